Context: an optimization exercise on an open-source flow, tuned for a short achievable clock period and few clock cycles. The choices shown serve that exercise and are no tape-out recipe.
Only simulation tests tie the RTL to the original design; equivalence was not proved.
The runs stand in the order in which they began. Some may have run side by side, so a run need not build on the results above it, and the first need not be the original design.
Some runs may be left out. An edit can pass the tests and still lose a function that they never use.
Power figures rest on the tool's default switching activity, not on a simulated workload.

[design/flow/run.sh]
#!/bin/bash
# synth_recipe.tcl (not shown) runs the flow's synth.tcl, then flattens the netlist and writes it again
# the make line also repeats each setting of config.mk as NAME=value (left out here)
make -C /OpenROAD-flow-scripts/flow DESIGN_CONFIG=/design/flow/config.mk WORK_HOME=/design/flow/orfs CLKGATE_MAP_FILE= SYNTH_SCRIPT=/design/flow/synth_recipe.tcl finish
[design/flow/config.mk]
export PLATFORM = sky130hd
export DESIGN_NAME = rv32i_core
export DESIGN_NICKNAME = rv32i_core
export VERILOG_FILES = /design/flow/design.v
export SDC_FILE = /design/flow/constraint.sdc
export NUM_CORES = 4
export LEC_CHECK = 0
export CAP_MARGIN = 20
export CORE_MARGIN = 2
export CORE_UTILIZATION = 40
export SLEW_MARGIN = 20
[design/flow/constraint.sdc]
create_clock -name core_clock -period 8.0 [get_ports {clk}]
set_input_delay 1.6000 -clock core_clock [delete_from_list [all_inputs] [get_ports {clk}]]
set_output_delay 1.6000 -clock core_clock [all_outputs]
set_load 0.01 [all_outputs]
[design/flow/design.v]
package cpu_pkg;
    typedef logic [31:0] data_t;
    typedef logic [4:0]  reg_addr_t;
    typedef logic [6:0]  opcode_t;
    localparam opcode_t OPC_OP     = 7'b0110011;
    localparam opcode_t OPC_OPIMM  = 7'b0010011;
    localparam opcode_t OPC_LUI    = 7'b0110111;
    localparam opcode_t OPC_BRANCH = 7'b1100011;
    localparam opcode_t OPC_JAL    = 7'b1101111;
    localparam opcode_t OPC_STORE  = 7'b0100011;
    typedef enum logic [2:0] {
        ALU_ADD,
        ALU_SUB,
        ALU_AND,
        ALU_OR,
        ALU_XOR,
        ALU_SLT,
        ALU_PASS_B
    } alu_op_t;
    typedef enum logic {SRC1_RS1, SRC1_PC} alu_src1_sel_t;
    typedef enum logic {SRC2_RS2, SRC2_IMM} alu_src2_sel_t;
    typedef enum logic [1:0] {CMP_NONE, CMP_EQ, CMP_NE} cmp_op_t;
    typedef enum logic {WB_ALU, WB_PC4} wb_data_sel_t;
    typedef struct packed {
        logic  valid;
        data_t pc;
        data_t instr;
    } if_id_t;
    typedef struct packed {
        logic          valid;
        data_t         pc;
        data_t         pc_next;
        data_t         rs1_data;
        data_t         rs2_data;
        data_t         imm;
        reg_addr_t     rd;
        reg_addr_t     rs1;
        reg_addr_t     rs2;
        logic          jump;
        logic          branch;
        alu_src1_sel_t alu_src1_sel;
        alu_src2_sel_t alu_src2_sel;
        alu_op_t       alu_op;
        cmp_op_t       cmp_op;
        logic          mem_write;
        logic          reg_write;
        wb_data_sel_t  wb_data_sel;
    } id_ex_t;
    typedef struct packed {
        logic      valid;
        data_t     pc;
        reg_addr_t rd;
        logic      reg_write;
        data_t     wdata;
        logic      mem_write;
        data_t     store_addr;
        data_t     store_data;
    } ex_wb_t;
    typedef ex_wb_t retire_t;
    localparam int IF_ID_W = 65;
    localparam int ID_EX_W = 188;
    localparam int EX_WB_W = 136;
    localparam if_id_t IF_ID_BUBBLE = '0;
    localparam ex_wb_t EX_WB_BUBBLE = '0;
    localparam id_ex_t ID_EX_BUBBLE = '0;
endpackage
module pipe_reg #(
    parameter int           W      = 32,
    parameter logic [W-1:0] BUBBLE = '0
) (
    input  logic     clk,
    input  logic     reset_i,
    input  logic     stall_i,
    input  logic     flush_i,
    input  logic [W-1:0] d_i,
    output logic [W-1:0] q_o
);
    logic [W-1:0] q;
    always_ff @(posedge clk) begin
        if (reset_i || flush_i) begin
            q <= BUBBLE;
        end else if (!stall_i) begin
            q <= d_i;
        end
    end
    assign q_o = q;
endmodule
module fetch_unit #(
    parameter cpu_pkg::data_t RESET_PC = '0
) (
    input  logic             clk,
    input  logic             reset_i,
    input  logic             stall_i,
    input  logic             redirect_i,
    input  cpu_pkg::data_t   target_i,
    input  cpu_pkg::data_t   imem_data_i,
    output cpu_pkg::data_t   imem_addr_o,
    output cpu_pkg::if_id_t  if_o
);
    cpu_pkg::data_t pc_q;
    always_ff @(posedge clk) begin
        if (reset_i) begin
            pc_q <= RESET_PC;
        end else if (redirect_i) begin
            pc_q <= target_i;
        end else if (!stall_i) begin
            pc_q <= pc_q + 32'd4;
        end
    end
    assign imem_addr_o = {2'b00, pc_q[31:2]};
    assign if_o.valid = !stall_i;
    assign if_o.pc    = pc_q;
    assign if_o.instr = imem_data_i;
endmodule
module hazard_ctrl (
    input  logic imem_ready_i,
    input  logic redirect_i,
    output logic fetch_stall_o,
    output logic if_id_stall_o,
    output logic if_id_flush_o,
    output logic id_ex_flush_o
);
    logic imem_wait;
    assign imem_wait = !imem_ready_i;
    assign fetch_stall_o = imem_wait && !redirect_i;
    assign if_id_stall_o = imem_wait;
    assign if_id_flush_o = redirect_i;
    assign id_ex_flush_o = redirect_i || imem_wait;
endmodule
module decoder (
    input  cpu_pkg::if_id_t   if_i,
    input  cpu_pkg::data_t    rs1_data_i,
    input  cpu_pkg::data_t    rs2_data_i,
    output cpu_pkg::reg_addr_t rs1_o,
    output cpu_pkg::reg_addr_t rs2_o,
    output cpu_pkg::id_ex_t   id_o
);
    cpu_pkg::opcode_t   opcode;
    logic [2:0] funct3;
    logic [6:0] funct7;
    cpu_pkg::data_t     imm_i;
    cpu_pkg::data_t     imm_s;
    cpu_pkg::data_t     imm_b;
    cpu_pkg::data_t     imm_u;
    cpu_pkg::data_t     imm_j;
    cpu_pkg::alu_op_t   op_alu;
    logic      op_legal;
    logic      legal;
    assign opcode = if_i.instr[6:0];
    assign funct3 = if_i.instr[14:12];
    assign funct7 = if_i.instr[31:25];
    assign rs1_o  = if_i.instr[19:15];
    assign rs2_o  = if_i.instr[24:20];
    assign imm_i = {{20{if_i.instr[31]}}, if_i.instr[31:20]};
    assign imm_s = {{20{if_i.instr[31]}}, if_i.instr[31:25], if_i.instr[11:7]};
    assign imm_b = {{19{if_i.instr[31]}}, if_i.instr[31], if_i.instr[7],
                    if_i.instr[30:25], if_i.instr[11:8], 1'b0};
    assign imm_u = {if_i.instr[31:12], 12'b0};
    assign imm_j = {{11{if_i.instr[31]}}, if_i.instr[31], if_i.instr[19:12],
                    if_i.instr[20], if_i.instr[30:21], 1'b0};
    always_comb begin
        op_legal = 1'b1;
        op_alu   = cpu_pkg::ALU_ADD;
        case ({funct7, funct3})
            10'b0000000_000: op_alu = cpu_pkg::ALU_ADD;
            10'b0100000_000: op_alu = cpu_pkg::ALU_SUB;
            10'b0000000_111: op_alu = cpu_pkg::ALU_AND;
            10'b0000000_110: op_alu = cpu_pkg::ALU_OR;
            10'b0000000_100: op_alu = cpu_pkg::ALU_XOR;
            10'b0000000_010: op_alu = cpu_pkg::ALU_SLT;
            default:         op_legal = 1'b0;
        endcase
    end
    always_comb begin
        id_o          = cpu_pkg::ID_EX_BUBBLE;
        legal         = 1'b0;
        id_o.valid    = 1'b1;
        id_o.pc       = if_i.pc;
        id_o.pc_next  = if_i.pc + 32'd4;
        id_o.rs1_data = rs1_data_i;
        id_o.rs2_data = rs2_data_i;
        id_o.rd       = if_i.instr[11:7];
        id_o.rs1      = rs1_o;
        id_o.rs2      = rs2_o;
        case (opcode)
            cpu_pkg::OPC_OP: begin
                legal          = op_legal;
                id_o.alu_op    = op_alu;
                id_o.reg_write = 1'b1;
            end
            cpu_pkg::OPC_OPIMM: begin
                legal             = (funct3 == 3'b000);
                id_o.imm          = imm_i;
                id_o.alu_src2_sel = cpu_pkg::SRC2_IMM;
                id_o.reg_write    = 1'b1;
            end
            cpu_pkg::OPC_LUI: begin
                legal             = 1'b1;
                id_o.imm          = imm_u;
                id_o.alu_src2_sel = cpu_pkg::SRC2_IMM;
                id_o.alu_op       = cpu_pkg::ALU_PASS_B;
                id_o.reg_write    = 1'b1;
            end
            cpu_pkg::OPC_BRANCH: begin
                legal             = (funct3 == 3'b000) || (funct3 == 3'b001);
                id_o.imm          = imm_b;
                id_o.branch       = 1'b1;
                id_o.cmp_op       = funct3[0] ? cpu_pkg::CMP_NE : cpu_pkg::CMP_EQ;
                id_o.alu_src1_sel = cpu_pkg::SRC1_PC;
                id_o.alu_src2_sel = cpu_pkg::SRC2_IMM;
            end
            cpu_pkg::OPC_JAL: begin
                legal             = 1'b1;
                id_o.imm          = imm_j;
                id_o.jump         = 1'b1;
                id_o.alu_src1_sel = cpu_pkg::SRC1_PC;
                id_o.alu_src2_sel = cpu_pkg::SRC2_IMM;
                id_o.reg_write    = 1'b1;
                id_o.wb_data_sel  = cpu_pkg::WB_PC4;
            end
            cpu_pkg::OPC_STORE: begin
                legal             = (funct3 == 3'b010);
                id_o.imm          = imm_s;
                id_o.alu_src2_sel = cpu_pkg::SRC2_IMM;
                id_o.mem_write    = 1'b1;
            end
            default: legal = 1'b0;
        endcase
        id_o.reg_write = id_o.reg_write && (id_o.rd != '0);
        if (!legal || !if_i.valid) begin
            id_o = cpu_pkg::ID_EX_BUBBLE;
        end
    end
endmodule
module reg_file (
    input  logic               clk,
    input  logic               reset_i,
    input  cpu_pkg::reg_addr_t raddr1_i,
    input  cpu_pkg::reg_addr_t raddr2_i,
    output cpu_pkg::data_t     rdata1_o,
    output cpu_pkg::data_t     rdata2_o,
    input  cpu_pkg::ex_wb_t    wb_i
);
    cpu_pkg::data_t regs [32];
    logic  we;
    assign we = wb_i.valid && wb_i.reg_write && (wb_i.rd != '0);
    always_ff @(posedge clk) begin
        if (reset_i) begin
            for (int i = 0; i < 32; i++) begin
                regs[i] <= '0;
            end
        end else if (we) begin
            regs[wb_i.rd] <= wb_i.wdata;
        end
    end
    assign rdata1_o = (we && wb_i.rd == raddr1_i) ? wb_i.wdata : regs[raddr1_i];
    assign rdata2_o = (we && wb_i.rd == raddr2_i) ? wb_i.wdata : regs[raddr2_i];
endmodule
module execute_unit (
    input  cpu_pkg::id_ex_t ex_i,
    input  cpu_pkg::ex_wb_t wb_i,
    output logic            redirect_o,
    output cpu_pkg::data_t  target_o,
    output cpu_pkg::ex_wb_t ex_o
);
    logic  fwd_ok;
    cpu_pkg::data_t rs1_val;
    cpu_pkg::data_t rs2_val;
    cpu_pkg::data_t op_a;
    cpu_pkg::data_t op_b;
    cpu_pkg::data_t alu_res;
    cpu_pkg::data_t result;
    logic  taken;
    logic  reg_write;
    logic  mem_write;
    assign fwd_ok  = wb_i.valid && wb_i.reg_write && (wb_i.rd != '0);
    assign rs1_val = (fwd_ok && wb_i.rd == ex_i.rs1) ? wb_i.wdata : ex_i.rs1_data;
    assign rs2_val = (fwd_ok && wb_i.rd == ex_i.rs2) ? wb_i.wdata : ex_i.rs2_data;
    assign op_a = (ex_i.alu_src1_sel == cpu_pkg::SRC1_PC)  ? ex_i.pc  : rs1_val;
    assign op_b = (ex_i.alu_src2_sel == cpu_pkg::SRC2_IMM) ? ex_i.imm : rs2_val;
    always_comb begin
        case (ex_i.alu_op)
            cpu_pkg::ALU_ADD:    alu_res = op_a + op_b;
            cpu_pkg::ALU_SUB:    alu_res = op_a - op_b;
            cpu_pkg::ALU_AND:    alu_res = op_a & op_b;
            cpu_pkg::ALU_OR:     alu_res = op_a | op_b;
            cpu_pkg::ALU_XOR:    alu_res = op_a ^ op_b;
            cpu_pkg::ALU_SLT:    alu_res = {31'b0, $signed(op_a) < $signed(op_b)};
            cpu_pkg::ALU_PASS_B: alu_res = op_b;
            default:    alu_res = '0;
        endcase
    end
    always_comb begin
        case (ex_i.cmp_op)
            cpu_pkg::CMP_EQ:  taken = (rs1_val == rs2_val);
            cpu_pkg::CMP_NE:  taken = (rs1_val != rs2_val);
            default: taken = 1'b0;
        endcase
    end
    assign redirect_o = ex_i.valid && (ex_i.jump || (ex_i.branch && taken));
    assign target_o   = alu_res;
    assign reg_write = ex_i.valid && ex_i.reg_write;
    assign mem_write = ex_i.valid && ex_i.mem_write;
    assign result    = (ex_i.wb_data_sel == cpu_pkg::WB_PC4) ? ex_i.pc_next : alu_res;
    assign ex_o.valid      = ex_i.valid;
    assign ex_o.pc         = ex_i.pc;
    assign ex_o.rd         = ex_i.rd;
    assign ex_o.reg_write  = reg_write;
    assign ex_o.wdata      = reg_write ? result : '0;
    assign ex_o.mem_write  = mem_write;
    assign ex_o.store_addr = mem_write ? alu_res : '0;
    assign ex_o.store_data = mem_write ? rs2_val : '0;
endmodule
module core_top #(
    parameter cpu_pkg::data_t RESET_PC = 32'h0000_0000
) (
    input  logic            clk,
    input  logic            reset_i,
    input  logic            imem_ready_i,
    input  cpu_pkg::data_t  imem_data_i,
    output cpu_pkg::data_t  imem_addr_o,
    output cpu_pkg::retire_t commit_o
);
    cpu_pkg::if_id_t    if_d;
    cpu_pkg::if_id_t    if_q;
    cpu_pkg::id_ex_t    id_d;
    cpu_pkg::id_ex_t    id_q;
    cpu_pkg::ex_wb_t    ex_d;
    cpu_pkg::ex_wb_t    wb_q;
    cpu_pkg::reg_addr_t rs1_addr;
    cpu_pkg::reg_addr_t rs2_addr;
    cpu_pkg::data_t     rs1_data;
    cpu_pkg::data_t     rs2_data;
    logic      redirect;
    cpu_pkg::data_t     target;
    logic      fetch_stall;
    logic      if_id_stall;
    logic      if_id_flush;
    logic      id_ex_flush;
    hazard_ctrl u_hazard (
        .imem_ready_i  (imem_ready_i),
        .redirect_i    (redirect),
        .fetch_stall_o (fetch_stall),
        .if_id_stall_o (if_id_stall),
        .if_id_flush_o (if_id_flush),
        .id_ex_flush_o (id_ex_flush)
    );
    fetch_unit #(.RESET_PC(RESET_PC)) u_fetch (
        .clk         (clk),
        .reset_i     (reset_i),
        .stall_i     (fetch_stall),
        .redirect_i  (redirect),
        .target_i    (target),
        .imem_data_i (imem_data_i),
        .imem_addr_o (imem_addr_o),
        .if_o        (if_d)
    );
    pipe_reg #(.W(cpu_pkg::IF_ID_W), .BUBBLE(cpu_pkg::IF_ID_BUBBLE)) u_if_id (
        .clk     (clk),
        .reset_i (reset_i),
        .stall_i (if_id_stall),
        .flush_i (if_id_flush),
        .d_i     (if_d),
        .q_o     (if_q)
    );
    decoder u_decoder (
        .if_i       (if_q),
        .rs1_data_i (rs1_data),
        .rs2_data_i (rs2_data),
        .rs1_o      (rs1_addr),
        .rs2_o      (rs2_addr),
        .id_o       (id_d)
    );
    reg_file u_reg_file (
        .clk      (clk),
        .reset_i  (reset_i),
        .raddr1_i (rs1_addr),
        .raddr2_i (rs2_addr),
        .rdata1_o (rs1_data),
        .rdata2_o (rs2_data),
        .wb_i     (wb_q)
    );
    pipe_reg #(.W(cpu_pkg::ID_EX_W), .BUBBLE(cpu_pkg::ID_EX_BUBBLE)) u_id_ex (
        .clk     (clk),
        .reset_i (reset_i),
        .stall_i (1'b0),
        .flush_i (id_ex_flush),
        .d_i     (id_d),
        .q_o     (id_q)
    );
    execute_unit u_execute (
        .ex_i       (id_q),
        .wb_i       (wb_q),
        .redirect_o (redirect),
        .target_o   (target),
        .ex_o       (ex_d)
    );
    pipe_reg #(.W(cpu_pkg::EX_WB_W), .BUBBLE(cpu_pkg::EX_WB_BUBBLE)) u_ex_wb (
        .clk     (clk),
        .reset_i (reset_i),
        .stall_i (1'b0),
        .flush_i (1'b0),
        .d_i     (ex_d),
        .q_o     (wb_q)
    );
    assign commit_o = wb_q;
endmodule
module rv32i_core (
    input  logic        clk,
    input  logic        reset_i,
    input  logic        imem_ready_i,
    input  logic [31:0] imem_data_i,
    output logic [31:0] imem_addr_o,
    output logic        commit_valid_o,
    output logic [31:0] commit_pc_o,
    output logic [4:0]  commit_rd_o,
    output logic        commit_reg_write_o,
    output logic [31:0] commit_wdata_o,
    output logic        commit_mem_write_o,
    output logic [31:0] commit_store_addr_o,
    output logic [31:0] commit_store_data_o
);
    cpu_pkg::retire_t commit;
    core_top #(.RESET_PC(32'h0000_0000)) u_core (
        .clk          (clk),
        .reset_i      (reset_i),
        .imem_ready_i (imem_ready_i),
        .imem_data_i  (imem_data_i),
        .imem_addr_o  (imem_addr_o),
        .commit_o     (commit)
    );
    assign commit_valid_o      = commit.valid;
    assign commit_pc_o         = commit.pc;
    assign commit_rd_o         = commit.rd;
    assign commit_reg_write_o  = commit.reg_write;
    assign commit_wdata_o      = commit.wdata;
    assign commit_mem_write_o  = commit.mem_write;
    assign commit_store_addr_o = commit.store_addr;
    assign commit_store_data_o = commit.store_data;
endmodule
==> results.txt, run 1 <==
number of buffers inserted by hold repair at cts 0; Final GP Congestion 0.976; Worst setup EP type register; synthesis-stage register bit count 1,452; number of nets still failing antenna checks after routing 0; number of nets in the final layout 6,196; total internal power 13,100 uW; worst setup path end u_core.u_fetch.pc_q[22]$_SDFFE_PP0P_; power per unit of standard cell area 197 nW/um2; peak clock frequency supported by timing 136 MHz; hpwl dp 189 mm; shortest clock period the worst path allows after layout 7.33 ns; type of the most critical hold path register to register; Setup TNS Final 0 ns; count of synthesis-stage warnings from yosys 7; floorplan row count 161; number of antenna violations at the first check in global routing 30; via count of the first global-routing pass 54,000; reg2reg end u_core.u_fetch.pc_q[22]$_SDFFE_PP0P_; detailed-route wire length per cell 33.7 um; main flop type after synthesis edfxtp_1; Sw Share 24.3%; Avg Cell Area, Syn 12.7 um2; number of max-cap violations 0; post-synth design cell area 77,600 um2; synthesized-area fraction occupied by and/or/nand/nor cells 14.4%; Synth area leaders edfxtp_1, mux4_2, dfxtp_1; share of async-settable or async-resettable flops after synthesis 0%; global-route usage over all layers 29.3%; share of Yosys cell area claimed by the top area cell type 39.6%; run status finished clean; remaining design rule violation count 0; via count of the routed design 54,400; share of synthesized area spent on multiplexers 21.2%; ports placed on the boundary 203; VDD IR-drop max 0.247 mV; count of TritonRoute iterations in the first routing pass 6; CTS H-Tree Depth 4; slew at the pin with the worst max-slew slack 1.18 ns; Root Buffer clkbuf_16; effective utilization at floorplan 40.3%; clock power share 42.0%; post-CTS setup buffer count 0; combinational family with the most area after synthesis multiplexers; critical path class register to register; source of the critical timing path u_core.u_ex_wb.q[101]$_SDFF_PP0_; power spent charging and discharging nets 4200 uW; die height 444 um; complex-gate fraction of the synthesized area 6.56%; Leak 0.0302 uW; Max Clock Skew 0.0361 ns; total wire length 294 mm; grt total ovfl 0; slew margin rel. 21.5%; CP startpoint kind register; via density per instance 6.25; layout overhead on the synthesized area 12.8%; number of CTS-inserted buffers 159; cell area after placement 82,400 um2; Clock Pin Slew Worst Setup and Hold Paths 0.07 ns; number of different library cells in the post-synthesis netlist 91; Crit path required time 8.76 ns; adder-cell area share of the yosys netlist 1.91%; core region area 193,000 um2; data arrival time of the critical path 8.09 ns; sink count of the clock tree 1,452; setup slack of the most critical reg-to-reg path 0.67 ns; fraction of layout cells with a size suffix above 1 19.0%; design area 87,500 um2; Skew-Pair Late Insertion Delay 0.86 ns; combinational power share 8.7%; Iter 0 DRT Violations 6,979; post-route setup slack 0.669 ns; Crit Path Max Fanout 13; share of the synthesized netlist area taken by xor and xnor gates 1.37%; number of flops mapped to enable cells by yosys 1,024; cell taking the most area after synthesis edfxtp_1; final count of hold timing violations 0; post-route clock period utilization 91.6%; reg-to-reg startpoint u_core.u_ex_wb.q[101]$_SDFF_PP0_; length in cells of the worst reg-to-reg path 21; Layout fillers 17,100; Bufs on Longest Clock Path 3; max-slew violation count 0; global-route wire length before repair 412 mm; number of buffers added on ports 200; post-cts gate resize count 0; gate count after technology mapping 6,090; Die Footprint 198,000 um2; clock tree from TritonCTS done; share of the yosys chip area belonging to registers 50.7%; RSZ-0062 raised after global routing no; share of total power in sequential cells 49.3%; placement-stage worst setup slack 0.905 ns; final count of negative-setup-slack endpoints 0; width of the die 444 um; pin count of the biggest net entering global routing 133
[cells in the final DEF, fill, tap and decap left out, drive strengths merged, types with 52 or more instances in the layout]
| master | count |
|---|---|
| and2 | 1029 |
| edfxtp | 1024 |
| mux4 | 641 |
| nor2 | 456 |
| dfxtp | 428 |
| a21oi | 228 |
| clkbuf | 217 |
| clkdlybuf4s50 | 198 |
| mux2i | 194 |
| buf | 194 |
| nand2 | 170 |
| o21ai | 137 |
| inv | 126 |
| ha | 115 |
| nor3 | 94 |
| a211oi | 74 |
| xor2 | 65 |
| and3 | 55 |
| nor2b | 55 |
| clkinv | 53 |
| or3 | 52 |
| xnor2 | 52 |
[area by class of cell]
| class | count | area, um2 | share of cell area (%) |
|---|---|---|---|
| Tap cell | 2526 | 3160 | 3.61 |
| Multi-Input combinational cell | 3920 | 35900 | 41.0 |
| Sequential cell | 1452 | 39400 | 45.0 |
| Clock buffer | 217 | 4380 | 5.01 |
| Antenna cell | 12 | 30.0 | 0.0343 |
| Timing Repair Buffer | 392 | 3580 | 4.09 |
| Inverter | 119 | 449 | 0.513 |
| Clock inverter | 68 | 659 | 0.754 |
[flip-flops by register name (all words and copies together), names as in the netlist, named ones only]
name / flops
u_core.u_id_ex.q: 185
u_core.u_ex_wb.q: 136
u_core.u_if_id.q: 65
u_core.u_reg_file.regs: 1024
u_core.u_fetch.pc_q: 32
[how the worst min path moves through the flow]
| stage | endpoint | startpoint | slack, ns | cells after the start |
|---|---|---|---|---|
| floorplan | u_core.u_ex_wb.q[100]$_SDFF_PP0_ | u_core.u_id_ex.q[24]$_SDFF_PP0_ | 0.41 | 1 |
| global placement | u_core.u_ex_wb.q[95]$_SDFF_PP0_ | u_core.u_id_ex.q[153]$_SDFF_PP0_ | 0.43 | 2 |
| detailed placement | u_core.u_id_ex.q[156]$_SDFF_PP0_ | u_core.u_if_id.q[33]$_SDFFE_PP0P_ | 0.45 | 1 |
| CTS | u_core.u_ex_wb.q[95]$_SDFF_PP0_ | u_core.u_id_ex.q[153]$_SDFF_PP0_ | 0.46 | 2 |
| global route | u_core.u_ex_wb.q[71]$_SDFF_PP0_ | u_core.u_id_ex.q[129]$_SDFF_PP0_ | 0.48 | 2 |
| finish | u_core.u_ex_wb.q[74]$_SDFF_PP0_ | u_core.u_id_ex.q[132]$_SDFF_PP0_ | 0.45 | 2 |
[layer usage]
layer	GRT usage [%]	vias up	share of wire, %
met5	0	-	0.030
met4	15.1	14	5.6
met3	5.65	685	9.2
met2	46.9	3119	47
met1	38.0	28100	38
li1	-	22500	-
[synth_stat cells (14+ instances only)]
master / n
o31ai_1: 16
mux2i_1: 193
nand2b_1: 19
a211oi_1: 74
a21o_1: 21
xnor2_1: 49
a22oi_1: 32
nor2_1: 455
edfxtp_1: 1024
a221oi_1: 22
and2_1: 1029
buf_1: 64
clkbuf_1: 488
o32ai_1: 29
o22ai_1: 27
and3_1: 55
o21ai_0: 136
ha_1: 115
inv_1: 115
nand4_1: 26
buf_4: 46
mux4_2: 641
nor2b_1: 55
or3_1: 52
buf_2: 34
o221ai_1: 16
a21oi_1: 228
nand3_1: 42
dfxtp_1: 428
a32oi_1: 34
nand2_1: 170
xor2_1: 63
a221o_1: 14
nor3_1: 93
[worst max-delay path: stages, from the launching register on]
cell      delay, ns
dfxtp_1        0.31
buf_4          0.19
or3_1          0.67
o311a_1        0.52
nand3_2        0.69
buf_4          0.45
mux2i_1        0.16
a21oi_1        0.43
ha_1           0.26
inv_1          0.07
fa_1           0.46
nor2b_1        0.18
o31ai_1        0.56
o41ai_1        0.17
buf_4          0.19
o211ai_1       0.38
a21oi_1        0.13
o31ai_1        0.31
a21oi_1        0.11
o21ai_0        0.65
a21oi_1        0.09
a211oi_1       0.23
[kinds of logic after synthesis]
family / Yosys count
and+or+nand+nor: 2050
DFF: 1452
muxes: 839
AOI/OAI and AO/OA: 763
buffers and inverters: 751
adders and majority gates: 117
xor gates and xnor gates: 117
other: 1
[power by group through the flow]
stage                     clock network (uW)  registers [uW]  logic (uW)
after floorplan                            0            8570         991
after global placement                     0            8640        1470
after detailed placement                   0            8670        1480
after CTS                               7340            8510        1480
after global routing                    7610            8550        1540
final                                   7260            8520        1500
[per-stage QoR]
stage	instances	util (%)	hold WS, ns	total power [uW]
global route	8694	45.4	0.478	17700
finish	8706	45.4	0.454	17300
CTS	8692	45.4	0.459	17300
floorplan	6123	-	0.414	9570
detailed placement	8407	42.8	0.447	10200
global placement	8405	42.8	0.435	10100
Testbench counts, summed over its fixed seeds: cycles 71,216.
==> run 2: changes to the inputs <==
==> design/flow/design.v (replaced) <==
package cpu_pkg;
    typedef logic [31:0] data_t;
    typedef logic [4:0]  reg_addr_t;
    typedef logic [6:0]  opcode_t;
    localparam opcode_t OPC_OP     = 7'b0110011;
    localparam opcode_t OPC_OPIMM  = 7'b0010011;
    localparam opcode_t OPC_LUI    = 7'b0110111;
    localparam opcode_t OPC_BRANCH = 7'b1100011;
    localparam opcode_t OPC_JAL    = 7'b1101111;
    localparam opcode_t OPC_STORE  = 7'b0100011;
endpackage
module core_top (
    input  logic        clk,
    input  logic        reset_i,
    input  logic        imem_ready_i,
    input  logic [31:0] imem_data_i,
    output logic [31:0] imem_addr_o,
    output logic        commit_valid_o,
    output logic [31:0] commit_pc_o,
    output logic [4:0]  commit_rd_o,
    output logic        commit_reg_write_o,
    output logic [31:0] commit_wdata_o,
    output logic        commit_mem_write_o,
    output logic [31:0] commit_store_addr_o,
    output logic [31:0] commit_store_data_o
);
    localparam int CI = 4;               
    localparam int CN = 1 << CI;         
    localparam int TW = 30 - CI;         
    localparam int PT = 4;               
    logic [29:0] pc_q;                   
    logic [CN-1:0] c_v;
    logic [TW-1:0] c_tag [CN];
    logic [31:0]   c_ins [CN];
    logic [CN-1:0] c_pt;
    logic [29:0]   c_nxt [CN];
    logic        d_v;
    logic        d_mem;                  
    logic [CN-1:0] d_hv;                 
    logic        d_cf;                   
    logic [29:0] d_pc;
    logic [29:0] d_pc1;
    logic [31:0] d_ins;
    logic        d_fpt;                  
    logic [29:0] d_tj, d_tb;             
    logic        e_v;
    logic [29:0] e_pc;
    logic [31:0] e_a;                    
    logic [31:0] e_b;                    
    logic [31:0] e_bx;                   
    logic [31:0] e_s;                    
    logic        e_sub, e_add, e_and, e_or, e_xor, e_slt;
    logic [4:0]  e_rd;
    logic        e_rw;
    logic        e_mw;
    logic        e_br;
    logic        e_bne;
    logic        e_pred;
    logic [29:0] e_alt;                  
    logic        m_q;
    logic [29:0] m_pc;
    logic        m_nc;                   
    logic        e_bad;                  
    logic        w_v;
    logic [29:0] w_pc;
    logic [4:0]  w_rd;
    logic        w_rw;
    logic [31:0] w_res;                  
    logic        w_mw;
    logic [31:0] w_sd;
    logic        k_v;
    logic [29:0] k_pc;
    logic [4:0]  k_rd;
    logic        k_rw;
    logic [31:0] k_res;
    logic        k_mw;
    logic [31:0] k_sd;
    logic [31:0] regs [32];
    logic [31:0] r_ok;
    logic [CN-1:0] f_hv;
    logic          f_hit;
    logic          f_nc;                 
    logic [31:0]   f_cins;
    logic [31:0]   f_ins;
    logic          f_pt;
    logic [29:0]   f_cnxt;
    logic [29:0]   f_pc1;
    logic [29:0]   m_offj, m_offb;
    always_comb begin
        f_cins = '0;
        f_cnxt = '0;
        for (int i = 0; i < CN; i++) begin
            f_hv[i] = c_v[i] && !f_nc && (pc_q[CI-1:0] == CI'(i)) &&
                      (c_tag[i][PT-1:0] == pc_q[CI+PT-1:CI]);
            f_cins  = f_cins | ({32{f_hv[i]}} & c_ins[i]);
            f_cnxt  = f_cnxt | ({30{f_hv[i]}} & c_nxt[i]);
        end
    end
    assign f_hit = |f_hv;
    assign f_pt  = |(f_hv & c_pt);
    assign f_ins = f_hit ? f_cins : imem_data_i;
    assign f_pc1 = pc_q + 30'd1;
    assign m_offj = {{12{imem_data_i[31]}}, imem_data_i[19:12], imem_data_i[20], imem_data_i[30:22]};
    assign m_offb = {{20{imem_data_i[31]}}, imem_data_i[7], imem_data_i[30:25], imem_data_i[11:9]};
    assign imem_addr_o = {2'b00, pc_q};
    logic [6:0]  opc;
    logic [2:0]  f3;
    logic [6:0]  f7;
    logic [4:0]  rs1, rs2, rd;
    logic        is_op, is_addi, is_lui, is_br, is_jal, is_sw, legal;
    logic        op_add, op_sub, op_and, op_or, op_xor, op_slt;
    logic [31:0] imm_i, imm_s, imm_u;
    logic [29:0] off_b;
    logic [29:0] d_tgtb;
    logic [29:0] d_tgt;
    logic        d_pred;
    logic        d_go;
    logic        d_redir;
    logic [31:0] rs1_oh, rs2_oh;
    logic [31:0] rf1, rf2, rv1, rv2;
    logic        d_rw;
    assign opc = d_ins[6:0];
    assign f3  = d_ins[14:12];
    assign f7  = d_ins[31:25];
    assign rs1 = d_ins[19:15];
    assign rs2 = d_ins[24:20];
    assign rd  = d_ins[11:7];
    assign op_add = (f7 == 7'b0000000) && (f3 == 3'b000);
    assign op_sub = (f7 == 7'b0100000) && (f3 == 3'b000);
    assign op_and = (f7 == 7'b0000000) && (f3 == 3'b111);
    assign op_or  = (f7 == 7'b0000000) && (f3 == 3'b110);
    assign op_xor = (f7 == 7'b0000000) && (f3 == 3'b100);
    assign op_slt = (f7 == 7'b0000000) && (f3 == 3'b010);
    assign is_op   = (opc == cpu_pkg::OPC_OP) &&
                     (op_add || op_sub || op_and || op_or || op_xor || op_slt);
    assign is_addi = (opc == cpu_pkg::OPC_OPIMM) && (f3 == 3'b000);
    assign is_lui  = (opc == cpu_pkg::OPC_LUI);
    assign is_br   = (opc == cpu_pkg::OPC_BRANCH) && (f3[2:1] == 2'b00);
    assign is_jal  = (opc == cpu_pkg::OPC_JAL);
    assign is_sw   = (opc == cpu_pkg::OPC_STORE) && (f3 == 3'b010);
    assign legal   = is_op || is_addi || is_lui || is_br || is_jal || is_sw;
    assign imm_i = {{20{d_ins[31]}}, d_ins[31:20]};
    assign imm_s = {{20{d_ins[31]}}, d_ins[31:25], d_ins[11:7]};
    assign imm_u = {d_ins[31:12], 12'b0};
    assign off_b  = {{20{d_ins[31]}}, d_ins[7], d_ins[30:25], d_ins[11:9]};
    assign d_tgtb = d_pc + off_b;
    assign d_tgt  = d_ins[3] ? d_tj : d_tb;
    assign d_pred = is_jal || (is_br && d_ins[31]);
    assign d_go     = d_v && !m_q;
    assign d_redir  = d_go && d_pred && !d_fpt;
    logic d_bad;
    always_comb begin
        d_bad = d_cf;
        for (int i = 0; i < CN; i++) begin
            d_bad = d_bad | (d_hv[i] && (c_tag[i][TW-1:PT] != d_pc[29:CI+PT]));
        end
    end
    always_comb begin
        for (int i = 0; i < 32; i++) begin
            rs1_oh[i] = (i != 0) && (rs1 == 5'(i));
            rs2_oh[i] = (i != 0) && (rs2 == 5'(i));
        end
        rf1 = '0;
        rf2 = '0;
        for (int i = 1; i < 32; i++) begin
            rf1 = rf1 | ({32{rs1_oh[i] && r_ok[i]}} & regs[i]);
            rf2 = rf2 | ({32{rs2_oh[i] && r_ok[i]}} & regs[i]);
        end
    end
    assign rv1 = (w_rw && w_rd == rs1) ? w_res : rf1;
    assign rv2 = (w_rw && w_rd == rs2) ? w_res : rf2;
    assign d_rw = (is_op || is_addi || is_lui || is_jal) && (rd != 5'd0);
    logic        fw1, fw2, sub_n;
    logic [31:0] opb;
    assign fw1   = !is_lui && !is_jal && e_rw && (e_rd == rs1);
    assign fw2   = e_rw && (e_rd == rs2);
    assign sub_n = is_op && (op_sub || op_slt);
    assign opb   = is_op ? (fw2 ? res : rv2) :
                   (is_jal ? 32'd0 : (is_lui ? imm_u : (is_sw ? imm_s : imm_i)));
    logic        e_ok;
    logic [31:0] a, b, s, sum, res;
    logic        eq, taken, lt;
    logic        e_mis;
    assign e_ok = !m_q && !e_bad;
    assign a   = e_a;
    assign b   = e_b;
    assign s   = e_s;
    assign sum = a + e_bx + {31'b0, e_sub};
    assign lt  = (a[31] ^ b[31]) ? a[31] : sum[31];
    assign res = ({32{e_add}} & sum)
               | ({32{e_and}} & (a & b))
               | ({32{e_or}}  & (a | b))
               | ({32{e_xor}} & (a ^ b))
               | {31'b0, e_slt & lt};
    assign eq    = (a == s);
    assign taken = eq ^ e_bne;
    assign e_mis = e_ok && e_br && (taken != e_pred);
    always_ff @(posedge clk) begin
        if (reset_i) begin
            pc_q <= '0;
        end else if (m_q) begin
            pc_q <= m_pc;
        end else if (d_redir) begin
            pc_q <= d_tgt;
        end else if (f_hit) begin
            pc_q <= f_cnxt;
        end else if (imem_ready_i) begin
            pc_q <= f_pc1;
        end
    end
    always_ff @(posedge clk) begin
        if (reset_i) begin
            c_v <= '0;
        end else if (d_v && d_mem) begin
            c_v[d_pc[CI-1:0]] <= 1'b1;
        end
    end
    always_ff @(posedge clk) begin
        if (d_v && d_mem) begin
            c_tag[d_pc[CI-1:0]] <= d_pc[29:CI];
            c_ins[d_pc[CI-1:0]] <= d_ins;
            c_pt[d_pc[CI-1:0]]  <= d_pred;
            c_nxt[d_pc[CI-1:0]] <= d_pred ? d_tgt : d_pc1;
        end
    end
    always_ff @(posedge clk) begin
        if (reset_i || m_q || d_redir) begin
            d_v <= 1'b0;
        end else begin
            d_v <= f_hit || imem_ready_i;
        end
        d_mem <= !f_hit;
        d_hv  <= f_hv;
        d_cf  <= d_v && d_mem && (d_pc[CI-1:0] == pc_q[CI-1:0]);
        d_pc  <= pc_q;
        d_pc1 <= f_pc1;
        d_ins <= f_ins;
        d_fpt <= f_pt;
        d_tj  <= pc_q + m_offj;
        d_tb  <= pc_q + m_offb;
    end
    always_ff @(posedge clk) begin
        if (reset_i) begin
            e_v   <= 1'b0;
            e_bad <= 1'b0;
            e_rw <= 1'b0;
            e_mw <= 1'b0;
            e_br <= 1'b0;
        end else begin
            e_v   <= d_go && legal;
            e_bad <= d_go && !d_mem && d_bad;
            e_rw <= d_go && d_rw;
            e_mw <= d_go && is_sw;
            e_br <= d_go && is_br;
        end
        e_pc   <= d_pc;
        e_a    <= fw1 ? res : (is_jal ? {d_pc1, 2'b00} : (is_lui ? 32'd0 : rv1));
        e_b    <= opb;
        e_bx   <= opb ^ {32{sub_n}};
        e_s    <= fw2 ? res : rv2;
        e_sub  <= sub_n;
        e_add  <= !(is_op && (op_and || op_or || op_xor || op_slt));
        e_and  <= is_op && op_and;
        e_or   <= is_op && op_or;
        e_xor  <= is_op && op_xor;
        e_slt  <= is_op && op_slt;
        e_rd   <= rd;
        e_bne  <= f3[0];
        e_pred <= d_pred;
        e_alt  <= d_pred ? d_pc1 : d_tgtb;
    end
    always_ff @(posedge clk) begin
        if (reset_i) begin
            f_nc <= 1'b0;
        end else if (m_q && m_nc) begin
            f_nc <= 1'b1;
        end else if (imem_ready_i) begin
            f_nc <= 1'b0;
        end
    end
    always_ff @(posedge clk) begin
        if (reset_i) begin
            m_q <= 1'b0;
        end else begin
            m_q <= e_mis || (e_bad && !m_q);
        end
        m_pc <= e_bad ? e_pc : e_alt;
        m_nc <= e_bad;
    end
    always_ff @(posedge clk) begin
        if (reset_i) begin
            w_v  <= 1'b0;
            w_rw <= 1'b0;
            w_mw <= 1'b0;
        end else begin
            w_v  <= e_v && e_ok;
            w_rw <= e_rw && e_ok;
            w_mw <= e_mw && e_ok;
        end
        w_pc  <= e_pc;
        w_rd  <= e_rd;
        w_res <= res;
        w_sd  <= s;
    end
    always_ff @(posedge clk) begin
        for (int i = 1; i < 32; i++) begin
            if (w_rw && w_rd == 5'(i)) begin
                regs[i] <= w_res;
            end
        end
    end
    always_ff @(posedge clk) begin
        if (reset_i) begin
            r_ok <= '0;
        end else begin
            for (int i = 1; i < 32; i++) begin
                if (w_rw && w_rd == 5'(i)) r_ok[i] <= 1'b1;
            end
        end
    end
    always_ff @(posedge clk) begin
        if (reset_i) begin
            k_v  <= 1'b0;
            k_rw <= 1'b0;
            k_mw <= 1'b0;
        end else begin
            k_v  <= w_v;
            k_rw <= w_rw;
            k_mw <= w_mw;
        end
        k_pc  <= w_pc;
        k_rd  <= w_rd;
        k_res <= w_res;
        k_sd  <= w_sd;
    end
    assign commit_valid_o      = k_v;
    assign commit_pc_o         = {k_pc, 2'b00};
    assign commit_rd_o         = k_rd;
    assign commit_reg_write_o  = k_rw;
    assign commit_wdata_o      = k_res;
    assign commit_mem_write_o  = k_mw;
    assign commit_store_addr_o = k_res;
    assign commit_store_data_o = k_sd;
endmodule
module rv32i_core (
    input  logic        clk,
    input  logic        reset_i,
    input  logic        imem_ready_i,
    input  logic [31:0] imem_data_i,
    output logic [31:0] imem_addr_o,
    output logic        commit_valid_o,
    output logic [31:0] commit_pc_o,
    output logic [4:0]  commit_rd_o,
    output logic        commit_reg_write_o,
    output logic [31:0] commit_wdata_o,
    output logic        commit_mem_write_o,
    output logic [31:0] commit_store_addr_o,
    output logic [31:0] commit_store_data_o
);
    core_top u_core (
        .clk                 (clk),
        .reset_i             (reset_i),
        .imem_ready_i        (imem_ready_i),
        .imem_data_i         (imem_data_i),
        .imem_addr_o         (imem_addr_o),
        .commit_valid_o      (commit_valid_o),
        .commit_pc_o         (commit_pc_o),
        .commit_rd_o         (commit_rd_o),
        .commit_reg_write_o  (commit_reg_write_o),
        .commit_wdata_o      (commit_wdata_o),
        .commit_mem_write_o  (commit_mem_write_o),
        .commit_store_addr_o (commit_store_addr_o),
        .commit_store_data_o (commit_store_data_o)
    );
endmodule
--- a/design/flow/config.mk
+++ b/design/flow/config.mk
@@ -6,6 +6,11 @@
 export NUM_CORES = 4
 export LEC_CHECK = 0
+export ABC_CLOCK_PERIOD_IN_PS = 2500
 export CAP_MARGIN = 20
+export CELL_PAD_IN_SITES_DETAIL_PLACEMENT = 1
+export CELL_PAD_IN_SITES_GLOBAL_PLACEMENT = 1
 export CORE_MARGIN = 2
 export CORE_UTILIZATION = 40
+export PLACE_DENSITY = 0.5
+export SETUP_SLACK_MARGIN = 5
 export SLEW_MARGIN = 20
==> results.txt, run 2 <==
run status finished clean (unchanged); hpwl dp 334 mm (was 189 mm); slowest stage cell on the critical path dfxtp_1 (was nand3_2); share of the yosys chip area belonging to registers 70.0% (was 50.7%); sink count of the clock tree 3,108 (was 1,452); slew at the pin with the worst max-slew slack 1.37 ns (was 1.18 ns); Final GP Congestion 0.898 (was 0.976); shortest clock period the worst path allows after layout 3.50 ns (was 7.33 ns); storage element area 86,800 um2 (was 39,400 um2); highest metal layer used by the detailed router met5 (unchanged); Avg Cell Area, Syn 14.3 um2 (was 12.7 um2); Skew-Pair Late Insertion Delay 1.02 ns (was 0.86 ns); die height 560 um (was 444 um); number of max-cap violations 0 (unchanged); type of the most critical hold path register to register (unchanged); number of nets in the final layout 10,000 (was 6,196); ports placed on the boundary 203 (unchanged); remaining design rule violation count 0 (unchanged); design area 163,000 um2 (was 87,500 um2); Setup TNS Final 0 ns (unchanged); floorplan row count 204 (was 161); number of different library cells in the post-synthesis netlist 88 (was 91); Clock Pin Slew Worst Setup and Hold Paths 0.06 ns (was 0.07 ns); power per unit of standard cell area 219 nW/um2 (was 197 nW/um2); number of buffers added on ports 198 (was 200); number of flops mapped to enable cells by yosys 2,416 (was 1,024); data arrival time of the critical path 4.42 ns (was 8.09 ns); Iter 0 DRT Violations 17,100 (was 6,979); post-layout utilization of the core 52.8% (was 45.4%); number of buffers inserted by hold repair at cts 0 (unchanged); Worst setup EP type register (unchanged); share of async-settable or async-resettable flops after synthesis 0% (unchanged); global-route usage over all layers 40.7% (was 29.3%); share of Yosys cell area claimed by the top area cell type 58.7% (was 39.6%); Largest register FFs 992 (was 1,024); grt total ovfl 0 (unchanged); routed length on met3 77.7 mm (was 26.9 mm); CP startpoint kind register (unchanged); routed wire length on met2 287 mm (was 138 mm); delay of the slowest cell on the worst path 0.92 ns (was 0.69 ns); Synth area leaders edfxtp_1, dfxtp_1, a22oi_1 (was edfxtp_1, mux4_2, dfxtp_1); most frequent cells after synthesis edfxtp_1, a22oi_1, dfxtp_1, xor2_1, nor2_1 (was and2_1, edfxtp_1, mux4_2, clkbuf_1, nor2_1); global-route wire length before repair 862 mm (was 412 mm); number of nets still failing antenna checks after routing 0 (unchanged); peak clock frequency supported by timing 286 MHz (was 136 MHz); most common cell after layout, fill and taps aside edfxtp_1 (was and2_1); Max Clock Skew 0.0586 ns (was 0.0361 ns); via density per instance 6.77 (was 6.25); Root Buffer clkbuf_16 (unchanged); final count of negative-setup-slack endpoints 0 (unchanged); Leak 0.0574 uW (was 0.0302 uW); via count of the routed design 96,800 (was 54,400); Top reg by flops u_core.regs (was u_core.u_reg_file.regs); core region area 308,000 um2 (was 193,000 um2); M1 wire length 240 mm (was 113 mm); width of the die 560 um (was 444 um); pin count of the biggest net entering global routing 89 (was 133); Crit path required time 8.93 ns (was 8.76 ns); detailed-route wire length per cell 46.4 um (was 33.7 um); Crit Path Max Fanout 16 (was 13); final count of hold timing violations 0 (unchanged); most frequent cell after synthesis edfxtp_1 (was and2_1); fraction of layout cells with a size suffix above 1 30.8% (was 19.0%); effective utilization at floorplan 40.1% (was 40.3%); post-route clock period utilization 43.7% (was 91.6%); setup slack of the most critical reg-to-reg path 4.50 ns (was 0.67 ns); cell area after placement 132,000 um2 (was 82,400 um2); count of TritonRoute iterations in the first routing pass 9 (was 6); count of synthesis-stage warnings from yosys 2 (was 7); placement-stage worst setup slack 2.78 ns (was 0.905 ns); post-route setup slack 4.50 ns (was 0.669 ns); synthesis-stage register bit count 3,108 (was 1,452); total wire length 664 mm (was 294 mm); Die Footprint 313,000 um2 (was 198,000 um2); critical path class register to register (unchanged); gate count after technology mapping 8,631 (was 6,090); area occupied by multi-input gates 40,800 um2 (was 35,900 um2); via count of the first global-routing pass 92,200 (was 54,000); RSZ-0062 raised after global routing yes (was no); layout overhead on the synthesized area 31.7% (was 12.8%); main flop type after synthesis edfxtp_1 (unchanged); post-synth design cell area 124,000 um2 (was 77,600 um2); Design Power 35,600 uW (was 17,300 uW); commonest non-fill, non-tap cells in the layout edfxtp_1, a22oi_1, buf_4, dfxtp_1, xor2_1 (was and2_1, edfxtp_1, mux4_2, nor2_1, dfxtp_1); CP Cell Sequence and3_4 -> a22oi_1 -> nand3_1 -> a21oi_1 -> nand4_1 -> o221ai_4 -> o21ai_2 -> mux2_2 (was buf_4 -> or3_1 -> o311a_1 -> nand3_2 -> buf_4 -> mux2i_1 -> a21oi_1 -> ha_1 -> inv_1 -> fa_1 -> nor2b_1 -> o31ai_1 -> o41ai_1 -> buf_4 -> o211ai_1 -> a21oi_1 -> o31ai_1 -> a21oi_1 -> o21ai_0 -> a21oi_1 -> a211oi_1); number of antenna violations at the first check in global routing 72 (was 30); VDD IR-drop max 0.177 mV (was 0.247 mV); Bufs on Longest Clock Path 4 (was 3); cell taking the most area after synthesis edfxtp_1 (unchanged); Layout fillers 29,000 (was 17,100); number of CTS-inserted buffers 343 (was 159); clock tree from TritonCTS done (unchanged); max-slew violation count 0 (unchanged); CTS H-Tree Depth 5 (was 4); slew margin rel. 8.77% (was 21.5%)
## run 2: cell types whose count changed after synthesis, sizes merged, moves of 273 or more
| cell | delta |
|---|---|
| edfxtp | +1392 |
| and2 | -1009 |
| a22oi | +765 |
| mux4 | -641 |
| xor2 | +325 |
| a22o | +292 |
| a221oi | +273 |
## run 2: area by class of cell
class                   instances  share of cell area (%)
diodes                         69                   0.106
flip-flops and latches       3108                    53.3
clock inverters               177                    1.12
repair buffers               1431                    10.9
repair inverters                2                 0.00846
inverters                     150                   0.365
clock buffers                 461                    5.88
well taps                    4120                    3.17
multi-input cells            4781                    25.1
## run 2: path summary, 6_finish.rpt
path | cells past startpoint | to | start
setup reg to reg | 8 | u_core.e_a[19]$_DFF_P_ | u_core.r_ok[10]$_SDFFE_PP0P_
hold reg to reg | 0 | u_core.k_sd[6]$_DFF_P_ | u_core.w_sd[6]$_DFF_P_
setup / recovery | 8 | u_core.e_a[19]$_DFF_P_ | u_core.r_ok[10]$_SDFFE_PP0P_
hold / removal | 0 | u_core.k_sd[6]$_DFF_P_ | u_core.w_sd[6]$_DFF_P_
## run 2: through the flow
step,hold WS [ns],instances
after floorplan,0.310,8634
after global placement,0.310,12600
after detailed placement,0.313,12600
after CTS,0.325,14000
after global routing,0.334,14300
final,0.322,14300
## run 2: cell families (layout without fill, tap and decap cells)
family,Yosys count,in the layout,share of synthesized area (%)
xor gates and xnor gates,631,631,4.47
buffers and inverters,761,2221,2.64
other,1,73,0.00304
and+or+nand+nor,1580,1596,6.45
DFF,3108,3108,70.0
AOI/OAI and AO/OA,2275,2275,13.8
adders and majority gates,179,179,1.84
muxes,96,96,0.831
## run 2: layer usage
layer  vias up  track usage, %
li1      36700               -
met1     50100            50.8
met2      7693            61.1
met3      2322            11.2
met4        31            28.3
met5         -               0
## run 2: timing repair
item / 4_1_cts / 5_1_grt
gates cloned: 85 / 14
setup endpoints to repair: 1918 / 561
setup buffers: 616 / 230
resized for setup: 2386 / 580
pin swaps: 438 / 443
## run 2: worst max-delay path, delay by kind of cell (launching register included)
kind,cells,cell delay (ns)
AO/OA/AOI/OAI,4,1.00
AND/OR/NAND/NOR,3,1.26
flip-flops,1,0.92
multiplexers,1,0.19
## run 2: power breakdown
group,internal [uW],switching [uW],total [uW]
registers,17600,209,17800
clock network,9330,7000,16300
logic,532,975,1510
total,27400,8180,35600
Testbench counts for the RTL of run 2, summed over its fixed seeds: cycles 41,637.
==> run 3: changes to the inputs <==
--- a/design/flow/design.v
+++ b/design/flow/design.v
@@ -57,5 +57,6 @@
     logic        e_bne;
     logic        e_pred;
-    logic [29:0] e_alt;                  
+    logic [29:0] e_pc1;                  
+    logic [29:0] e_offb;                 
     logic        m_q;
     logic [29:0] m_pc;
@@ -112,5 +113,4 @@
     logic [31:0] imm_i, imm_s, imm_u;
     logic [29:0] off_b;
-    logic [29:0] d_tgtb;
     logic [29:0] d_tgt;
     logic        d_pred;
@@ -144,5 +144,4 @@
     assign imm_u = {d_ins[31:12], 12'b0};
     assign off_b  = {{20{d_ins[31]}}, d_ins[7], d_ins[30:25], d_ins[11:9]};
-    assign d_tgtb = d_pc + off_b;
     assign d_tgt  = d_ins[3] ? d_tj : d_tb;
     assign d_pred = is_jal || (is_br && d_ins[31]);
@@ -196,16 +195,17 @@
     assign taken = eq ^ e_bne;
     assign e_mis = e_ok && e_br && (taken != e_pred);
+    logic        p_early;
+    logic [29:0] p_val;
+    assign p_early = reset_i || m_q || d_redir;
+    always_comb begin
+        if (reset_i)           p_val = '0;
+        else if (m_q)          p_val = m_pc;
+        else if (d_redir)      p_val = d_tgt;
+        else if (f_hit)        p_val = '0;
+        else if (imem_ready_i) p_val = f_pc1;
+        else                   p_val = pc_q;
+    end
     always_ff @(posedge clk) begin
-        if (reset_i) begin
-            pc_q <= '0;
-        end else if (m_q) begin
-            pc_q <= m_pc;
-        end else if (d_redir) begin
-            pc_q <= d_tgt;
-        end else if (f_hit) begin
-            pc_q <= f_cnxt;
-        end else if (imem_ready_i) begin
-            pc_q <= f_pc1;
-        end
+        pc_q <= p_val | ({30{!p_early}} & f_cnxt);
     end
     always_ff @(posedge clk) begin
@@ -268,5 +268,6 @@
         e_bne  <= f3[0];
         e_pred <= d_pred;
-        e_alt  <= d_pred ? d_pc1 : d_tgtb;
+        e_pc1  <= d_pc1;
+        e_offb <= off_b;
     end
     always_ff @(posedge clk) begin
@@ -285,5 +286,5 @@
             m_q <= e_mis || (e_bad && !m_q);
         end
-        m_pc <= e_bad ? e_pc : e_alt;
+        m_pc <= e_bad ? e_pc : (e_pred ? e_pc1 : e_pc + e_offb);
         m_nc <= e_bad;
     end
==> results.txt, run 3 <==
Top reg by flops u_core.regs (unchanged); Largest register FFs 992 (unchanged); global-route wire length before repair 861 mm (was 862 mm); share of the synthesized netlist area taken by xor and xnor gates 4.71% (was 4.47%); detailed-route wire length per cell 47.1 um (was 46.4 um); RSZ-0062 raised after global routing yes (unchanged); final count of negative-setup-slack endpoints 0 (unchanged); run status finished clean (unchanged); floorplan row count 203 (was 204); design area 162,000 um2 (was 163,000 um2); share of the yosys chip area belonging to registers 70.3% (was 70.0%); instance count along the most critical hold path 0 (unchanged); delay of the slowest cell on the worst path 0.60 ns (was 0.92 ns); most frequent cells after synthesis edfxtp_1, dfxtp_1, a22oi_1, a221oi_1, a22o_1 (was edfxtp_1, a22oi_1, dfxtp_1, xor2_1, nor2_1); shortest clock period the worst path allows after layout 3.42 ns (was 3.50 ns); synthesized-area fraction occupied by and/or/nand/nor cells 5.86% (was 6.45%); count of synthesis-stage warnings from yosys 2 (unchanged); Clock Pin Slew Worst Setup and Hold Paths 0.06 ns (about the same); post-synth design cell area 123,000 um2 (was 124,000 um2); core region area 306,000 um2 (was 308,000 um2); Skew-Pair Late Insertion Delay 0.97 ns (was 1.02 ns); number of max-cap violations 0 (unchanged); Avg Cell Area, Syn 14.5 um2 (was 14.3 um2); width of the die 559 um (was 560 um); number of buffers inserted by hold repair at cts 0 (unchanged); slew margin rel. 15.9% (was 8.77%); remaining design rule violation count 0 (unchanged); Layout fillers 28,700 (was 29,000); post-route clock period utilization 42.7% (was 43.7%); Bufs on Longest Clock Path 4 (unchanged); Max Clock Skew 0.0586 ns (about the same); complex-gate fraction of the synthesized area 14.2% (was 13.8%); Synth area leaders edfxtp_1, dfxtp_1, a22oi_1 (unchanged); most used cell along the critical path buf_12; number of nets in the final layout 9,882 (was 10,000); slowest stage cell on the critical path nor3_4 (was dfxtp_1); via count of the routed design 95,300 (was 96,800); length in cells of the worst reg-to-reg path 13 (was 8); data arrival time of the critical path 4.22 ns (was 4.42 ns); type of the most critical hold path register to register (unchanged); cell area after placement 131,000 um2 (was 132,000 um2); power per unit of standard cell area 220 nW/um2 (was 219 nW/um2); critical path class register to register (unchanged); combinational family with the most area after synthesis compound AO/OA/AOI/OAI gates (unchanged); via count of the first global-routing pass 91,800 (was 92,200); most common cell after layout, fill and taps aside edfxtp_1 (unchanged); slew at the pin with the worst max-slew slack 1.26 ns (was 1.37 ns); number of CTS-inserted buffers 343 (unchanged); Worst setup EP type register (unchanged); fraction of layout cells with a size suffix above 1 31.4% (was 30.8%); Crit Path Max Fanout 8 (was 16); peak clock frequency supported by timing 293 MHz (was 286 MHz); share of Yosys cell area claimed by the top area cell type 58.9% (was 58.7%); clock tree from TritonCTS done (unchanged); worst hold slack after final layout 0.307 ns (was 0.322 ns); CP Cell Sequence buf_12 -> and3b_2 -> and3_4 -> buf_12 -> a22o_1 -> a221oi_2 -> nand3_1 -> nor3_4 -> nand2_4 -> o211ai_1 -> o21a_2 -> xnor2_1 -> o21ai_1 (was and3_4 -> a22oi_1 -> nand3_1 -> a21oi_1 -> nand4_1 -> o221ai_4 -> o21ai_2 -> mux2_2); Setup TNS Final 0 ns (unchanged); CP startpoint kind register (unchanged); grt total ovfl 0 (unchanged); gate count after technology mapping 8,523 (was 8,631); max-slew violation count 0 (unchanged); via density per instance 6.76 (was 6.77); WP buf/inv 2 (was 0); cell taking the most area after synthesis edfxtp_1 (unchanged); Final GP Congestion 0.947 (was 0.898); share of async-settable or async-resettable flops after synthesis 0% (unchanged); commonest non-fill, non-tap cells in the layout edfxtp_1, buf_4, a22oi_1, dfxtp_1, a22o_1 (was edfxtp_1, a22oi_1, buf_4, dfxtp_1, xor2_1); most frequent cell after synthesis edfxtp_1 (unchanged); synthesis-stage register bit count 3,115 (was 3,108); pin count of the biggest net entering global routing 89 (unchanged); main flop type after synthesis edfxtp_1 (unchanged); Leak 0.0576 uW (was 0.0574 uW); cell type group with the largest total delay on the critical path simple AND/OR/NAND/NOR gates (unchanged); effective utilization at floorplan 40.2% (was 40.1%); total wire length 665 mm (was 664 mm); number of flops mapped to enable cells by yosys 2,416 (unchanged); final count of hold timing violations 0 (unchanged); sink count of the clock tree 3,115 (was 3,108); number of different library cells in the post-synthesis netlist 84 (was 88); Die Footprint 312,000 um2 (was 313,000 um2); count of TritonRoute iterations in the first routing pass 14 (was 9); number of nets still failing antenna checks after routing 0 (unchanged); number of antenna violations at the first check in global routing 59 (was 72); Iter 0 DRT Violations 15,200 (was 17,100); share of synthesized area spent on multiplexers 0.496% (was 0.831%); Root Buffer clkbuf_16 (unchanged); ports placed on the boundary 203 (unchanged); die height 559 um (was 560 um); VDD IR-drop max 0.178 mV (was 0.177 mV); adder-cell area share of the yosys netlist 1.85% (was 1.84%); number of buffers added on ports 198 (unchanged); critical path depth 13 (was 8); Crit path required time 8.81 ns (was 8.93 ns); global-route usage over all layers 40.8% (was 40.7%); hpwl dp 349 mm (was 334 mm); layout overhead on the synthesized area 31.5% (was 31.7%); CTS H-Tree Depth 5 (unchanged)
==> run 3: changes by cell type after synthesis, sizes merged, moves of 41 or more <==
cell    delta
a22oi    -180
a22o     +115
nor4      -41
a221oi   +118
nor2      -41
nand3     -58
==> run 3: repair_timing <==
item	in CTS	in global routing
endpoints found under the hold margin	0	0
gates cloned	75	17
setup buffers	548	246
resized for setup	2402	589
setup endpoints to repair	1263	1014
pin swaps	370	361
==> run 3: cell type report <==
| cell class | instances | area [um2] | share of cell area [%] |
|---|---|---|---|
| flip-flops and latches | 3115 | 87000 | 53.7 |
| multi-input cells | 4663 | 40700 | 25.1 |
| repair buffers | 1396 | 16900 | 10.4 |
| clock buffers | 474 | 9700 | 5.99 |
| well taps | 4100 | 5130 | 3.17 |
| clock inverters | 160 | 1820 | 1.12 |
| inverters | 147 | 611 | 0.377 |
| diodes | 49 | 123 | 0.0757 |
| repair inverters | 3 | 66.3 | 0.0409 |
==> run 3: worst reg2reg max path, delay by kind of cell, from the launching register on <==
kind | cells | cell delay, ns
flops | 1 | 0.46
simple gates | 5 | 1.47
compound gates | 5 | 0.88
buf+inv | 2 | 0.37
xor+xnor | 1 | 0.14
==> run 3: final timing paths <==
path	start	slack, ns	end
setup / recovery	u_core.d_ins[23]$_DFF_P_	4.58	u_core.e_bx[16]$_DFF_P_
hold / removal	u_core.w_sd[5]$_DFF_P_	0.31	u_core.k_sd[5]$_DFF_P_
setup reg to reg	u_core.d_ins[23]$_DFF_P_	4.58	u_core.e_bx[16]$_DFF_P_
hold reg to reg	u_core.w_sd[5]$_DFF_P_	0.31	u_core.k_sd[5]$_DFF_P_
==> run 3: kinds of logic (layout without fill, tap and decap cells) <==
kind of cell | Yosys count | in the layout
other cells | 1 | 53
compound gates | 2310 | 2310
xor+xnor | 662 | 662
buf+inv | 762 | 2180
fa+ha+maj | 179 | 179
mux | 59 | 59
flops | 3115 | 3115
simple gates | 1435 | 1449
==> run 3: per-layer routing <==
layer,vias up,share of wire [%],track usage [%]
met2,7345,44,62.3
li1,36200,-,-
met3,2529,11,11.6
met5,-,0.016,0.213
met1,49200,36,48.8
met4,16,9.8,31.1
==> run 3: stage by stage <==
stage	setup WS [ns]	std cells	total power, uW	util (%)
after global routing	4.56	14100	36400	52.9
after CTS	4.69	13800	35600	51.1
after floorplan	4.12	8526	18500	-
final	4.58	14100	35600	52.9
after detailed placement	2.63	12500	19100	42.9
after global placement	2.38	12500	19100	42.9
==> run 3: power by group <==
group | total (uW) | internal, uW | switching (uW)
clock network | 16500 | 9590 | 6880
registers | 17800 | 17600 | 214
logic | 1380 | 475 | 904
total | 35600 | 27600 | 8000
Testbench counts for the RTL of run 3, summed over its fixed seeds: cycles 41,637.
==> run 4: changes to the inputs <==
--- a/design/flow/design.v
+++ b/design/flow/design.v
@@ -118,5 +118,5 @@
     logic        d_redir;
     logic [31:0] rs1_oh, rs2_oh;
-    logic [31:0] rf1, rf2, rv1, rv2;
+    logic [31:0] rf1, rf2;
     logic        d_rw;
     assign opc = d_ins[6:0];
@@ -167,14 +167,23 @@
         end
     end
-    assign rv1 = (w_rw && w_rd == rs1) ? w_res : rf1;
-    assign rv2 = (w_rw && w_rd == rs2) ? w_res : rf2;
+    logic byp1, byp2;
+    assign byp1 = w_rw && w_rd == rs1;
+    assign byp2 = w_rw && w_rd == rs2;
     assign d_rw = (is_op || is_addi || is_lui || is_jal) && (rd != 5'd0);
-    logic        fw1, fw2, sub_n;
-    logic [31:0] opb;
+    logic        fw1, fw2, fwb, sub_n;
+    logic        a_rf, b_rf;
+    logic [31:0] a_o, b_o, a_n, b_n, s_n;
     assign fw1   = !is_lui && !is_jal && e_rw && (e_rd == rs1);
     assign fw2   = e_rw && (e_rd == rs2);
+    assign fwb   = is_op && fw2;
     assign sub_n = is_op && (op_sub || op_slt);
-    assign opb   = is_op ? (fw2 ? res : rv2) :
+    assign a_rf  = !is_lui && !is_jal && !byp1;
+    assign a_o   = is_jal ? {d_pc1, 2'b00} : ((!is_lui && byp1) ? w_res : 32'd0);
+    assign a_n   = fw1 ? res : (a_rf ? rf1 : a_o);
+    assign b_rf  = is_op && !byp2;
+    assign b_o   = is_op ? w_res :
                    (is_jal ? 32'd0 : (is_lui ? imm_u : (is_sw ? imm_s : imm_i)));
+    assign b_n   = fwb ? res : (b_rf ? rf2 : b_o);
+    assign s_n   = fw2 ? res : (byp2 ? w_res : rf2);
     logic        e_ok;
     logic [31:0] a, b, s, sum, res;
@@ -255,8 +264,8 @@
         end
         e_pc   <= d_pc;
-        e_a    <= fw1 ? res : (is_jal ? {d_pc1, 2'b00} : (is_lui ? 32'd0 : rv1));
-        e_b    <= opb;
-        e_bx   <= opb ^ {32{sub_n}};
-        e_s    <= fw2 ? res : rv2;
+        e_a    <= a_n;
+        e_b    <= b_n;
+        e_bx   <= b_n ^ {32{sub_n}};
+        e_s    <= s_n;
         e_sub  <= sub_n;
         e_add  <= !(is_op && (op_and || op_or || op_xor || op_slt));
==> results.txt, run 4 <==
most frequent cell after synthesis edfxtp_1 (unchanged); global-route wire length before repair 868 mm (was 861 mm); run status finished clean (unchanged); max-slew violation count 0 (unchanged); slew margin rel. 12.7% (was 15.9%); Synth area leaders edfxtp_1, dfxtp_1, a22oi_1 (unchanged); power per unit of standard cell area 218 nW/um2 (was 220 nW/um2); share of the yosys chip area belonging to registers 69.8% (was 70.3%); synthesis-stage register bit count 3,115 (unchanged); count of synthesis-stage warnings from yosys 2 (unchanged); Crit path required time 8.79 ns (was 8.81 ns); number of different library cells in the post-synthesis netlist 92 (was 84); width of the die 561 um (was 559 um); Skew-Pair Late Insertion Delay 0.97 ns (about the same); number of nets still failing antenna checks after routing 0 (unchanged); cell taking the most area after synthesis edfxtp_1 (unchanged); via density per instance 6.82 (was 6.76); data arrival time of the critical path 4.28 ns (was 4.22 ns); final count of hold timing violations 0 (unchanged); Iter 0 DRT Violations 16,400 (was 15,200); number of max-cap violations 0 (unchanged); Largest register FFs 992 (unchanged); slowest stage cell on the critical path nor4_4 (was nor3_4); sink count of the clock tree 3,115 (unchanged); critical path class register to register (unchanged); clock tree from TritonCTS done (unchanged); Clock Pin Slew Worst Setup and Hold Paths 0.06 ns (about the same); share of async-settable or async-resettable flops after synthesis 0% (unchanged); Max Clock Skew 0.0651 ns (was 0.0586 ns); Top reg by flops u_core.regs (unchanged); worst hold slack after final layout 0.325 ns (was 0.307 ns); shortest clock period the worst path allows after layout 3.49 ns (was 3.42 ns); effective utilization at floorplan 40.2% (about the same); Design Power 35,700 uW (was 35,600 uW); post-route clock period utilization 43.6% (was 42.7%); final count of negative-setup-slack endpoints 0 (unchanged); peak clock frequency supported by timing 287 MHz (was 293 MHz); pin count of the biggest net entering global routing 89 (unchanged); VDD IR-drop max 0.174 mV (was 0.178 mV); delay of the slowest cell on the worst path 0.50 ns (was 0.60 ns); Crit Path Max Fanout 7 (was 8); detailed-route wire length per cell 46.8 um (was 47.1 um); slew at the pin with the worst max-slew slack 1.31 ns (was 1.26 ns); number of antenna violations at the first check in global routing 82 (was 59); RSZ-0062 raised after global routing yes (unchanged); Worst setup EP type register (unchanged); total wire length 672 mm (was 665 mm); cell type group with the largest total delay on the critical path simple AND/OR/NAND/NOR gates (unchanged); Setup TNS Final 0 ns (unchanged); number of CTS-inserted buffers 342 (was 343); floorplan row count 204 (was 203); CP startpoint kind register (unchanged); type of the most critical hold path register to register (unchanged); design area 164,000 um2 (was 162,000 um2); Die Footprint 315,000 um2 (was 312,000 um2); die height 561 um (was 559 um); remaining design rule violation count 0 (unchanged); CTS H-Tree Depth 5 (unchanged); via count of the routed design 97,900 (was 95,300); most used cell along the critical path buf_12 (unchanged); layout overhead on the synthesized area 32.4% (was 31.5%); number of buffers added on ports 198 (unchanged); most frequent cells after synthesis edfxtp_1, dfxtp_1, a22oi_1, a22o_1, a221oi_1 (was edfxtp_1, dfxtp_1, a22oi_1, a221oi_1, a22o_1); hpwl dp 328 mm (was 349 mm); count of TritonRoute iterations in the first routing pass 10 (was 14); CP Cell Sequence buf_12 -> and3b_2 -> buf_6 -> and2_4 -> buf_12 -> buf_16 -> a22o_1 -> a221oi_2 -> nand3_1 -> nor4_4 -> o2bb2ai_4 -> mux2i_4 -> o21ai_1 -> a22oi_1 (was buf_12 -> and3b_2 -> and3_4 -> buf_12 -> a22o_1 -> a221oi_2 -> nand3_1 -> nor3_4 -> nand2_4 -> o211ai_1 -> o21a_2 -> xnor2_1 -> o21ai_1); most common cell after layout, fill and taps aside edfxtp_1 (unchanged); number of flops mapped to enable cells by yosys 2,416 (unchanged); ports placed on the boundary 203 (unchanged); post-layout utilization of the core 53.2% (was 52.9%); fraction of layout cells with a size suffix above 1 31.7% (was 31.4%); Final GP Congestion 0.894 (was 0.947); commonest non-fill, non-tap cells in the layout edfxtp_1, buf_4, a22oi_1, dfxtp_1, a22o_1 (unchanged); core region area 309,000 um2 (was 306,000 um2); gate count after technology mapping 8,648 (was 8,523); grt total ovfl 0 (unchanged); post-synth design cell area 124,000 um2 (was 123,000 um2); Layout fillers 28,800 (was 28,700); share of Yosys cell area claimed by the top area cell type 58.5% (was 58.9%); WP buf/inv 4 (was 2); Bufs on Longest Clock Path 4 (unchanged); main flop type after synthesis edfxtp_1 (unchanged); cell area after placement 132,000 um2 (was 131,000 um2); Avg Cell Area, Syn 14.3 um2 (was 14.5 um2); via count of the first global-routing pass 91,900 (was 91,800); global-route usage over all layers 41.0% (was 40.8%); Leak 0.0586 uW (was 0.0576 uW); number of nets in the final layout 10,100 (was 9,882); Root Buffer clkbuf_16 (unchanged)
-- run 4: cell count changes after synthesis, sizes merged, moves of 13 or more --
cell	delta
a41oi	-13
or3	+14
nor4	+17
a31oi	+29
and3	-18
a21oi	-30
clkbuf	-39
a211oi	-41
mux2i	+14
nand2	+61
xnor2	-17
nand3	+48
buf	+37
o21ai	-18
-- run 4: kinds of logic after synthesis --
| logic type | share of synthesized area (%) |
|---|---|
| flip-flops | 69.8 |
| AO/OA/AOI/OAI | 13.9 |
| AND/OR/NAND/NOR | 6.61 |
| buffers and inverters | 2.72 |
| XOR/XNOR | 4.51 |
| adder cells (fa/ha/maj) | 1.83 |
| multiplexers | 0.696 |
| other | 0.00302 |
-- run 4: path summary, 6_finish.rpt --
check	start	end	slack (ns)	cells past startpoint
hold / removal	u_core.w_pc[14]$_DFF_P_	u_core.k_pc[14]$_DFF_P_	0.32	0
setup reg to reg	u_core.d_ins[23]$_DFF_P_	u_core.e_bx[7]$_DFF_P_	4.51	14
hold reg to reg	u_core.w_pc[14]$_DFF_P_	u_core.k_pc[14]$_DFF_P_	0.32	0
setup / recovery	u_core.d_ins[23]$_DFF_P_	u_core.e_bx[7]$_DFF_P_	4.51	14
-- run 4: per-stage QoR --
step	cells	setup WS, ns
CTS	14000	4.67
finish	14400	4.51
floorplan	8651	4.13
global route	14300	4.53
detailed placement	12600	3.21
global placement	12600	3.13
-- run 4: worst reg2reg max path, stage by stage (launching register included) --
cell and delay (ns):
dfxtp_4 0.37, buf_12 0.17, and3b_2 0.28, buf_6 0.12, and2_4 0.17, buf_12 0.17
buf_16 0.17, a22o_1 0.26, a221oi_2 0.21, nand3_1 0.20, nor4_4 0.50, o2bb2ai_4 0.28
mux2i_4 0.16, o21ai_1 0.18, a22oi_1 0.08
-- run 4: layout make-up --
class | instances | area, um2 | area share, %
Sequential cell | 3115 | 87000 | 53.0
Inverter | 152 | 618 | 0.376
Clock buffer | 482 | 9780 | 5.96
Antenna cell | 63 | 158 | 0.0960
Tap cell | 4120 | 5150 | 3.14
Clock inverter | 152 | 1660 | 1.01
Timing Repair Buffer | 1474 | 18100 | 11.0
Multi-Input combinational cell | 4806 | 41700 | 25.4
-- run 4: what timing repair did --
| item | 4_1_cts | 5_1_grt |
|---|---|---|
| resized for setup | 2241 | 693 |
| setup endpoints to repair | 1312 | 748 |
| endpoints found under the hold margin | 0 | 0 |
| gates cloned | 82 | 24 |
| hold buffers | 0 | 0 |
| setup buffers | 626 | 288 |
| pin swaps | 378 | 396 |
-- run 4: where the power goes --
group          leakage, uW  switching (uW)  internal (uW)
Clock              0.00564            6910           9510
Sequential          0.0279             177          17600
Combinational       0.0250             999            504
-- run 4: metal layers --
layer  wire, um  part of all wire (%)  GRT usage (%)
met5        574                 0.085          0.723
met3      78900                    12           13.3
met4      59700                   8.9           29.0
met1     245000                    37           51.2
met2     287000                    43           59.9
Testbench counts for the RTL of run 4, summed over its fixed seeds: cycles 41,637.
==> run 5: changes to the inputs <==
--- a/design/flow/design.v
+++ b/design/flow/design.v
@@ -29,4 +29,9 @@
     localparam int TW = 30 - CI;         
     localparam int PT = 4;               
+    function automatic logic [31:0] reg_oh(input logic [4:0] r);
+        for (int i = 0; i < 32; i++) begin
+            reg_oh[i] = (i != 0) && (r == 5'(i));
+        end
+    endfunction
     logic [29:0] pc_q;                   
     logic [CN-1:0] c_v;
@@ -35,4 +40,6 @@
     logic [CN-1:0] c_pt;
     logic [29:0]   c_nxt [CN];
+    logic [31:0]   c_r1  [CN];           
+    logic [31:0]   c_r2  [CN];
     logic        d_v;
     logic        d_mem;                  
@@ -42,4 +49,5 @@
     logic [29:0] d_pc1;
     logic [31:0] d_ins;
+    logic [31:0] d_r1, d_r2;             
     logic        d_fpt;                  
     logic [29:0] d_tj, d_tb;             
@@ -82,5 +90,5 @@
     logic          f_hit;
     logic          f_nc;                 
-    logic [31:0]   f_cins;
+    logic [31:0]   f_cins, f_cr1, f_cr2;
     logic [31:0]   f_ins;
     logic          f_pt;
@@ -90,4 +98,6 @@
     always_comb begin
         f_cins = '0;
+        f_cr1  = '0;
+        f_cr2  = '0;
         f_cnxt = '0;
         for (int i = 0; i < CN; i++) begin
@@ -95,4 +105,6 @@
                       (c_tag[i][PT-1:0] == pc_q[CI+PT-1:CI]);
             f_cins  = f_cins | ({32{f_hv[i]}} & c_ins[i]);
+            f_cr1   = f_cr1  | ({32{f_hv[i]}} & c_r1[i]);
+            f_cr2   = f_cr2  | ({32{f_hv[i]}} & c_r2[i]);
             f_cnxt  = f_cnxt | ({30{f_hv[i]}} & c_nxt[i]);
         end
@@ -118,5 +130,5 @@
     logic        d_redir;
     logic [31:0] rs1_oh, rs2_oh;
-    logic [31:0] rf1, rf2;
+    logic [31:0] rf1, rf2, rv1, rv2;
     logic        d_rw;
     assign opc = d_ins[6:0];
@@ -157,6 +169,6 @@
     always_comb begin
         for (int i = 0; i < 32; i++) begin
-            rs1_oh[i] = (i != 0) && (rs1 == 5'(i));
-            rs2_oh[i] = (i != 0) && (rs2 == 5'(i));
+            rs1_oh[i] = d_r1[i];
+            rs2_oh[i] = d_r2[i];
         end
         rf1 = '0;
@@ -167,23 +179,14 @@
         end
     end
-    logic byp1, byp2;
-    assign byp1 = w_rw && w_rd == rs1;
-    assign byp2 = w_rw && w_rd == rs2;
+    assign rv1 = (w_rw && w_rd == rs1) ? w_res : rf1;
+    assign rv2 = (w_rw && w_rd == rs2) ? w_res : rf2;
     assign d_rw = (is_op || is_addi || is_lui || is_jal) && (rd != 5'd0);
-    logic        fw1, fw2, fwb, sub_n;
-    logic        a_rf, b_rf;
-    logic [31:0] a_o, b_o, a_n, b_n, s_n;
+    logic        fw1, fw2, sub_n;
+    logic [31:0] opb;
     assign fw1   = !is_lui && !is_jal && e_rw && (e_rd == rs1);
     assign fw2   = e_rw && (e_rd == rs2);
-    assign fwb   = is_op && fw2;
     assign sub_n = is_op && (op_sub || op_slt);
-    assign a_rf  = !is_lui && !is_jal && !byp1;
-    assign a_o   = is_jal ? {d_pc1, 2'b00} : ((!is_lui && byp1) ? w_res : 32'd0);
-    assign a_n   = fw1 ? res : (a_rf ? rf1 : a_o);
-    assign b_rf  = is_op && !byp2;
-    assign b_o   = is_op ? w_res :
+    assign opb   = is_op ? (fw2 ? res : rv2) :
                    (is_jal ? 32'd0 : (is_lui ? imm_u : (is_sw ? imm_s : imm_i)));
-    assign b_n   = fwb ? res : (b_rf ? rf2 : b_o);
-    assign s_n   = fw2 ? res : (byp2 ? w_res : rf2);
     logic        e_ok;
     logic [31:0] a, b, s, sum, res;
@@ -231,4 +234,6 @@
             c_pt[d_pc[CI-1:0]]  <= d_pred;
             c_nxt[d_pc[CI-1:0]] <= d_pred ? d_tgt : d_pc1;
+            c_r1[d_pc[CI-1:0]]  <= d_r1;
+            c_r2[d_pc[CI-1:0]]  <= d_r2;
         end
     end
@@ -245,4 +250,11 @@
         d_pc1 <= f_pc1;
         d_ins <= f_ins;
+        if (f_hit) begin
+            d_r1 <= f_cr1;
+            d_r2 <= f_cr2;
+        end else begin
+            d_r1 <= reg_oh(imem_data_i[19:15]);
+            d_r2 <= reg_oh(imem_data_i[24:20]);
+        end
         d_fpt <= f_pt;
         d_tj  <= pc_q + m_offj;
@@ -264,8 +276,8 @@
         end
         e_pc   <= d_pc;
-        e_a    <= a_n;
-        e_b    <= b_n;
-        e_bx   <= b_n ^ {32{sub_n}};
-        e_s    <= s_n;
+        e_a    <= fw1 ? res : (is_jal ? {d_pc1, 2'b00} : (is_lui ? 32'd0 : rv1));
+        e_b    <= opb;
+        e_bx   <= opb ^ {32{sub_n}};
+        e_s    <= fw2 ? res : rv2;
         e_sub  <= sub_n;
         e_add  <= !(is_op && (op_and || op_or || op_xor || op_slt));
==> results.txt, run 5 <==
post-synth design cell area 160,000 um2 (was 124,000 um2); ports placed on the boundary 203 (unchanged); clock tree from TritonCTS done (unchanged); Clock Pin Slew Worst Setup and Hold Paths 0.06 ns (about the same); Synth area leaders edfxtp_1, dfxtp_1, a22oi_1 (unchanged); Crit Path Max Fanout 6 (was 7); number of flops mapped to enable cells by yosys 3,408 (was 2,416); critical path class register to register (unchanged); power per unit of standard cell area 232 nW/um2 (was 218 nW/um2); number of buffers added on ports 198 (unchanged); final count of negative-setup-slack endpoints 0 (unchanged); most frequent cell after synthesis edfxtp_1 (unchanged); number of nets still failing antenna checks after routing 0 (unchanged); commonest non-fill, non-tap cells in the layout edfxtp_1, a22oi_1, buf_4, clkbuf_16, dfxtp_1 (was edfxtp_1, buf_4, a22oi_1, dfxtp_1, a22o_1); number of different library cells in the post-synthesis netlist 81 (was 92); count of TritonRoute iterations in the first routing pass 8 (was 10); width of the die 636 um (was 561 um); count of synthesis-stage warnings from yosys 2 (unchanged); layout overhead on the synthesized area 26.1% (was 32.4%); via density per instance 6.70 (was 6.82); via count of the first global-routing pass 110,000 (was 91,900); Die Footprint 404,000 um2 (was 315,000 um2); data arrival time of the critical path 4.31 ns (was 4.28 ns); number of buffers inserted by hold repair at cts 0 (unchanged); max-slew violation count 0 (unchanged); number of max-cap violations 0 (unchanged); Sw Share 21.8% (was 22.6%); fraction of layout cells with a size suffix above 1 26.0% (was 31.7%); cell taking the most area after synthesis edfxtp_1 (unchanged); pin count of the biggest net entering global routing 99 (was 89); Layout fillers 37,100 (was 28,800); most common cell after layout, fill and taps aside edfxtp_1 (unchanged); post-layout utilization of the core 50.7% (was 53.2%); Crit path required time 8.87 ns (was 8.79 ns); most frequent cells after synthesis edfxtp_1, a22oi_1, dfxtp_1, nor2_1, clkbuf_1 (was edfxtp_1, dfxtp_1, a22oi_1, a22o_1, a221oi_1); share of total power in sequential cells 51.2% (was 49.8%); number of nets in the final layout 11,700 (was 10,100); slew at the pin with the worst max-slew slack 1.43 ns (was 1.31 ns); setup slack of the most critical reg-to-reg path 4.56 ns (was 4.51 ns); Bufs on Longest Clock Path 4 (unchanged); Largest register FFs 992 (unchanged); global-route wire length before repair 1020 mm (was 868 mm); type of the most critical hold path register to register (unchanged); Top reg by flops u_core.regs (unchanged); clock power share 46.1% (was 46.0%); Avg Cell Area, Syn 15.3 um2 (was 14.3 um2); total wire length 786 mm (was 672 mm); Setup TNS Final 0 ns (unchanged); share of async-settable or async-resettable flops after synthesis 0% (unchanged); Leak 0.0694 uW (was 0.0586 uW); combinational power share 2.7% (was 4.2%); final count of hold timing violations 0 (unchanged); power spent charging and discharging nets 10,200 uW (was 8080 uW); Worst setup EP type register (unchanged); via count of the routed design 115,000 (was 97,900); grt total ovfl 0 (unchanged); Design Power 46,600 uW (was 35,700 uW); Skew-Pair Late Insertion Delay 1.06 ns (was 0.97 ns); CP startpoint kind register (unchanged); hpwl dp 390 mm (was 328 mm); Max Clock Skew 0.0665 ns (was 0.0651 ns); run status finished clean (unchanged); post-route clock period utilization 43.0% (was 43.6%); number of CTS-inserted buffers 451 (was 342); CTS H-Tree Depth 5 (unchanged); Root Buffer clkbuf_16 (unchanged); main flop type after synthesis edfxtp_1 (unchanged); peak clock frequency supported by timing 291 MHz (was 287 MHz); core region area 397,000 um2 (was 309,000 um2); VDD IR-drop max 0.170 mV (was 0.174 mV); share of the yosys chip area belonging to registers 73.7% (was 69.8%); detailed-route wire length per cell 45.8 um (was 46.8 um); sink count of the clock tree 4,169 (was 3,115); RSZ-0062 raised after global routing yes (unchanged); remaining design rule violation count 0 (unchanged); shortest clock period the worst path allows after layout 3.44 ns (was 3.49 ns); gate count after technology mapping 10,400 (was 8,648); synthesis-stage register bit count 4,169 (was 3,115); Final GP Congestion 0.902 (was 0.894); slew margin rel. 4.21% (was 12.7%); share of Yosys cell area claimed by the top area cell type 64.1% (was 58.5%); die height 636 um (was 561 um); effective utilization at floorplan 40.2% (about the same); Iter 0 DRT Violations 19,100 (was 16,400); floorplan row count 231 (was 204); number of antenna violations at the first check in global routing 111 (was 82); global-route usage over all layers 37.1% (was 41.0%); total internal power 36,400 uW (was 27,600 uW)
-- run 5: cell types whose count changed after synthesis, sizes merged, moves of 34 or more --
cell    delta
edfxtp   +992
a22oi    +495
nand4    +130
nor2     +116
clkbuf   +114
and2      +63
and3      -63
dfxtp     +62
o21ai     +51
buf       -41
nand2     -34
-- run 5: layout make-up --
cell class	count	area (um2)	area share (%)
timing repair buffer	1298	16900	8.38
clock inverter	217	2300	1.14
antenna	27	67.6	0.0336
sequential	4169	118000	58.7
tap	5242	6560	3.26
multi-input combinational	5446	43900	21.8
inverter	146	609	0.303
clock buffer	629	12700	6.31
-- run 5: stage by stage --
step           cells  worst slack, ns  hold slack [ns]  cell area [um2]
5_1_grt        17200             4.49            0.327           201000
6_report       17200             4.56            0.319           201000
3_3_place_gp   15500             2.14            0.313           169000
3_5_place_dp   15500             2.25            0.313           169000
2_1_floorplan  10400             3.18            0.310           160000
4_1_cts        16900             4.59            0.326           195000
-- run 5: cells by family after synthesis --
family,share of synthesized area [%]
DFF,73.7
AOI/OAI and AO/OA,13.4
and+or+nand+nor,5.43
buffers and inverters,2.15
xor gates and xnor gates,3.44
adders and majority gates,1.43
muxes,0.535
other,0.00235
-- run 5: path summary, 6_finish.rpt --
path	startpoint	endpoint	depth (start not counted)
hold / removal	u_core.w_sd[0]$_DFF_P_	u_core.k_sd[0]$_DFF_P_	0
hold reg to reg	u_core.w_sd[0]$_DFF_P_	u_core.k_sd[0]$_DFF_P_	0
setup / recovery	u_core.pc_q[7]$_DFF_P_	u_core.pc_q[9]$_DFF_P_	16
setup reg to reg	u_core.pc_q[7]$_DFF_P_	u_core.pc_q[9]$_DFF_P_	16
-- run 5: power by group through the flow --
stage,clock network (uW),registers (uW),logic [uW]
6_report,21500,23900,1250
2_1_floorplan,0,24200,433
3_5_place_dp,0,24300,966
4_1_cts,21600,23800,1130
3_3_place_gp,0,24300,949
5_1_grt,22400,23900,1290
-- run 5: routing by layer --
layer	part of all wire [%]	up-vias	track usage (%)
met4	5.5	30	15.4
met3	11	1760	7.09
met2	43	8207	56.0
met5	0.025	-	0
li1	-	44100	-
met1	41	61000	52.5
-- run 5: what timing repair did --
action | CTS | global route
endpoints found under the hold margin | 0 | 0
endpoints found under the setup margin | 3277 | 1342
setup buffers | 417 | 215
gates resized for setup | 2222 | 713
pin swaps | 270 | 361
cloned | 90 | 34
-- run 5: critical path, cell delays in order, from the launching register on --
cell and delay, ns:
dfxtp_4 0.36, buf_12 0.12, buf_8 0.13, buf_12 0.14, buf_16 0.16, xnor2_2 0.15
nand3_2 0.11, nor3_4 0.06, clkbuf_16 0.17, buf_12 0.13, clkbuf_16 0.17, a221oi_2 0.26
nand4_1 0.53, a211oi_2 0.43, a211oi_2 0.11, a21oi_2 0.15, nor2_1 0.05
Testbench counts for the RTL of run 5, summed over its fixed seeds: cycles 41,637.

==> re-timing with driven ports <==
How much do the figures lean on ideal ports? The routed layouts below were timed once more, with nothing changed but the port constraints. Step 1 (the two cells are an assumption about what drives the block):
set clk [get_ports {clk}]
set_driving_cell -lib_cell sky130_fd_sc_hd__clkbuf_16 $clk
set_driving_cell -lib_cell sky130_fd_sc_hd__buf_2 [delete_from_list [all_inputs] $clk]
Step 2 adds t to the input delays and takes it off the output delays; t is the mean of the earliest and latest rising clock arrival at the registers after step 1. Input paths then give back, and output paths get back, about the clock's delay inside the block. a / b / c = ideal ports / drivers / drivers and shift; a / b = the first two.
| run | shift t [ns] | slack for setup (ns) | latest minus earliest clock arrival (ns) | worst data-port slew with drivers (ns) |
|---|---|---|---|---|
| run 1 | 0.926 | 0.669 / 0.669 / 0.669 | 0.044 / 0.044 | 0.09 |
| run 2 | 1.097 | 4.502 / 4.502 / 3.851 | 0.070 / 0.069 | 0.07 |
| run 3 | 1.055 | 4.582 / 4.582 / 3.822 | 0.063 / 0.063 | 0.06 |
| run 4 | 1.051 | 4.513 / 4.513 / 3.870 | 0.066 / 0.066 | 0.08 |
| run 5 | 1.144 | 4.558 / 4.501 / 3.805 | 0.072 / 0.071 | 0.20 |
After both steps setup and hold are still met in every run listed. For run 3, which loses most, drivers alone change the setup slack by 0.000 ns; drivers and shift together by -0.760 ns.
